This is an optimization exercise on Yosys and OpenROAD, whose aim is small area, not a production implementation. The RTL was checked by simulation tests, not by an equivalence proof against the original design. Runs are listed by start time; runs that overlapped did not see each other's results, and the first one shown may already differ from the original design. Not every run is shown, and edits may drop behaviour that the tests do not exercise. The clock port is modelled as an ideal driver; clocking choices that lean on that would not hold on a real chip.

==> flow/design.v <==
package sdram_streamer_pkg;
   localparam int DEF_DATAWIDTH    = 32;
   localparam int DEF_ADDRESSWIDTH = 32;
   localparam int DEF_FIFO_DEPTH   = 16;
   localparam int DEF_COUNTWIDTH   = 16;
   typedef enum logic [1:0] {
      IDLE,
      WRITE,
      FLUSH,
      DONE
   } state_t;
   typedef struct packed {
      logic [DEF_ADDRESSWIDTH-1:0]  address;
      logic [DEF_DATAWIDTH/8-1:0]   byteenable;
      logic [DEF_DATAWIDTH-1:0]     data;
   } fifo_entry_t;
   function automatic int clog2(input int value);
      clog2 = 0;
      for (int i = 0; i < 31; i++) begin
         if ((1 << i) < value) begin
            clog2 = i + 1;
         end
      end
   endfunction
endpackage
module sync_fifo #(
   parameter int WIDTH = 8,
   parameter int DEPTH = 16,
   parameter int AW    = $clog2(DEPTH)
)(
   input  logic             clk,
   input  logic             rst_n,
   input  logic             push,
   input  logic [WIDTH-1:0] push_data,
   input  logic             pop,
   output logic [WIDTH-1:0] head_data,
   output logic [WIDTH-1:0] next_data,
   output logic             full,
   output logic             empty,
   output logic [AW:0]      count
);
   logic [WIDTH-1:0] mem [DEPTH];
   logic [AW-1:0]    wr_ptr_reg;
   logic [AW-1:0]    rd_ptr_reg;
   logic [AW:0]      count_reg;
   logic             do_push;
   logic             do_pop;
   assign full    = (count_reg == (AW+1)'(DEPTH));
   assign empty   = (count_reg == '0);
   assign count   = count_reg;
   assign do_push = push && !full;
   assign do_pop  = pop && !empty;
   assign head_data = mem[rd_ptr_reg];
   assign next_data = mem[rd_ptr_reg + AW'(1)];
   always_ff @(posedge clk) begin
      if (do_push) begin
         mem[wr_ptr_reg] <= push_data;
      end
   end
   always_ff @(posedge clk or negedge rst_n) begin
      if (!rst_n) begin
         wr_ptr_reg <= '0;
         rd_ptr_reg <= '0;
         count_reg  <= '0;
      end else begin
         if (do_push) begin
            wr_ptr_reg <= wr_ptr_reg + AW'(1);
         end
         if (do_pop) begin
            rd_ptr_reg <= rd_ptr_reg + AW'(1);
         end
         case ({do_push, do_pop})
            2'b10:   count_reg <= count_reg + (AW+1)'(1);
            2'b01:   count_reg <= count_reg - (AW+1)'(1);
            default: count_reg <= count_reg;
         endcase
      end
   end
endmodule
module sdram_write_streamer #(
   parameter int DATAWIDTH       = sdram_streamer_pkg::DEF_DATAWIDTH,
   parameter int BYTEENABLEWIDTH = DATAWIDTH / 8,
   parameter int ADDRESSWIDTH    = sdram_streamer_pkg::DEF_ADDRESSWIDTH,
   parameter int FIFO_DEPTH      = sdram_streamer_pkg::DEF_FIFO_DEPTH,
   parameter int COUNTWIDTH      = sdram_streamer_pkg::DEF_COUNTWIDTH
)(
   input  logic                       clock50MHz,
   input  logic                       reset,
   input  logic                       auto_incr,
   input  logic [ADDRESSWIDTH-1:0]    base_address,
   input  logic                       load_base,
   input  logic [ADDRESSWIDTH-1:0]    sdram_address,
   input  logic [BYTEENABLEWIDTH-1:0] sdram_byteenable,
   input  logic                       sdram_write,
   input  logic [DATAWIDTH-1:0]       sdram_writedata,
   output logic                       sdram_waitrequest,
   input  logic                       sdram_finished,
   input  logic                       irq_ack,
   output logic [ADDRESSWIDTH-1:0]    master_address,
   output logic [BYTEENABLEWIDTH-1:0] master_byteenable,
   output logic                       master_write,
   output logic [DATAWIDTH-1:0]       master_writedata,
   input  logic                       master_waitrequest,
   output logic                       irq,
   output logic [COUNTWIDTH-1:0]      word_count,
   output logic                       busy
);
   localparam int FIFO_AW = $clog2(FIFO_DEPTH);
   typedef struct packed {
      logic [ADDRESSWIDTH-1:0]    address;
      logic [BYTEENABLEWIDTH-1:0] byteenable;
      logic [DATAWIDTH-1:0]       data;
   } entry_t;
   localparam int ENTRY_W = ADDRESSWIDTH + BYTEENABLEWIDTH + DATAWIDTH;
   sdram_streamer_pkg::state_t state_reg, state_next;
   entry_t                  push_entry, head_entry, next_entry;
   entry_t                  master_reg, master_next;
   logic                    master_write_reg, master_write_next;
   logic [ADDRESSWIDTH-1:0] pointer_reg;
   logic [COUNTWIDTH-1:0]   word_count_reg;
   logic                    irq_reg;
   logic                    finish_pending_reg;
   logic                    fifo_full, fifo_empty;
   logic [FIFO_AW:0]        fifo_count;
   logic                    push, pop, set_irq;
   assign push = sdram_write && !fifo_full;
   always_comb begin
      push_entry.address    = auto_incr ? (load_base ? base_address : pointer_reg)
                                        : sdram_address;
      push_entry.byteenable = sdram_byteenable;
      push_entry.data       = sdram_writedata;
   end
   sync_fifo #(
      .WIDTH (ENTRY_W),
      .DEPTH (FIFO_DEPTH)
   ) u_fifo (
      .clk       (clock50MHz),
      .rst_n     (reset),
      .push      (push),
      .push_data (push_entry),
      .pop       (pop),
      .head_data (head_entry),
      .next_data (next_entry),
      .full      (fifo_full),
      .empty     (fifo_empty),
      .count     (fifo_count)
   );
   always_ff @(posedge clock50MHz or negedge reset) begin
      if (!reset) begin
         state_reg <= sdram_streamer_pkg::IDLE;
      end else begin
         state_reg <= state_next;
      end
   end
   always_comb begin
      state_next        = state_reg;
      master_next       = master_reg;
      master_write_next = master_write_reg;
      pop               = 1'b0;
      set_irq           = 1'b0;
      case (state_reg)
         sdram_streamer_pkg::IDLE, sdram_streamer_pkg::DONE: begin
            if (!fifo_empty) begin
               master_next       = head_entry;
               master_write_next = 1'b1;
               state_next        = sdram_streamer_pkg::WRITE;
            end else if (finish_pending_reg) begin
               state_next = sdram_streamer_pkg::FLUSH;
            end
         end
         sdram_streamer_pkg::WRITE: begin
            if (!master_waitrequest) begin
               pop = 1'b1;
               if (fifo_count > (FIFO_AW+1)'(1)) begin
                  master_next = next_entry;
               end else begin
                  master_write_next = 1'b0;
                  if ((finish_pending_reg || sdram_finished) && !push) begin
                     state_next = sdram_streamer_pkg::FLUSH;
                  end else begin
                     state_next = sdram_streamer_pkg::IDLE;
                  end
               end
            end
         end
         sdram_streamer_pkg::FLUSH: begin
            set_irq    = 1'b1;
            state_next = sdram_streamer_pkg::DONE;
         end
         default: state_next = sdram_streamer_pkg::IDLE;
      endcase
   end
   always_ff @(posedge clock50MHz or negedge reset) begin
      if (!reset) begin
         master_reg         <= '0;
         master_write_reg   <= 1'b0;
         pointer_reg        <= '0;
         word_count_reg     <= '0;
         irq_reg            <= 1'b0;
         finish_pending_reg <= 1'b0;
      end else begin
         master_reg       <= master_next;
         master_write_reg <= master_write_next;
         if (load_base) begin
            pointer_reg <= (push && auto_incr) ? base_address + ADDRESSWIDTH'(BYTEENABLEWIDTH)
                                               : base_address;
         end else if (push && auto_incr) begin
            pointer_reg <= pointer_reg + ADDRESSWIDTH'(BYTEENABLEWIDTH);
         end
         if (load_base) begin
            word_count_reg <= '0;
         end else if (pop) begin
            word_count_reg <= word_count_reg + COUNTWIDTH'(1);
         end
         if (set_irq) begin
            irq_reg <= 1'b1;
         end else if (irq_ack) begin
            irq_reg <= 1'b0;
         end
         if (set_irq) begin
            finish_pending_reg <= 1'b0;
         end else if (sdram_finished) begin
            finish_pending_reg <= 1'b1;
         end
      end
   end
   assign sdram_waitrequest = fifo_full;
   assign master_address    = master_reg.address;
   assign master_byteenable = master_reg.byteenable;
   assign master_writedata  = master_reg.data;
   assign master_write      = master_write_reg;
   assign irq               = irq_reg;
   assign word_count        = word_count_reg;
   assign busy              = !fifo_empty || master_write_reg;
endmodule
==> flow/run.sh <==
#!/bin/bash
# synth_recipe.tcl (not shown) runs the flow's synth.tcl, then flattens the netlist and writes it again
# the make line also repeats each setting of config.mk as NAME=value (left out here)
make -C /OpenROAD-flow-scripts/flow DESIGN_CONFIG=/design/flow/config.mk WORK_HOME=/design/flow/orfs CLKGATE_MAP_FILE= SYNTH_SCRIPT=/design/flow/synth_recipe.tcl finish
==> flow/config.mk <==
export PLATFORM = sky130hd
export DESIGN_NAME = sdram_write_streamer
export DESIGN_NICKNAME = sdram_write_streamer
export VERILOG_FILES = /design/flow/design.v
export SDC_FILE = /design/flow/constraint.sdc
export NUM_CORES = 4
export LEC_CHECK = 0
export CAP_MARGIN = 20
export CORE_MARGIN = 2
export CORE_UTILIZATION = 40
export SLEW_MARGIN = 20
==> flow/constraint.sdc <==
create_clock -name core_clock -period 5.0 [get_ports {clock50MHz}]
set_input_delay 1.0000 -clock core_clock [delete_from_list [all_inputs] [get_ports {clock50MHz}]]
set_output_delay 1.0000 -clock core_clock [all_outputs]
set_load 0.01 [all_outputs]
==> out/qor.yml, run 1 <==
status:
  status: "finished clean"
synth:
  yosysTopAreaCellShare_pct: 56.4
  synth_edf_count: 1088
  yosys_warnings: 2
  ys_seq_area_share_pct: 62.2
  mappedNetlistArea_um2: 58000
  synthTopCellsByCount: "1088 x edfxtp_1, 582 x mux2i_1, 243 x mux4_2"
  synth_top_area_cell: "edfxtp_1"
  synthCells: 3714
  synth_most_common_cell: "edfxtp_1"
  ys_types: 63
  async_flop_share_pct: 11.0
  synth_fp_nets: 3838
  yosys-top-cells-area: "edfxtp_1 56%, mux2i_1 10%, mux4_2 9.4%, dfrtp_1 5.8%, a22o_1 2.7%"
  synth-seq-cells: 1222
  synth_area_per_cell_um2: 15.6
  synth_flop_cell: "edfxtp_1"
clocking:
  htree_levels: 4
  clk_pin_slew_ns: 0.06
  clk_path_buf_depth: 3
  cts_resized: 0
  cts.sinks: 1222
  cts_setup_buffers: 0
  cts_tree: "done"
  clock_tree.root_cell: "clkbuf_16"
  numCtsBuffers: 134
  postCtsHoldBufs: 0
  insertion_delay_ns: 0.76
sta:
  setup_slack_ns: 1.13
  setup_viol_count_final: 0
  whs_ns: 0.346
  relSlewSlack_pct: 26.3
  drv_slew: 0
  worst_pin_slew_ns: 1.11
  fmax_ghz: 0.258
  rsz0062_at_grt: "no"
  clock_skew_ns: 0.0223
  layout_min_cycle_time_ns: 3.87
  fin_tns_setup_ns: 0
  fin_crit_sh_pct: 77.5
  hold_viol_final: 0
global_route:
  grt_pass1_vias: 35949
  grt_use_total_pct: 22.2
  antenna_found_initial: 6
  grt_pass1_wl_um: 242000
  grt_max_degree: 170
  grt_overflow: 0
route:
  detail-route-antenna-nets: 0
  num_vias: 36148
  drt_iter0_drc: 3604
  routed_wl_um: 166000
  vias_per_cell: 6.17
  avgRoutedWirePerCell_um: 28.3
  firstDrtPassIters: 17
  drc: 0
placement:
  dp_slack_ns: 1.37
  post-dp-hpwl_um: 93000
  gp_congestion: 0.808
  port_buffers: 195
die:
  dieWidth_um: 385
  io_pins: 196
  start_util_pct: 40.3
  core.rowCount: 139
  die_h_um: 385
  fp.coreArea_um2: 144000
  design.die.area_um2: 148000
min_path:
  hp-class: "primary input to async pin"
final_layout:
  drive_above_1_share_pct: 16.2
  syn2layout_area_growth_pct: 15.7
  largest_register_ffs: 1088
  final_nets: 3969
critical_path:
  crit_type: "register to primary output"
  required_ns: 4.00
  crit_fanout: 7
  cp_slowest_cell: "nor4b_1"
  crit_arrival_ns: 2.87
  cp-end-kind: "primary output"
  start_kind: "register"
  worst-path-buf-inv: 2
  path_delay_family: "simple AND/OR/NAND/NOR gates"
  critPathMaxStageDelay_ns: 0.60
  crit_chain: "inv_1 > ha_1 > nor4b_1 > or2b_1 > clkdlybuf4s50_1"
job:
  cap_violations: 0
area by class of cell:
cell class / count / area, um^2
multi-input combinational: 2164 / 20800
timing repair buffer: 307 / 3140
clock inverter: 73 / 881
antenna: 2 / 5.00
fill: 12406 / 76600
tap: 1903 / 2380
inverter: 16 / 62.6
sequential: 1222 / 36000
clock buffer: 174 / 3750
path summary, 6_finish.rpt:
path | from | end | slack [ns] | cells past startpoint
max | u_fifo.count_reg[0]$_DFFE_PN0P_ | busy | 1.13 | 5
min | reset | master_reg[24]$_DFFE_PN0P_ | 0.35 | 1
min reg2reg | irq_reg$_DFFE_PN0P_ | irq_reg$_DFFE_PN0P_ | 0.48 | 1
min in group core_clock | irq_reg$_DFFE_PN0P_ | irq_reg$_DFFE_PN0P_ | 0.48 | 1
max in group asynchronous | reset | word_count_reg[7]$_DFFE_PN0P_ | 3.61 | 2
max reg2reg | u_fifo.rd_ptr_reg[1]$_DFFE_PN0P_ | master_reg[33]$_DFFE_PN0P_ | 1.68 | 7
through the flow:
stage          area [um^2]  cells  utilization [%]
2_1_floorplan        58000   3714                -
5_1_grt              67000   5859             46.7
4_1_cts              67000   5859             46.7
3_3_place_gp         62300   5608             43.4
3_5_place_dp         62400   5612             43.4
6_report             67000   5861             46.7
kinds of logic (layout without fill, tap and decap cells):
group                      after synthesis  count (layout)  share of synthesized area (%)
and+or+nand+nor                        508             508                           4.81
DFF                                   1222            1222                           62.2
xor gates and xnor gates                77              77                           1.16
buffers and inverters                  328             570                           2.54
muxes                                  832             832                           19.6
other                                    0               2                              0
AOI/OAI and AO/OA                      731             731                           9.34
adders and majority gates               16              16                          0.345
placed cells by master, fill, tap and decap left out, types with 16 or more instances in the layout:
| master | instances |
|---|---|
| nand4_1 | 21 |
| a22oi_1 | 124 |
| a21oi_1 | 80 |
| buf_12 | 26 |
| a2111oi_0 | 76 |
| xor2_1 | 28 |
| mux4_2 | 243 |
| nor2b_1 | 84 |
| nand2_1 | 45 |
| nor2_4 | 16 |
| edfxtp_1 | 1088 |
| a31oi_1 | 38 |
| a22o_1 | 179 |
| mux2i_1 | 582 |
| clkinv_2 | 22 |
| buf_4 | 83 |
| clkdlybuf4s50_1 | 192 |
| o21ai_0 | 98 |
| a32oi_1 | 38 |
| a32o_1 | 24 |
| nor2_1 | 102 |
| xnor2_1 | 47 |
| o221ai_1 | 24 |
| dfrtp_1 | 131 |
| nand3_1 | 29 |
| and3_1 | 88 |
| a21oi_2 | 19 |
| clkbuf_1 | 22 |
| clkbuf_16 | 140 |
| nor4_1 | 62 |
| bufinv_16 | 18 |
layer usage:
metal | GRT usage, % | up-vias | wire, um
li1 | - | 15534 | -
met5 | 0 | - | 53
met3 | 3.69 | 236 | 11500
met2 | 35.4 | 1424 | 77800
met1 | 31.6 | 18946 | 73200
met4 | 5.68 | 8 | 3430
Power of run 1 is not shown: the default activity estimate is doubtful for this run.
==> run 2: changes to the inputs <==
==> flow/design.v (replaced) <==
package sdram_streamer_pkg;
   localparam int DEF_DATAWIDTH    = 32;
   localparam int DEF_ADDRESSWIDTH = 32;
   localparam int DEF_FIFO_DEPTH   = 16;
   localparam int DEF_COUNTWIDTH   = 16;
   typedef enum logic [1:0] {
      IDLE,
      WRITE,
      FLUSH,
      DONE
   } state_t;
   typedef struct packed {
      logic [DEF_ADDRESSWIDTH-1:0]  address;
      logic [DEF_DATAWIDTH/8-1:0]   byteenable;
      logic [DEF_DATAWIDTH-1:0]     data;
   } fifo_entry_t;
   function automatic int clog2(input int value);
      clog2 = 0;
      for (int i = 0; i < 31; i++) begin
         if ((1 << i) < value) begin
            clog2 = i + 1;
         end
      end
   endfunction
endpackage
module sync_fifo #(
   parameter int WIDTH = 8,
   parameter int DEPTH = 16,
   parameter int AW    = $clog2(DEPTH)
)(
   input  logic             clk,
   input  logic             rst_n,
   input  logic             push,
   input  logic [WIDTH-1:0] push_data,
   input  logic             pop,
   output logic [WIDTH-1:0] head_data,
   output logic             full,
   output logic             empty,
   output logic             more_than_one
);
   logic [WIDTH-1:0] mem [DEPTH];
   logic [AW-1:0]    wr_ptr_reg;
   logic [AW-1:0]    rd_ptr_reg;
   logic [AW:0]      count_reg;
   logic             do_push;
   assign full          = count_reg[AW];
   assign empty         = (count_reg == '0);
   assign more_than_one = |count_reg[AW:1];
   assign do_push       = push && !full;
   assign head_data = mem[rd_ptr_reg];
   always_ff @(posedge clk) begin
      if (do_push) begin
         mem[wr_ptr_reg] <= push_data;
      end
   end
   always_ff @(posedge clk or negedge rst_n) begin
      if (!rst_n) begin
         wr_ptr_reg <= '0;
         rd_ptr_reg <= '0;
         count_reg  <= '0;
      end else begin
         if (do_push) begin
            wr_ptr_reg <= wr_ptr_reg + AW'(1);
         end
         if (pop) begin
            rd_ptr_reg <= rd_ptr_reg + AW'(1);
         end
         case ({do_push, pop})
            2'b10:   count_reg <= count_reg + (AW+1)'(1);
            2'b01:   count_reg <= count_reg - (AW+1)'(1);
            default: count_reg <= count_reg;
         endcase
      end
   end
endmodule
module sdram_write_streamer #(
   parameter int DATAWIDTH       = sdram_streamer_pkg::DEF_DATAWIDTH,
   parameter int BYTEENABLEWIDTH = DATAWIDTH / 8,
   parameter int ADDRESSWIDTH    = sdram_streamer_pkg::DEF_ADDRESSWIDTH,
   parameter int FIFO_DEPTH      = sdram_streamer_pkg::DEF_FIFO_DEPTH,
   parameter int COUNTWIDTH      = sdram_streamer_pkg::DEF_COUNTWIDTH
)(
   input  logic                       clock50MHz,
   input  logic                       reset,
   input  logic                       auto_incr,
   input  logic [ADDRESSWIDTH-1:0]    base_address,
   input  logic                       load_base,
   input  logic [ADDRESSWIDTH-1:0]    sdram_address,
   input  logic [BYTEENABLEWIDTH-1:0] sdram_byteenable,
   input  logic                       sdram_write,
   input  logic [DATAWIDTH-1:0]       sdram_writedata,
   output logic                       sdram_waitrequest,
   input  logic                       sdram_finished,
   input  logic                       irq_ack,
   output logic [ADDRESSWIDTH-1:0]    master_address,
   output logic [BYTEENABLEWIDTH-1:0] master_byteenable,
   output logic                       master_write,
   output logic [DATAWIDTH-1:0]       master_writedata,
   input  logic                       master_waitrequest,
   output logic                       irq,
   output logic [COUNTWIDTH-1:0]      word_count,
   output logic                       busy
);
   localparam int ENTRY_W = ADDRESSWIDTH + BYTEENABLEWIDTH + DATAWIDTH;
   logic                    master_write_reg;
   logic                    flush_reg;
   logic [ADDRESSWIDTH-1:0] pointer_reg;
   logic [ADDRESSWIDTH-1:0] addr_src;
   logic [COUNTWIDTH-1:0]   word_count_reg;
   logic                    irq_reg;
   logic                    finish_pending_reg;
   logic                    fifo_full, fifo_empty, fifo_more;
   logic                    push, pop, inc;
   logic [ENTRY_W-1:0]      head_entry;
   assign push = sdram_write && !fifo_full;
   assign inc  = push && auto_incr;
   assign pop  = master_write_reg && !master_waitrequest;
   assign addr_src = load_base ? base_address : pointer_reg;
   sync_fifo #(
      .WIDTH (ENTRY_W),
      .DEPTH (FIFO_DEPTH)
   ) u_fifo (
      .clk           (clock50MHz),
      .rst_n         (reset),
      .push          (push),
      .push_data     ({auto_incr ? addr_src : sdram_address, sdram_byteenable, sdram_writedata}),
      .pop           (pop),
      .head_data     (head_entry),
      .full          (fifo_full),
      .empty         (fifo_empty),
      .more_than_one (fifo_more)
   );
   always_ff @(posedge clock50MHz or negedge reset) begin
      if (!reset) begin
         master_write_reg   <= 1'b0;
         flush_reg          <= 1'b0;
         pointer_reg        <= '0;
         word_count_reg     <= '0;
         irq_reg            <= 1'b0;
         finish_pending_reg <= 1'b0;
      end else begin
         if (master_write_reg) begin
            if (!master_waitrequest && !fifo_more) begin
               master_write_reg <= 1'b0;
               flush_reg        <= (finish_pending_reg || sdram_finished) && !push;
            end
         end else if (flush_reg) begin
            flush_reg <= 1'b0;
         end else if (!fifo_empty) begin
            master_write_reg <= 1'b1;
         end else begin
            flush_reg <= finish_pending_reg;
         end
         if (load_base || inc) begin
            pointer_reg <= addr_src + (inc ? ADDRESSWIDTH'(BYTEENABLEWIDTH) : '0);
         end
         if (load_base) begin
            word_count_reg <= '0;
         end else if (pop) begin
            word_count_reg <= word_count_reg + COUNTWIDTH'(1);
         end
         if (flush_reg) begin
            irq_reg <= 1'b1;
         end else if (irq_ack) begin
            irq_reg <= 1'b0;
         end
         if (flush_reg) begin
            finish_pending_reg <= 1'b0;
         end else if (sdram_finished) begin
            finish_pending_reg <= 1'b1;
         end
      end
   end
   assign sdram_waitrequest = fifo_full;
   assign master_address    = head_entry[ENTRY_W-1 -: ADDRESSWIDTH];
   assign master_byteenable = head_entry[DATAWIDTH +: BYTEENABLEWIDTH];
   assign master_writedata  = head_entry[DATAWIDTH-1:0];
   assign master_write      = master_write_reg;
   assign irq               = irq_reg;
   assign word_count        = word_count_reg;
   assign busy              = !fifo_empty || master_write_reg;
endmodule
==> run 2 against run 1 <==
Compared with the run above:
- cell count decreased by 33%
- flip-flop and latch count decreased by 69
- non-clock buffer count decreased by 36
- via count decreased by 40%
- critical path type unchanged
==> out/qor.yml, run 2 <==
min_path:
  hp-class: "primary input to async pin"  # unchanged
critical_path:
  required_ns: 4.00  # about the same
  crit_fanout: 31  # was 7
  crit_start: "u_fifo.rd_ptr_reg[0]$_DFFE_PN0P_"  # was u_fifo.count_reg[0]$_DFFE_PN0P_
  start_kind: "register"  # unchanged
  cp-endpoint: "master_address[2]"  # was busy
  worstRegToRegCells: 11  # was 7
  r2r_start: "u_fifo.count_reg[4]$_DFFE_PN0P_"  # was u_fifo.rd_ptr_reg[1]$_DFFE_PN0P_
  reg2reg_slack_ns: 2.18  # was 1.68 ns
  cp-end-kind: "primary output"  # unchanged
  r2r-end: "pointer_reg[22]$_DFFE_PN0P_"  # was master_reg[33]$_DFFE_PN0P_
  crit_arrival_ns: 3.70  # was 2.87 ns
  crit_type: "register to primary output"  # unchanged
die:
  core.rowCount: 124  # was 139
  start_util_pct: 40.1  # was 40.3%
  design.die.area_um2: 117000  # was 148000 um^2
  die_h_um: 342  # was 385 um
  io_pins: 196  # unchanged
  dieWidth_um: 342  # was 385 um
  fp.coreArea_um2: 114000  # was 144000 um^2
synth:
  synth_fp_nets: 2179  # was 3838
  synth_most_common_cell: "edfxtp_1"  # unchanged
  synthTopCellsByCount: "1088 x edfxtp_1, 340 x mux4_2, 79 x nor2_1"  # was 1088 x edfxtp_1, 582 x mux2i_1, 243 x mux4_2
  async_flop_share_pct: 5.64  # was 11.0%
  ys_seq_area_share_pct: 75.0  # was 62.2%
  yosys-top-cells-area: "edfxtp_1 71%, mux4_2 17%, dfrtp_1 3.6%, mux2i_1 0.90%, xnor2_1 0.77%"  # was edfxtp_1 56%, mux2i_1 10%, mux4_2 9.4%, dfrtp_1 5.8%, a22o_1 2.7%
  synth_comb_area_leader: "multiplexers"  # unchanged
  synth_flop_cell: "edfxtp_1"  # unchanged
  mappedNetlistArea_um2: 45700  # was 58000 um^2
  synthCells: 2060  # was 3714
  synth_edf_count: 1088  # unchanged
  synthAdderAreaFrac_pct: 0.301  # was 0.345%
  synth_xor_area_share_pct: 1.48  # was 1.16%
  synth_mux_area_share_pct: 18.0  # was 19.6%
  yosys.area_share.simple_pct: 2.75  # was 4.81%
  synth-seq-cells: 1153  # was 1222
  synth_compound_area_share_pct: 1.18  # was 9.34%
  synth_top_area_cell: "edfxtp_1"  # unchanged
  synth_area_per_cell_um2: 22.2  # was 15.6 um^2
  yosys_warnings: 2  # unchanged
  ys_types: 66  # was 63
  yosysTopAreaCellShare_pct: 71.5  # was 56.4%
final_layout:
  drive_above_1_share_pct: 26.5  # was 16.2%
  diodes: 0  # was 2
  fillCellCount: 9278  # was 12406
  multi_input_area_um2: 11000  # was 20800 um^2
  finalNonFillerCells: 3943  # was 5861
  syn2layout_area_growth_pct: 17.7  # was 15.7%
  layout_commonest_cell: "edfxtp_1"  # unchanged
  final_nets: 2456  # was 3969
  largest_register_ffs: 1088  # unchanged
  final_cell_mix: "1088 x edfxtp_1, 340 x mux4_2, 192 x clkdlybuf4s50_1, 115 x clkbuf_16, 67 x nor2_1"  # was 1088 x edfxtp_1, 582 x mux2i_1, 243 x mux4_2, 192 x clkdlybuf4s50_1, 179 x a22o_1
  seq_area_um2: 34300  # was 36000 um^2
clocking:
  cts_setup_buffers: 0  # unchanged
  cts_tree: "done"  # unchanged
  insertion_delay_ns: 0.70  # was 0.76 ns
  cts_resized: 0  # unchanged
  clk_pin_slew_ns: 0.07  # was 0.06 ns
  clk_path_buf_depth: 3  # unchanged
  clock_tree.root_cell: "clkbuf_16"  # unchanged
  cts.sinks: 1153  # was 1222
  postCtsHoldBufs: 0  # unchanged
  htree_levels: 3  # was 4
  numCtsBuffers: 114  # was 134
sta:
  whs_ns: 0.432  # was 0.346 ns
  rsz0062_at_grt: "no"  # unchanged
  clock_skew_ns: 0.0248  # was 0.0223 ns
  setup_slack_ns: 0.297  # was 1.13 ns
  setup_viol_count_final: 0  # unchanged
  drv_slew: 0  # unchanged
  fin_crit_sh_pct: 94.1  # was 77.5%
  layout_min_cycle_time_ns: 4.70  # was 3.87 ns
  hold_viol_final: 0  # unchanged
  fmax_ghz: 0.213  # was 0.258 GHz
  relSlewSlack_pct: 34.6  # was 26.3%
  worst_pin_slew_ns: 0.981  # was 1.11 ns
route:
  avgRoutedWirePerCell_um: 27.1  # was 28.3 um
  firstDrtPassIters: 5  # was 17
  routed_wl_um: 107000  # was 166000 um
  num_vias: 21847  # was 36148
  drc: 0  # unchanged
  vias_per_cell: 5.54  # was 6.17
  drt_iter0_drc: 1860  # was 3604
  detail-route-antenna-nets: 0  # unchanged
placement:
  port_buffers: 195  # unchanged
  gp_congestion: 0.785  # was 0.808
  dp_cells: 3732  # was 5612
  dp_slack_ns: 0.931  # was 1.37 ns
  post-dp-hpwl_um: 56800  # was 93000 um
global_route:
  grt_overflow: 0  # unchanged
  grt_pass1_vias: 23037  # was 35949
  grt_max_degree: 72  # was 170
  grt_use_total_pct: 18.4  # was 22.2%
  grt_pass1_wl_um: 156000  # was 242000 um
  antenna_found_initial: 3  # was 6
status:
  status: "finished clean"  # unchanged
job:
  cap_violations: 0  # unchanged
## run 2: changes by cell type in the layout (fill, tap and decap cells not counted), moves of 35 or more
cell,change
a2111oi_0,-76
nor4_1,-61
o21ai_0,-86
mux4_2,+97
a22o_1,-178
a21oi_1,-52
a22oi_1,-121
nor2b_1,-79
a32oi_1,-37
and3_1,-83
mux2i_1,-541
a31oi_1,-37
dfrtp_1,-70
nor2_1,-35
## run 2: critical path, stage by stage, from the launching register on
cell             delay (ns)
dfrtp_4                0.86
buf_4                  0.55
mux4_2                 0.56
mux4_2                 0.47
clkdlybuf4s50_1        0.53
## run 2: cell type report
type | count | share of cell area [%]
clock buffer | 149 | 5.66
clock inverter | 61 | 1.25
inverter | 13 | 0.0907
multi-input combinational | 784 | 20.5
sequential | 1153 | 63.8
tap | 1512 | 3.52
timing repair buffer | 271 | 5.22
## run 2: per-stage QoR
| stage | utilization, % | TNS [ns] | area (um^2) |
|---|---|---|---|
| 2_1_floorplan | - | -0.0435 | 45700 |
| 3_3_place_gp | 44.0 | 0 | 50100 |
| 3_5_place_dp | 44.0 | 0 | 50100 |
| 4_1_cts | 47.2 | 0 | 53800 |
| 5_1_grt | 47.3 | 0 | 53800 |
| 6_report | 47.3 | 0 | 53800 |
## run 2: logic make-up (layout without fill, tap and decap cells)
| family | Yosys count | count (layout) |
|---|---|---|
| flops | 1153 | 1153 |
| compound gates | 79 | 79 |
| fa+ha+maj | 11 | 11 |
| simple gates | 220 | 220 |
| xor+xnor | 77 | 77 |
| buf+inv | 123 | 494 |
| mux | 397 | 397 |
## run 2: how the worst min path moves through the flow
stage	startpoint	end	slack, ns	cells after the start
final	reset	pointer_reg[7]$_DFFE_PN0P_	0.43	1
after global routing	reset	pointer_reg[7]$_DFFE_PN0P_	0.48	1
after CTS	reset	pointer_reg[7]$_DFFE_PN0P_	0.44	1
after detailed placement	irq_reg$_DFFE_PN0P_	irq_reg$_DFFE_PN0P_	0.47	1
after global placement	irq_reg$_DFFE_PN0P_	irq_reg$_DFFE_PN0P_	0.47	1
after floorplan	flush_reg$_DFFE_PN0P_	finish_pending_reg$_DFFE_PN0P_	0.47	1
## run 2: per-layer routing
layer / global-route usage [%] / vias to the layer above / routed length, um / part of all wire (%)
met5: 0 / - / 27 / 0.025
li1: - / 9195 / - / -
met4: 4.08 / 4 / 1910 / 1.8
met3: 3.18 / 141 / 5990 / 5.6
met1: 25.5 / 11856 / 45900 / 43
met2: 30.5 / 651 / 53200 / 50
Power of run 2 is not shown: the default activity estimate is doubtful for this run.
==> run 3: changes to the inputs <==
--- a/flow/design.v
+++ b/flow/design.v
@@ -41,5 +41,5 @@
    logic [WIDTH-1:0] mem [DEPTH];
    logic [AW-1:0]    wr_ptr_reg;
-   logic [AW-1:0]    rd_ptr_reg;
+   logic [DEPTH-1:0] rd_sel_reg;    
    logic [AW:0]      count_reg;
    logic             do_push;
@@ -48,5 +48,10 @@
    assign more_than_one = |count_reg[AW:1];
    assign do_push       = push && !full;
-   assign head_data = mem[rd_ptr_reg];
+   always_comb begin
+      head_data = '0;
+      for (int i = 0; i < DEPTH; i++) begin
+         head_data = head_data | ({WIDTH{rd_sel_reg[i]}} & mem[i]);
+      end
+   end
    always_ff @(posedge clk) begin
       if (do_push) begin
@@ -57,5 +62,5 @@
       if (!rst_n) begin
          wr_ptr_reg <= '0;
-         rd_ptr_reg <= '0;
+         rd_sel_reg <= DEPTH'(1);
          count_reg  <= '0;
       end else begin
@@ -64,5 +69,5 @@
          end
          if (pop) begin
-            rd_ptr_reg <= rd_ptr_reg + AW'(1);
+            rd_sel_reg <= {rd_sel_reg[DEPTH-2:0], rd_sel_reg[DEPTH-1]};
          end
          case ({do_push, pop})
@@ -152,7 +157,5 @@
             flush_reg <= finish_pending_reg;
          end
-         if (load_base || inc) begin
-            pointer_reg <= addr_src + (inc ? ADDRESSWIDTH'(BYTEENABLEWIDTH) : '0);
-         end
+         pointer_reg <= addr_src + (inc ? ADDRESSWIDTH'(BYTEENABLEWIDTH) : '0);
          if (load_base) begin
             word_count_reg <= '0;
==> run 3 against run 2 <==
Compared with the run above:
- critical path depth is 1 higher
- die area is 5.9% lower
- register-to-register slack better by 0.13 ns
- sequential share of layout area is 4.5 points higher
- global-route usage is 3.0 points higher
- non-clock buffer count is 13 higher
- count of clock-buffer cells in the layout is 1 lower
- cell count is 3.5% higher
==> out/qor.yml, run 3 <==
clocking:
  clk_pin_slew_ns: 0.06  # was 0.07 ns
  postCtsHoldBufs: 0  # unchanged
  cts_tree: "done"  # unchanged
  clock_tree.root_cell: "clkbuf_16"  # unchanged
  clk_path_buf_depth: 3  # unchanged
  cts.sinks: 1165  # was 1153
  htree_levels: 3  # unchanged
  cts_resized: 0  # unchanged
  insertion_delay_ns: 0.69  # was 0.70 ns
  cts_setup_buffers: 0  # unchanged
  numCtsBuffers: 114  # unchanged
route:
  firstDrtPassIters: 5  # unchanged
  vias_per_cell: 6.05  # was 5.54
  drc: 0  # unchanged
  avgRoutedWirePerCell_um: 29.4  # was 27.1 um
  drt_iter0_drc: 2690  # was 1860
  routed_wl_um: 120000  # was 107000 um
  detail-route-antenna-nets: 0  # unchanged
  num_vias: 24686  # was 21847
placement:
  port_buffers: 195  # unchanged
  post-dp-hpwl_um: 65000  # was 56800 um
  gp_congestion: 0.815  # was 0.785
global_route:
  grt_max_degree: 89  # was 72
  grt_pass1_wl_um: 173000  # was 156000 um
  grt_use_total_pct: 21.4  # was 18.4%
  grt_overflow: 0  # unchanged
  grt_pass1_vias: 24933  # was 23037
  antenna_found_initial: 3  # unchanged
sta:
  rsz0062_at_grt: "no"  # unchanged
  setup_viol_count_final: 0  # unchanged
  drv_slew: 0  # unchanged
  worst_pin_slew_ns: 1.16  # was 0.981 ns
  fmax_ghz: 0.230  # was 0.213 GHz
  relSlewSlack_pct: 22.6  # was 34.6%
  clock_skew_ns: 0.0334  # was 0.0248 ns
  hold_viol_final: 0  # unchanged
  fin_tns_setup_ns: 0  # unchanged
  fin_crit_sh_pct: 86.8  # was 94.1%
  layout_min_cycle_time_ns: 4.34  # was 4.70 ns
final_layout:
  final_nets: 2700  # was 2456
  largest_register_ffs: 1088  # unchanged
  syn2layout_area_growth_pct: 18.0  # was 17.7%
  drive_above_1_share_pct: 11.4  # was 26.5%
  diodes: 0  # unchanged
  layout_commonest_cell: "edfxtp_1"  # unchanged
  final_cell_mix: "1088 x edfxtp_1, 273 x a22o_1, 273 x a221oi_1, 192 x clkdlybuf4s50_1, 114 x clkbuf_16"  # was 1088 x edfxtp_1, 340 x mux4_2, 192 x clkdlybuf4s50_1, 115 x clkbuf_16, 67 x nor2_1
die:
  dieWidth_um: 332  # was 342 um
  die_h_um: 332  # was 342 um
  fp.coreArea_um2: 107000  # was 114000 um^2
  design.die.area_um2: 110000  # was 117000 um^2
  start_util_pct: 40.2  # was 40.1%
  core.rowCount: 120  # was 124
  io_pins: 196  # unchanged
synth:
  synth_fp_nets: 2453  # was 2179
  yosys_warnings: 2  # unchanged
  mappedNetlistArea_um2: 43000  # was 45700 um^2
  synth_edf_count: 1088  # unchanged
  ys_types: 53  # was 66
  synthTopCellsByCount: "1088 x edfxtp_1, 273 x a221oi_1, 273 x a22o_1"  # was 1088 x edfxtp_1, 340 x mux4_2, 79 x nor2_1
  synthCells: 2333  # was 2060
  ys_seq_area_share_pct: 80.5  # was 75.0%
  synth-seq-cells: 1165  # was 1153
  synth_most_common_cell: "edfxtp_1"  # unchanged
  yosysTopAreaCellShare_pct: 76.0  # was 71.5%
  synth_area_per_cell_um2: 18.4  # was 22.2 um^2
  yosys-top-cells-area: "edfxtp_1 76%, a221oi_1 5.6%, a22o_1 5.6%, dfrtp_1 4.4%, nand4_1 1.2%"  # was edfxtp_1 71%, mux4_2 17%, dfrtp_1 3.6%, mux2i_1 0.90%, xnor2_1 0.77%
  synth_flop_cell: "edfxtp_1"  # unchanged
  async_flop_share_pct: 6.61  # was 5.64%
  synth_top_area_cell: "edfxtp_1"  # unchanged
status:
  status: "finished clean"  # unchanged
critical_path:
  r2r-end: "u_fifo.mem[10][15]$_DFFE_PP_"  # was pointer_reg[22]$_DFFE_PN0P_
  crit_fanout: 55  # was 31
  crit_arrival_ns: 3.34  # was 3.70 ns
  start_kind: "register"  # unchanged
  cp-end-kind: "primary output"  # unchanged
  r2r_start: "u_fifo.count_reg[4]$_DFFE_PN0P_"  # unchanged
  crit_type: "register to primary output"  # unchanged
  required_ns: 4.00  # about the same
  reg2reg_slack_ns: 2.31  # was 2.18 ns
  worstRegToRegCells: 6  # was 11
min_path:
  hp-class: "primary input to async pin"  # unchanged
job:
  cap_violations: 0  # unchanged
==> run 3: cell count changes in the layout (fill, tap and decap cells not counted), moves of 8 or more <==
| cell | change |
|---|---|
| a221oi_1 | +272 |
| a22o_1 | +272 |
| and2_4 | +16 |
| buf_4 | +14 |
| dfrtp_4 | +11 |
| mux2_2 | -8 |
| mux2i_1 | -14 |
| mux4_2 | -340 |
| nand2_1 | +28 |
| nand4_1 | +65 |
| nor2_1 | -16 |
| nor2_4 | -12 |
| xnor2_1 | -21 |
==> run 3: stage by stage <==
step	utilization (%)	cells	area [um^2]	hold slack, ns	worst slack (ns)
6_report	47.5	4080	50800	0.369	0.658
5_1_grt	47.5	4080	50800	0.412	0.570
4_1_cts	47.4	4080	50700	0.496	0.640
3_5_place_dp	44.1	3867	47100	0.482	1.20
3_3_place_gp	44.1	3865	47100	0.480	1.19
2_1_floorplan	-	2333	43000	0.466	1.16
==> run 3: critical path: stages, from the launching register on <==
cell	delay, ns
dfrtp_4	1.16
buf_4	0.44
a22o_1	0.17
a221oi_1	0.05
nand4_1	0.24
clkdlybuf4s50_1	0.58
==> run 3: worst max-delay path by stage <==
stage                                                  from  slack [ns]                          end
final                     u_fifo.rd_sel_reg[11]$_DFFE_PN0P_        0.66           master_address[31]
after global routing      u_fifo.rd_sel_reg[14]$_DFFE_PN0P_        0.57           master_address[25]
after CTS                 u_fifo.rd_sel_reg[14]$_DFFE_PN0P_        0.64           master_address[25]
after detailed placement                          load_base        1.20    pointer_reg[29]$_DFF_PN0_
after global placement                            load_base        1.19    pointer_reg[27]$_DFF_PN0_
after floorplan                                 sdram_write        1.16  u_fifo.mem[10][0]$_DFFE_PP_
==> run 3: logic make-up (layout without fill, tap and decap cells) <==
family	after synthesis	count (layout)	synth area share [%]
XOR/XNOR	49	49	0.998
multiplexers	35	35	0.838
AO/OA/AOI/OAI	621	621	12.2
buffers and inverters	165	509	1.58
adder cells (fa/ha/maj)	12	12	0.367
flip-flops	1165	1165	80.5
AND/OR/NAND/NOR	286	286	3.56
==> run 3: layout make-up <==
cell class                      count  area, um^2
Multi-Input combinational cell   1003        7800
Clock inverter                     65         591
Tap cell                         1403        1760
Fill cell                        8887       56100
Inverter                           12        45.0
Clock buffer                      148        3000
Sequential cell                  1165       34700
Timing Repair Buffer              284        2900
==> run 3: layer usage <==
layer | share of wire, % | up-vias | track usage, % | routed length [um]
met2 | 48 | 1237 | 34.4 | 57100
met1 | 42 | 12961 | 30.2 | 50100
met4 | 1.9 | 4 | 5.04 | 2310
met3 | 8.8 | 154 | 4.11 | 10600
met5 | 0.020 | - | 0 | 24
li1 | - | 10330 | - | -
Power of run 3 is not shown: the default activity estimate is doubtful for this run.
==> run 4: changes to the inputs <==
--- a/flow/config.mk
+++ b/flow/config.mk
@@ -9,3 +9,5 @@
 export CORE_MARGIN = 2
 export CORE_UTILIZATION = 40
+export CTS_BUF_LIST = sky130_fd_sc_hd__clkbuf_4 sky130_fd_sc_hd__clkbuf_8
+export GPL_TIMING_DRIVEN = 0
 export SLEW_MARGIN = 20
==> run 4 against run 3 <==
Compared with the run above:
- maximum frequency is 11% lower
- flip-flop and latch count stayed put
- cell count is 5.2% higher
- non-clock buffer count is 98 higher
- count of clock-buffer cells in the layout is 100 higher
- largest cell class unchanged
- clock skew is 0.021 ns higher
- routed wire length is 19% higher
- global-route usage is 4.1 points higher
==> out/qor.yml, run 4 <==
status:
  status: "finished clean"  # unchanged
synth:
  synth_top_area_cell: "edfxtp_1"  # unchanged
  async_flop_share_pct: 6.61  # unchanged
  synth_xor_area_share_pct: 0.998  # unchanged
  synth_flop_cell: "edfxtp_1"  # unchanged
  ys_seq_area_share_pct: 80.5  # unchanged
  synth_mux_area_share_pct: 0.838  # unchanged
  synth_comb_area_leader: "compound AO/OA/AOI/OAI gates"  # unchanged
  yosysTopAreaCellShare_pct: 76.0  # unchanged
  synthAdderAreaFrac_pct: 0.367  # unchanged
  synth-seq-cells: 1165  # unchanged
  ys_types: 53  # unchanged
  synth_most_common_cell: "edfxtp_1"  # unchanged
  synth_edf_count: 1088  # unchanged
  synthCells: 2333  # unchanged
  yosys.area_share.simple_pct: 3.56  # unchanged
  synthTopCellsByCount: "1088 x edfxtp_1, 273 x a221oi_1, 273 x a22o_1"  # unchanged
  synth_area_per_cell_um2: 18.4  # unchanged
  yosys_warnings: 2  # unchanged
  mappedNetlistArea_um2: 43000  # unchanged
  yosys-top-cells-area: "edfxtp_1 76%, a221oi_1 5.6%, a22o_1 5.6%, dfrtp_1 4.4%, nand4_1 1.2%"  # unchanged
  synth_compound_area_share_pct: 12.2  # unchanged
  synth_fp_nets: 2453  # unchanged
die:
  fp.coreArea_um2: 107000  # unchanged
  core.rowCount: 120  # unchanged
  design.die.area_um2: 110000  # unchanged
  dieWidth_um: 332  # unchanged
  io_pins: 196  # unchanged
  start_util_pct: 40.2  # unchanged
  die_h_um: 332  # unchanged
global_route:
  antenna_found_initial: 2  # was 3
  met2_usage_pct: 40.2  # was 34.4%
  grt_pass1_vias: 26050  # was 24933
  grt_busiest_layer: "met2"  # unchanged
  grt_max_degree: 46  # was 89
  grt_overflow: 0  # unchanged
  grt_pass1_wl_um: 197000  # was 173000 um
  grt_use_total_pct: 25.4  # was 21.4%
  grt_util_met1_pct: 35.0  # was 30.2%
  grt.met3_usage_pct: 4.78  # was 4.11%
sta:
  worst_pin_slew_ns: 1.30  # was 1.16 ns
  clock_skew_ns: 0.0547  # was 0.0334 ns
  hold_viol_final: 0  # unchanged
  setup_slack_ns: 0.104  # was 0.658 ns
  setup_viol_count_final: 0  # unchanged
  fmax_ghz: 0.204  # was 0.230 GHz
  relSlewSlack_pct: 13.0  # was 22.6%
  fin_crit_sh_pct: 97.9  # was 86.8%
  rsz0062_at_grt: "no"  # unchanged
  layout_min_cycle_time_ns: 4.90  # was 4.34 ns
  whs_ns: 0.153  # was 0.369 ns
  drv_slew: 0  # unchanged
min_path:
  hp-class: "primary input to async pin"  # unchanged
final_layout:
  drive_above_1_share_pct: 15.1  # was 11.4%
  fillCellCount: 8930  # was 8887
  layout_commonest_cell: "edfxtp_1"  # unchanged
  final_nets: 2862  # was 2700
  seq_area_um2: 34600  # was 34700 um^2
  largest_register_ffs: 1088  # unchanged
  syn2layout_area_growth_pct: 19.4  # was 18.0%
  final_cell_mix: "1088 x edfxtp_1, 273 x a22o_1, 273 x a221oi_1, 192 x clkdlybuf4s50_1, 184 x clkbuf_8"  # was 1088 x edfxtp_1, 273 x a22o_1, 273 x a221oi_1, 192 x clkdlybuf4s50_1, 114 x clkbuf_16
  multi_input_area_um2: 7850  # was 7800 um^2
critical_path:
  crit_chain: "clkbuf_1 > clkbuf_2 > buf_1 > a221oi_1 > nand4_1 > clkdlybuf4s50_1"  # was buf_4 > a22o_1 > a221oi_1 > nand4_1 > clkdlybuf4s50_1
  worstRegToRegCells: 12  # was 6
  worst-path-buf-inv: 4  # was 2
  crit_arrival_ns: 3.90  # was 3.34 ns
  cp-end-kind: "primary output"  # unchanged
  cp_slowest_cell: "buf_1"  # was dfrtp_4
  r2r_start: "master_write_reg$_DFF_PN0_"  # was u_fifo.count_reg[4]$_DFFE_PN0P_
  crit_type: "register to primary output"  # unchanged
  path_delay_family: "buffers and inverters"  # was flip-flops
  crit_fanout: 10  # was 55
  critPathMaxStageDelay_ns: 0.74  # was 1.16 ns
  required_ns: 4.00  # about the same
  crit_start: "u_fifo.rd_sel_reg[2]$_DFFE_PN0P_"  # was u_fifo.rd_sel_reg[11]$_DFFE_PN0P_
  cp.depth: 6  # was 5
  start_kind: "register"  # unchanged
placement:
  post-dp-hpwl_um: 87500  # was 65000 um
  gp_congestion: 0.840  # was 0.815
  dp_slack_ns: 0.148  # was 1.20 ns
  port_buffers: 193  # was 195
clocking:
  clk_path_buf_depth: 3  # unchanged
  cts_tree: "done"  # unchanged
  clock_tree.root_cell: "clkbuf_8"  # was clkbuf_16
  htree_levels: 4  # was 3
  numCtsBuffers: 178  # was 114
  postCtsHoldBufs: 0  # unchanged
  cts.sinks: 1165  # unchanged
  cts_setup_buffers: 0  # unchanged
  insertion_delay_ns: 0.87  # was 0.69 ns
  clk_pin_slew_ns: 0.07  # was 0.06 ns
route:
  drt_iter0_drc: 4145  # was 2690
  vias_per_cell: 6.15  # was 6.05
  drc: 0  # unchanged
  firstDrtPassIters: 6  # was 5
  avgRoutedWirePerCell_um: 33.3  # was 29.4 um
  detail-route-antenna-nets: 0  # unchanged
  num_vias: 26421  # was 24686
  routed_wl_um: 143000  # was 120000 um
job:
  cap_violations: 0  # unchanged
[run 4: final cells by class]
cell class                      count  share of cell area [%]
Tap cell                         1403                    3.42
Clock buffer                      248                    5.87
Sequential cell                  1165                    67.4
Inverter                           12                  0.0877
Clock inverter                     78                    1.11
Timing Repair Buffer              232                    5.46
Antenna cell                        2                 0.00975
Multi-Input combinational cell   1003                    15.3
Buffer                            150                    1.35
[run 4: worst paths after layout]
path,end,slack (ns)
max,master_address[16],0.10
min,u_fifo.rd_sel_reg[7]$_DFFE_PN0P_,0.15
max reg2reg,u_fifo.count_reg[4]$_DFFE_PN0P_,1.25
min reg2reg,irq_reg$_DFFE_PN0P_,0.49
max in group asynchronous,word_count_reg[10]$_DFFE_PN0P_,4.19
min in group core_clock,irq_reg$_DFFE_PN0P_,0.49
[run 4: what timing repair did]
action	in CTS	in global routing
endpoints found under the hold margin	0	0
endpoints found under the setup margin	49	3
cloned	0	0
resized for setup	10	0
[run 4: cells by family (layout without fill, tap and decap cells)]
family,count (synthesis),in the layout
other,0,2
AO/OA/AOI/OAI,621,621
XOR/XNOR,49,49
buffers and inverters,165,720
flip-flops,1165,1165
multiplexers,35,35
adder cells (fa/ha/maj),12,12
AND/OR/NAND/NOR,286,286
[run 4: through the flow]
step / cell area, um^2 / util [%] / instances / setup TNS, ns
after floorplan: 43000 / - / 2333 / 0
after global placement: 46700 / 43.7 / 3929 / -1966.75
after detailed placement: 47600 / 44.6 / 3966 / 0
after CTS: 51200 / 47.9 / 4290 / 0
after global routing: 51300 / 48.0 / 4293 / 0
final: 51300 / 48.0 / 4293 / 0
[run 4: per-layer routing]
metal,up-vias,routed length (um)
met5,-,0
met4,0,5250
met3,282,15900
met2,1856,66600
met1,13611,55100
li1,10672,-
Power of run 4 is not shown: the default activity estimate is doubtful for this run.
==> run 5: changes to the inputs <==
==> flow/flow/run.sh (new file) <==
#!/bin/bash
# Standard ORFS layout (standard.sh) with two changes that only affect buffering:
#  - port buffers use sky130_fd_sc_hd__buf_1 instead of the default pick;
#  - CTS clusters more sinks per leaf buffer and inserts no dummy loads.
# make's full output goes to orfs_make.log; ORFS keeps each step's log under orfs/logs.
set -euo pipefail
CTS_ARGS="-sink_clustering_enable -repair_clock_nets -dont_use_dummy_load -sink_clustering_size 30 -sink_clustering_max_diameter 100"
bash standard.sh \
  "BUFFER_PORTS_ARGS=-buffer_cell sky130_fd_sc_hd__buf_1" \
  "CTS_ARGS=$CTS_ARGS" \
  finish > orfs_make.log 2>&1
==> flow/standard.sh (new file) <==
#!/bin/bash
# synth_recipe.tcl (not shown) runs the flow's synth.tcl, then flattens the netlist and writes it again
# the make line also repeats each setting of config.mk as NAME=value (left out here)
make -C /OpenROAD-flow-scripts/flow DESIGN_CONFIG=/design/flow/config.mk WORK_HOME=/design/flow/orfs CLKGATE_MAP_FILE= SYNTH_SCRIPT=/design/flow/synth_recipe.tcl "${@:-finish}"
--- a/flow/config.mk
+++ b/flow/config.mk
@@ -9,5 +9,3 @@
 export CORE_MARGIN = 2
 export CORE_UTILIZATION = 40
-export CTS_BUF_LIST = sky130_fd_sc_hd__clkbuf_4 sky130_fd_sc_hd__clkbuf_8
-export GPL_TIMING_DRIVEN = 0
 export SLEW_MARGIN = 20
removed: flow/run.sh
==> run 5 against run 4 <==
Compared with the run above:
- hold slack better by 0.24 ns
- register-to-register slack better by 0.36 ns
- setup slack improved by 0.84 ns
- critical endpoint is now master_writedata[28]
- still clean
- critical path type unchanged
- cell count is 9.5% lower
- synthesized area did not move
- global-route usage down 4.1 points
- sequential share of layout area up 6.6 points
==> out/qor.yml, run 5 <==
status:
  status: "finished clean"  # unchanged
die:
  io_pins: 196  # unchanged
  design.die.area_um2: 110000  # unchanged
  core.rowCount: 120  # unchanged
  die_h_um: 332  # unchanged
  dieWidth_um: 332  # unchanged
  start_util_pct: 40.2  # unchanged
  fp.coreArea_um2: 107000  # unchanged
sta:
  layout_min_cycle_time_ns: 4.06  # was 4.90 ns
  fmax_ghz: 0.247  # was 0.204 GHz
  rsz0062_at_grt: "no"  # unchanged
  drv_slew: 0  # unchanged
  relSlewSlack_pct: 21.1  # was 13.0%
  fin_tns_setup_ns: 0  # unchanged
  setup_viol_count_final: 0  # unchanged
  worst_pin_slew_ns: 1.18  # was 1.30 ns
  clock_skew_ns: 0.0476  # was 0.0547 ns
  whs_ns: 0.390  # was 0.153 ns
  hold_viol_final: 0  # unchanged
  fin_crit_sh_pct: 81.1  # was 97.9%
job:
  cap_violations: 0  # unchanged
synth:
  synth_fp_nets: 2453  # unchanged
  synthCells: 2333  # unchanged
  ys_types: 53  # unchanged
  yosysTopAreaCellShare_pct: 76.0  # unchanged
  synth-seq-cells: 1165  # unchanged
  synth_area_per_cell_um2: 18.4  # unchanged
  yosys_warnings: 2  # unchanged
  synth_edf_count: 1088  # unchanged
  yosys-top-cells-area: "edfxtp_1 76%, a221oi_1 5.6%, a22o_1 5.6%, dfrtp_1 4.4%, nand4_1 1.2%"  # unchanged
  synth_most_common_cell: "edfxtp_1"  # unchanged
  synth_top_area_cell: "edfxtp_1"  # unchanged
  synthTopCellsByCount: "1088 x edfxtp_1, 273 x a221oi_1, 273 x a22o_1"  # unchanged
  synth_flop_cell: "edfxtp_1"  # unchanged
  ys_seq_area_share_pct: 80.5  # unchanged
  mappedNetlistArea_um2: 43000  # unchanged
  async_flop_share_pct: 6.61  # unchanged
clocking:
  cts_tree: "done"  # unchanged
  clk_pin_slew_ns: 0.11  # was 0.07 ns
  postCtsHoldBufs: 0  # unchanged
  numCtsBuffers: 46  # was 178
  cts.sinks: 1165  # unchanged
  clock_tree.root_cell: "clkbuf_16"  # was clkbuf_8
  htree_levels: 2  # was 4
  cts_resized: 0  # was 10
  clk_path_buf_depth: 3  # unchanged
  cts_setup_buffers: 0  # unchanged
  insertion_delay_ns: 0.63  # was 0.87 ns
placement:
  gp_congestion: 0.803  # was 0.840
  port_buffers: 195  # was 193
  post-dp-hpwl_um: 63800  # was 87500 um
  placed_area_um2: 45600  # was 47600 um^2
final_layout:
  layout_commonest_cell: "edfxtp_1"  # unchanged
  fillCellCount: 9191  # was 8930
  final_nets: 2602  # was 2862
  drive_above_1_share_pct: 7.18  # was 15.1%
  final_area_um2: 46800  # was 51300 um^2
  largest_register_ffs: 1088  # unchanged
  final_cell_mix: "1088 x edfxtp_1, 273 x a22o_1, 273 x a221oi_1, 192 x buf_1, 83 x nand4_1"  # was 1088 x edfxtp_1, 273 x a22o_1, 273 x a221oi_1, 192 x clkdlybuf4s50_1, 184 x clkbuf_8
  syn2layout_area_growth_pct: 8.91  # was 19.4%
critical_path:
  required_ns: 4.00  # about the same
  start_kind: "register"  # unchanged
  crit_fanout: 54  # was 10
  crit_type: "register to primary output"  # unchanged
  crit_arrival_ns: 3.06  # was 3.90 ns
  cp-end-kind: "primary output"  # unchanged
route:
  firstDrtPassIters: 5  # was 6
  drt_iter0_drc: 2689  # was 4145
  vias_per_cell: 6.16  # was 6.15
  avgRoutedWirePerCell_um: 31.0  # was 33.3 um
  detail-route-antenna-nets: 0  # unchanged
  routed_wl_um: 120000  # was 143000 um
  drc: 0  # unchanged
  num_vias: 23931  # was 26421
global_route:
  grt_max_degree: 78  # was 46
  grt_pass1_vias: 24117  # was 26050
  grt_use_total_pct: 21.3  # was 25.4%
  grt_pass1_wl_um: 172000  # was 197000 um
  antenna_found_initial: 3  # was 2
  grt_overflow: 0  # unchanged
min_path:
  hp-class: "primary input to async pin"  # unchanged
run 5: kinds of logic (layout without fill, tap and decap cells):
kind of cell             count (synthesis)  after routing  share of synthesized area [%]
AO/OA/AOI/OAI                          621            621                           12.2
adder cells (fa/ha/maj)                 12             12                          0.367
AND/OR/NAND/NOR                        286            286                           3.56
multiplexers                            35             35                          0.838
buffers and inverters                  165            312                           1.58
other                                    0              2                              0
flip-flops                            1165           1165                           80.5
XOR/XNOR                                49             49                          0.998
run 5: stage by stage:
stage	setup slack, ns	util [%]	cells
after floorplan	1.16	-	2333
after global placement	1.02	42.6	3837
after detailed placement	0.980	42.7	3837
after CTS	0.951	43.7	3883
after global routing	0.804	43.8	3883
final	0.943	43.8	3885
run 5: critical path, cell delays in order, from the launching register on:
cell and delay (ns):
dfrtp_4 1.14, buf_4 0.48, a22o_1 0.21, a221oi_1 0.05, nand4_1 0.27, buf_1 0.19
run 5: worst paths after layout:
| path | from | to | slack [ns] | cells past startpoint |
|---|---|---|---|---|
| setup / recovery | u_fifo.rd_sel_reg[3]$_DFFE_PN0P_ | master_writedata[28] | 0.94 | 5 |
| hold / removal | reset | pointer_reg[4]$_DFF_PN0_ | 0.39 | 1 |
| setup reg to reg | master_write_reg$_DFF_PN0_ | u_fifo.count_reg[4]$_DFFE_PN0P_ | 1.61 | 10 |
| hold reg to reg | irq_reg$_DFFE_PN0P_ | irq_reg$_DFFE_PN0P_ | 0.49 | 1 |
| max in group asynchronous | reset | u_fifo.rd_sel_reg[2]$_DFFE_PN0P_ | 3.99 | 1 |
| min in group core_clock | irq_reg$_DFFE_PN0P_ | irq_reg$_DFFE_PN0P_ | 0.49 | 1 |
run 5: routing by layer:
metal | part of all wire (%) | GRT usage, %
met1 | 42 | 30.3
met2 | 48 | 35.0
met3 | 8.2 | 3.13
met4 | 2.0 | 4.47
met5 | 0.022 | 0
run 5: layout make-up:
class	instances	area, um^2	area share [%]
repair buffers	254	1380	2.94
well taps	1403	1760	3.75
flip-flops and latches	1165	34700	74.0
diodes	2	5.00	0.0107
clock buffers	46	1150	2.46
inverters	12	45.0	0.0962
multi-input cells	1003	7840	16.7
Power of run 5 is not shown: the default activity estimate is doubtful for this run.
==> run 6: changes to the inputs <==
--- a/flow/design.v
+++ b/flow/design.v
@@ -26,6 +26,5 @@
 module sync_fifo #(
    parameter int WIDTH = 8,
-   parameter int DEPTH = 16,
-   parameter int AW    = $clog2(DEPTH)
+   parameter int DEPTH = 16
 )(
    input  logic             clk,
@@ -40,39 +39,34 @@
 );
    logic [WIDTH-1:0] mem [DEPTH];
-   logic [AW-1:0]    wr_ptr_reg;
-   logic [DEPTH-1:0] rd_sel_reg;    
-   logic [AW:0]      count_reg;
+   logic [DEPTH-1:0] occ_reg;
+   logic [DEPTH-1:0] head_sel;
    logic             do_push;
-   assign full          = count_reg[AW];
-   assign empty         = (count_reg == '0);
-   assign more_than_one = |count_reg[AW:1];
+   assign full          = occ_reg[DEPTH-1];
+   assign empty         = !occ_reg[0];
+   assign more_than_one = occ_reg[1];
    assign do_push       = push && !full;
+   assign head_sel = occ_reg & ~{1'b0, occ_reg[DEPTH-1:1]};
    always_comb begin
       head_data = '0;
       for (int i = 0; i < DEPTH; i++) begin
-         head_data = head_data | ({WIDTH{rd_sel_reg[i]}} & mem[i]);
+         head_data = head_data | ({WIDTH{head_sel[i]}} & mem[i]);
       end
    end
    always_ff @(posedge clk) begin
       if (do_push) begin
-         mem[wr_ptr_reg] <= push_data;
+         mem[0] <= push_data;
+         for (int i = 1; i < DEPTH; i++) begin
+            mem[i] <= mem[i-1];
+         end
       end
    end
    always_ff @(posedge clk or negedge rst_n) begin
       if (!rst_n) begin
-         wr_ptr_reg <= '0;
-         rd_sel_reg <= DEPTH'(1);
-         count_reg  <= '0;
+         occ_reg <= '0;
       end else begin
-         if (do_push) begin
-            wr_ptr_reg <= wr_ptr_reg + AW'(1);
-         end
-         if (pop) begin
-            rd_sel_reg <= {rd_sel_reg[DEPTH-2:0], rd_sel_reg[DEPTH-1]};
-         end
          case ({do_push, pop})
-            2'b10:   count_reg <= count_reg + (AW+1)'(1);
-            2'b01:   count_reg <= count_reg - (AW+1)'(1);
-            default: count_reg <= count_reg;
+            2'b10:   occ_reg <= {occ_reg[DEPTH-2:0], 1'b1};
+            2'b01:   occ_reg <= {1'b0, occ_reg[DEPTH-1:1]};
+            default: occ_reg <= occ_reg;
          endcase
       end
==> run 6 against run 5 <==
Compared with the run above:
- first-iteration DRC count increased by 14%
- via count decreased by 3.5%
- count of clock-buffer cells in the layout unchanged
- die area decreased by 1.5%
- synthesized area decreased by 1.5%
- critical path depth increased by 2
- clock skew increased by 0.0058 ns
- maximum frequency decreased by 2.5%
- setup slack got worse by 0.10 ns
- global-route usage decreased by 2.7 points
- cell area decreased by 1.2%
==> out/qor.yml, run 6 <==
synth:
  synth_most_common_cell: "edfxtp_1"  # unchanged
  synth_area_per_cell_um2: 18.7  # was 18.4 um^2
  mappedNetlistArea_um2: 42400  # was 43000 um^2
  yosys_warnings: 3  # was 2
  synthCells: 2259  # was 2333
  yosys-top-cells-area: "edfxtp_1 77%, a221oi_1 5.6%, a22o_1 5.6%, dfrtp_1 4.0%, nand4_1 1.2%"  # was edfxtp_1 76%, a221oi_1 5.6%, a22o_1 5.6%, dfrtp_1 4.4%, nand4_1 1.2%
  synthTopCellsByCount: "1088 x edfxtp_1, 273 x a221oi_1, 272 x a22o_1"  # was 1088 x edfxtp_1, 273 x a221oi_1, 273 x a22o_1
  synth_top_area_cell: "edfxtp_1"  # unchanged
  ys_seq_area_share_pct: 81.2  # was 80.5%
  yosysTopAreaCellShare_pct: 77.1  # was 76.0%
  synth-seq-cells: 1156  # was 1165
  synth_fp_nets: 2371  # was 2453
  ys_types: 41  # was 53
  synth_edf_count: 1088  # unchanged
  async_flop_share_pct: 5.88  # was 6.61%
  synth_flop_cell: "edfxtp_1"  # unchanged
clocking:
  postCtsHoldBufs: 0  # unchanged
  cts_tree: "done"  # unchanged
  cts_resized: 0  # unchanged
  clk_pin_slew_ns: 0.11  # about the same
  cts_setup_buffers: 0  # unchanged
  insertion_delay_ns: 0.65  # was 0.63 ns
  numCtsBuffers: 46  # unchanged
  clock_tree.root_cell: "clkbuf_16"  # unchanged
  clk_path_buf_depth: 3  # unchanged
  htree_levels: 2  # unchanged
  cts.sinks: 1156  # was 1165
final_layout:
  syn2layout_area_growth_pct: 9.20  # was 8.91%
  seq_area_um2: 34400  # was 34700 um^2
  multi_input_area_um2: 7580  # was 7840 um^2
  fillCellCount: 9154  # was 9191
  largest_register_ffs: 1088  # unchanged
  layout_commonest_cell: "edfxtp_1"  # unchanged
  diodes: 0  # was 2
  final_cell_mix: "1088 x edfxtp_1, 273 x a221oi_1, 272 x a22o_1, 192 x buf_1, 79 x nand4_1"  # was 1088 x edfxtp_1, 273 x a22o_1, 273 x a221oi_1, 192 x buf_1, 83 x nand4_1
  final_nets: 2520  # was 2602
  finalNonFillerCells: 3797  # was 3885
  drive_above_1_share_pct: 6.03  # was 7.18%
route:
  vias_per_cell: 6.08  # was 6.16
  firstDrtPassIters: 5  # unchanged
  avgRoutedWirePerCell_um: 27.5  # was 31.0 um
  num_vias: 23100  # was 23931
  drc: 0  # unchanged
  drt_iter0_drc: 3067  # was 2689
  detail-route-antenna-nets: 0  # unchanged
  routed_wl_um: 104000  # was 120000 um
critical_path:
  crit_chain: "nor2b_4 > buf_4 > buf_4 > a22o_1 > a221oi_1 > nand4_1 > buf_1"  # was buf_4 > a22o_1 > a221oi_1 > nand4_1 > buf_1
  crit_fanout: 19  # was 54
  critPathMaxStageDelay_ns: 0.80  # was 1.14 ns
  required_ns: 4.00  # about the same
  r2r_start: "u_fifo.occ_reg[15]$_DFFE_PN0P_"  # was master_write_reg$_DFF_PN0_
  start_kind: "register"  # unchanged
  cp-end-kind: "primary output"  # unchanged
  crit_arrival_ns: 3.16  # was 3.06 ns
  crit_type: "register to primary output"  # unchanged
  crit_top_cell: "buf_4"
  cp_slowest_cell: "nor2b_4"  # was dfrtp_4
  crit_start: "u_fifo.occ_reg[7]$_DFFE_PN0P_"  # was u_fifo.rd_sel_reg[3]$_DFFE_PN0P_
global_route:
  antenna_found_initial: 1  # was 3
  grt_overflow: 0  # unchanged
  grt_pass1_vias: 22802  # was 24117
  grt_pass1_wl_um: 152000  # was 172000 um
  grt_max_degree: 223  # was 78
  grt_use_total_pct: 18.7  # was 21.3%
sta:
  worst_pin_slew_ns: 1.01  # was 1.18 ns
  setup_slack_ns: 0.840  # was 0.943 ns
  setup_viol_count_final: 0  # unchanged
  fin_crit_sh_pct: 83.2  # was 81.1%
  rsz0062_at_grt: "no"  # unchanged
  hold_viol_final: 0  # unchanged
  fmax_ghz: 0.240  # was 0.247 GHz
  relSlewSlack_pct: 32.5  # was 21.1%
  clock_skew_ns: 0.0534  # was 0.0476 ns
  drv_slew: 0  # unchanged
  fin_tns_setup_ns: 0  # unchanged
  layout_min_cycle_time_ns: 4.16  # was 4.06 ns
placement:
  port_buffers: 195  # unchanged
  dp_slack_ns: 1.38  # was 0.980 ns
  dp_cells: 3750  # was 3837
  post-dp-hpwl_um: 59000  # was 63800 um
  gp_congestion: 0.786  # was 0.803
die:
  core.rowCount: 119  # was 120
  dieWidth_um: 329  # was 332 um
  design.die.area_um2: 109000  # was 110000 um^2
  start_util_pct: 40.3  # was 40.2%
  fp.coreArea_um2: 105000  # was 107000 um^2
  die_h_um: 329  # was 332 um
  io_pins: 196  # unchanged
job:
  cap_violations: 0  # unchanged
min_path:
  hp-class: "register to register"  # was primary input to async pin
  min_from: "u_fifo.mem[7][6]$_DFFE_PP_"
status:
  status: "finished clean"  # unchanged
[run 6: area by class of cell]
class / instances / share of cell area (%)
Sequential cell: 1156 / 74.3
Clock buffer: 46 / 2.49
Tap cell: 1391 / 3.76
Inverter: 5 / 0.0406
Multi-Input combinational cell: 951 / 16.4
Timing Repair Buffer: 248 / 2.99
[run 6: worst paths after layout]
kind	slack [ns]	depth (start not counted)	to
max	0.84	7	master_writedata[23]
min	0.42	0	u_fifo.mem[8][6]$_DFFE_PP_
max reg2reg	2.01	8	pointer_reg[31]$_DFF_PN0_
min reg2reg	0.42	0	u_fifo.mem[8][6]$_DFFE_PP_
max in group asynchronous	3.46	2	pointer_reg[1]$_DFF_PN0_
min in group asynchronous	0.52	1	u_fifo.occ_reg[2]$_DFFE_PN0P_
[run 6: logic make-up (layout without fill, tap and decap cells)]
group                    after synthesis  count (layout)  share of synthesized area, %
AO/OA/AOI/OAI                        609             609                          12.1
adder cells (fa/ha/maj)                4               4                         0.118
buffers and inverters                152             299                          1.37
AND/OR/NAND/NOR                      240             240                          3.05
multiplexers                          53              53                          1.28
flip-flops                          1156            1156                          81.2
XOR/XNOR                              45              45                         0.931
[run 6: metal layers]
metal,part of all wire [%],vias to the layer above,global-route usage (%)
li1,-,9782,-
met1,43,12151,26.2
met2,47,1055,30.2
met3,7.9,112,3.80
met4,1.8,0,3.96
met5,0,-,0
[run 6: stage by stage]
step	util [%]	hold WS, ns	area (um^2)
after global placement	42.9	0.429	45100
after detailed placement	42.9	0.433	45100
after global routing	44.0	0.443	46200
after CTS	44.0	0.425	46200
final	44.0	0.417	46200
after floorplan	-	0.426	42400
[run 6: critical path, delay by kind of cell (launching register included)]
kind	cells	cell delay (ns)
compound gates	2	0.24
buf+inv	3	0.79
flops	1	0.48
simple gates	2	0.98
Power of run 6 is not shown: the default activity estimate is doubtful for this run.
==> run 7: changes to the inputs <==
--- a/flow/design.v
+++ b/flow/design.v
@@ -39,16 +39,15 @@
 );
    logic [WIDTH-1:0] mem [DEPTH];
-   logic [DEPTH-1:0] occ_reg;
-   logic [DEPTH-1:0] head_sel;
+   logic [DEPTH-1:0] head_sel_reg;
+   logic             empty_reg;
    logic             do_push;
-   assign full          = occ_reg[DEPTH-1];
-   assign empty         = !occ_reg[0];
-   assign more_than_one = occ_reg[1];
+   assign full          = head_sel_reg[DEPTH-1];
+   assign empty         = empty_reg;
+   assign more_than_one = !head_sel_reg[0];
    assign do_push       = push && !full;
-   assign head_sel = occ_reg & ~{1'b0, occ_reg[DEPTH-1:1]};
    always_comb begin
       head_data = '0;
       for (int i = 0; i < DEPTH; i++) begin
-         head_data = head_data | ({WIDTH{head_sel[i]}} & mem[i]);
+         head_data = head_data | ({WIDTH{head_sel_reg[i]}} & mem[i]);
       end
    end
@@ -63,10 +62,23 @@
    always_ff @(posedge clk or negedge rst_n) begin
       if (!rst_n) begin
-         occ_reg <= '0;
+         head_sel_reg <= DEPTH'(1);
+         empty_reg    <= 1'b1;
       end else begin
          case ({do_push, pop})
-            2'b10:   occ_reg <= {occ_reg[DEPTH-2:0], 1'b1};
-            2'b01:   occ_reg <= {1'b0, occ_reg[DEPTH-1:1]};
-            default: occ_reg <= occ_reg;
+            2'b10: begin
+               if (empty_reg) begin
+                  empty_reg <= 1'b0;
+               end else begin
+                  head_sel_reg <= {head_sel_reg[DEPTH-2:0], 1'b0};
+               end
+            end
+            2'b01: begin
+               if (head_sel_reg[0]) begin
+                  empty_reg <= 1'b1;
+               end else begin
+                  head_sel_reg <= {1'b0, head_sel_reg[DEPTH-1:1]};
+               end
+            end
+            default: ;
          endcase
       end
@@ -116,4 +128,21 @@
    assign pop  = master_write_reg && !master_waitrequest;
    assign addr_src = load_base ? base_address : pointer_reg;
+   logic [ADDRESSWIDTH-1:0] ptr_next;
+   logic [ADDRESSWIDTH:2]   ptr_carry;
+   logic [COUNTWIDTH-1:0]   wc_next;
+   logic [COUNTWIDTH:0]     wc_carry;
+   always_comb begin
+      ptr_next[1:0] = addr_src[1:0];
+      ptr_carry[2]  = inc;
+      for (int i = 2; i < ADDRESSWIDTH; i++) begin
+         ptr_next[i]    = addr_src[i] ^ ptr_carry[i];
+         ptr_carry[i+1] = addr_src[i] & ptr_carry[i];
+      end
+      wc_carry[0] = 1'b1;
+      for (int i = 0; i < COUNTWIDTH; i++) begin
+         wc_next[i]    = word_count_reg[i] ^ wc_carry[i];
+         wc_carry[i+1] = word_count_reg[i] & wc_carry[i];
+      end
+   end
    sync_fifo #(
       .WIDTH (ENTRY_W),
@@ -151,9 +180,9 @@
             flush_reg <= finish_pending_reg;
          end
-         pointer_reg <= addr_src + (inc ? ADDRESSWIDTH'(BYTEENABLEWIDTH) : '0);
+         pointer_reg <= ptr_next;
          if (load_base) begin
             word_count_reg <= '0;
          end else if (pop) begin
-            word_count_reg <= word_count_reg + COUNTWIDTH'(1);
+            word_count_reg <= wc_next;
          end
          if (flush_reg) begin
==> flow/flow/run.sh (replaced) <==
#!/bin/bash
# Standard ORFS layout (standard.sh) with changes that only affect buffering and sizing:
#  - port buffers use sky130_fd_sc_hd__buf_1 instead of the default pick;
#  - CTS clusters more sinks per leaf buffer and inserts no dummy loads;
#  - after global routing, gates off the critical paths are downsized (RECOVER_POWER).
# make's full output goes to orfs_make.log; ORFS keeps each step's log under orfs/logs.
set -euo pipefail
CTS_ARGS="-sink_clustering_enable -repair_clock_nets -dont_use_dummy_load -sink_clustering_size 25 -sink_clustering_max_diameter 80"
bash standard.sh \
  "BUFFER_PORTS_ARGS=-buffer_cell sky130_fd_sc_hd__buf_1" \
  "CTS_ARGS=$CTS_ARGS" \
  RECOVER_POWER=100 \
  finish > orfs_make.log 2>&1
==> run 7 against run 6 <==
Compared with the run above:
- now fails the layout checks on capacitance limit, slew limit, setup timing
- count of clock-buffer cells in the layout is 11 higher
- via count is 2.7% lower
- sequential share of layout area is 0.19 points higher
- flip-flop and latch count is 1 higher
- hold slack worse by 0.016 ns
- die area is 0.36% lower
- cell count is 3.2% lower
- utilization is 0.058 points higher
- cell area hardly changed
- first-iteration DRC count is 16% lower
- critical endpoint is now pointer_reg[31]$_DFF_PN0_
- largest cell class unchanged
==> out/qor.yml, run 7 <==
route:
  routed_wl_um: 103000  # was 104000 um
  detail-route-antenna-nets: 0  # unchanged
  firstDrtPassIters: 6  # was 5
  avgRoutedWirePerCell_um: 28.0  # was 27.5 um
  drc: 0  # unchanged
  drt_iter0_drc: 2586  # was 3067
  vias_per_cell: 6.12  # was 6.08
  num_vias: 22485  # was 23100
critical_path:
  cp_slowest_cell: "dfrtp_4"  # was nor2b_4
  worst-path-buf-inv: 1  # was 3
  crit_arrival_ns: 6.34  # was 3.16 ns
  crit_type: "register to register"  # was register to primary output
  reg2reg_slack_ns: -0.79  # was 2.01 ns
  r2r_start: "u_fifo.head_sel_reg[15]$_DFFE_PN0P_"  # was u_fifo.occ_reg[15]$_DFFE_PN0P_
  crit_top_cell: "ha_4"  # was buf_4
  critPathMaxStageDelay_ns: 0.42  # was 0.80 ns
  crit_start: "u_fifo.head_sel_reg[15]$_DFFE_PN0P_"  # was u_fifo.occ_reg[7]$_DFFE_PN0P_
  required_ns: 5.55  # was 4.00 ns
  path_delay_family: "adder cells"  # was simple AND/OR/NAND/NOR gates
  cp-end-kind: "register"  # was primary output
  crit_fanout: 2  # was 19
  start_kind: "register"  # unchanged
sta:
  hold_viol_final: 0  # unchanged
  fin_crit_sh_pct: 116  # was 83.2%
  clock_skew_ns: 0.0613  # was 0.0534 ns
  relSlewSlack_pct: -66.8  # was 32.5%
  setup_slack_ns: -0.793  # was 0.840 ns
  setup_viol_count_final: 6  # was 0
  drv_slew: 106  # was 0
  layout_min_cycle_time_ns: 5.79  # was 4.16 ns
  worst_pin_slew_ns: 2.50  # was 1.01 ns
  fmax_ghz: 0.173  # was 0.240 GHz
  rsz0062_at_grt: "yes"  # was no
global_route:
  grt_max_degree: 177  # was 223
  grt_overflow: 0  # unchanged
  grt_pass1_wl_um: 149000  # was 152000 um
  antenna_found_initial: 3  # was 1
  grt_use_total_pct: 18.5  # was 18.7%
  grt_pass1_vias: 22619  # was 22802
synth:
  synth_fp_nets: 2284  # was 2371
  synthCells: 2131  # was 2259
  ys_types: 32  # was 41
  yosys_warnings: 3  # unchanged
  synth-seq-cells: 1157  # was 1156
  synth_flop_cell: "edfxtp_1"  # unchanged
  yosysTopAreaCellShare_pct: 77.4  # was 77.1%
  yosys-top-cells-area: "edfxtp_1 77%, a22o_1 5.7%, a221oi_1 5.6%, dfrtp_1 4.0%, mux2_2 1.6%"  # was edfxtp_1 77%, a221oi_1 5.6%, a22o_1 5.6%, dfrtp_1 4.0%, nand4_1 1.2%
  synth_edf_count: 1088  # unchanged
  synth_area_per_cell_um2: 19.8  # was 18.7 um^2
  mappedNetlistArea_um2: 42200  # was 42400 um^2
  synth_top_area_cell: "edfxtp_1"  # unchanged
  async_flop_share_pct: 5.96  # was 5.88%
  synthTopCellsByCount: "1088 x edfxtp_1, 273 x a22o_1, 272 x a221oi_1"  # was 1088 x edfxtp_1, 273 x a221oi_1, 272 x a22o_1
  synth_most_common_cell: "edfxtp_1"  # unchanged
  ys_seq_area_share_pct: 81.5  # was 81.2%
die:
  die_h_um: 329  # about the same
  design.die.area_um2: 108000  # was 109000 um^2
  io_pins: 196  # unchanged
  core.rowCount: 119  # unchanged
  dieWidth_um: 329  # about the same
  fp.coreArea_um2: 105000  # about the same
  start_util_pct: 40.2  # was 40.3%
clocking:
  postCtsHoldBufs: 0  # unchanged
  clk_pin_slew_ns: 0.10  # was 0.11 ns
  cts.sinks: 1157  # was 1156
  htree_levels: 2  # unchanged
  clk_path_buf_depth: 3  # unchanged
  numCtsBuffers: 57  # was 46
  cts_setup_buffers: 0  # unchanged
  clock_tree.root_cell: "clkbuf_16"  # unchanged
  cts_tree: "done"  # unchanged
  insertion_delay_ns: 0.69  # was 0.65 ns
final_layout:
  syn2layout_area_growth_pct: 9.58  # was 9.20%
  finalNonFillerCells: 3675  # was 3797
  drive_above_1_share_pct: 9.73  # was 6.03%
  largest_register_ffs: 1088  # unchanged
  fillCellCount: 9012  # was 9154
  final_cell_mix: "1088 x edfxtp_1, 273 x a22o_1, 272 x a221oi_1, 192 x buf_1, 68 x nand4_1"  # was 1088 x edfxtp_1, 273 x a221oi_1, 272 x a22o_1, 192 x buf_1, 79 x nand4_1
  layout_commonest_cell: "edfxtp_1"  # unchanged
  final_nets: 2437  # was 2520
status:
  status: "complete, but fails checks"  # was finished clean
  check-failures: "capacitance limit, slew limit, setup timing"
min_path:
  hp-class: "register to register"  # unchanged
  min_from: "u_fifo.mem[9][58]$_DFFE_PP_"  # was u_fifo.mem[7][6]$_DFFE_PP_
placement:
  post-dp-hpwl_um: 56000  # was 59000 um
  port_buffers: 195  # unchanged
  gp_congestion: 0.775  # was 0.786
  dp_cells: 3617  # was 3750
job:
  cap_violations: 3  # was 0
run 7: cell type report:
cell class | count | area (um^2) | area share (%)
diodes | 2 | 5.00 | 0.0108
well taps | 1391 | 1740 | 3.76
flip-flops and latches | 1157 | 34500 | 74.5
repair buffers | 239 | 1090 | 2.35
clock buffers | 57 | 1430 | 3.08
multi-input cells | 824 | 7500 | 16.2
inverters | 5 | 22.5 | 0.0487
run 7: path summary, 6_finish.rpt:
check	depth (start not counted)	end
max in group asynchronous	2	u_fifo.head_sel_reg[15]$_DFFE_PN0P_
max reg2reg	33	pointer_reg[31]$_DFF_PN0_
min reg2reg	0	u_fifo.mem[10][58]$_DFFE_PP_
min in group asynchronous	1	pointer_reg[14]$_DFF_PN0_
min	0	u_fifo.mem[10][58]$_DFFE_PP_
max	33	pointer_reg[31]$_DFF_PN0_
run 7: timing repair:
| action | 4_1_cts | 5_1_grt |
|---|---|---|
| hold endpoints to repair | 0 | 0 |
| cloned | 0 | 0 |
| setup endpoints to repair | 59 | 59 |
| gates resized for setup | 3 | 0 |
run 7: routing by layer:
layer  vias up  routed length [um]  track usage (%)  share of wire (%)
met5         -                  32                0              0.031
met4         4                1840             4.03                1.8
met3       130                8180             3.24                8.0
met2      1029               49500             30.0                 48
met1     11937               43200             26.1                 42
li1       9385                   -                -                  -
run 7: through the flow:
| step | cell area [um^2] | setup slack (ns) | util [%] | hold WS (ns) | setup TNS [ns] |
|---|---|---|---|---|---|
| 2_1_floorplan | 42600 | -16.33 | - | 0.426 | - |
| 3_3_place_gp | 44800 | -1.52 | 42.7 | 0.428 | -29.34 |
| 3_5_place_dp | 44800 | -1.54 | 42.7 | 0.434 | -56.15 |
| 4_1_cts | 46300 | -0.874 | 44.1 | 0.326 | -3.39 |
| 5_1_grt | 46200 | -0.935 | 44.1 | 0.432 | -3.77 |
| 6_report | 46200 | -0.793 | 44.1 | 0.401 | -2.85 |
run 7: cells by family after synthesis:
family                     synth area share, %
xor gates and xnor gates                0.0623
AOI/OAI and AO/OA                         12.3
adders and majority gates                 1.33
and+or+nand+nor                           1.50
DFF                                       81.5
muxes                                     1.70
buffers and inverters                     1.59
Power of run 7 is not shown: the default activity estimate is doubtful for this run.
==> run 8: changes to the inputs <==
--- a/flow/design.v
+++ b/flow/design.v
@@ -116,5 +116,6 @@
    logic                    master_write_reg;
    logic                    flush_reg;
-   logic [ADDRESSWIDTH-1:0] pointer_reg;
+   logic [ADDRESSWIDTH-1:0] pointer_reg;     
+   logic                    ptr_valid_reg;
    logic [ADDRESSWIDTH-1:0] addr_src;
    logic [COUNTWIDTH-1:0]   word_count_reg;
@@ -127,16 +128,10 @@
    assign inc  = push && auto_incr;
    assign pop  = master_write_reg && !master_waitrequest;
-   assign addr_src = load_base ? base_address : pointer_reg;
+   assign addr_src = load_base ? base_address : (ptr_valid_reg ? pointer_reg : '0);
    logic [ADDRESSWIDTH-1:0] ptr_next;
-   logic [ADDRESSWIDTH:2]   ptr_carry;
+   assign ptr_next = inc ? addr_src + ADDRESSWIDTH'(BYTEENABLEWIDTH) : addr_src;
    logic [COUNTWIDTH-1:0]   wc_next;
    logic [COUNTWIDTH:0]     wc_carry;
    always_comb begin
-      ptr_next[1:0] = addr_src[1:0];
-      ptr_carry[2]  = inc;
-      for (int i = 2; i < ADDRESSWIDTH; i++) begin
-         ptr_next[i]    = addr_src[i] ^ ptr_carry[i];
-         ptr_carry[i+1] = addr_src[i] & ptr_carry[i];
-      end
       wc_carry[0] = 1'b1;
       for (int i = 0; i < COUNTWIDTH; i++) begin
@@ -159,9 +154,12 @@
       .more_than_one (fifo_more)
    );
+   always_ff @(posedge clock50MHz) begin
+      pointer_reg <= ptr_next;
+   end
    always_ff @(posedge clock50MHz or negedge reset) begin
       if (!reset) begin
          master_write_reg   <= 1'b0;
          flush_reg          <= 1'b0;
-         pointer_reg        <= '0;
+         ptr_valid_reg      <= 1'b0;
          word_count_reg     <= '0;
          irq_reg            <= 1'b0;
@@ -180,5 +178,5 @@
             flush_reg <= finish_pending_reg;
          end
-         pointer_reg <= ptr_next;
+         ptr_valid_reg <= 1'b1;
          if (load_base) begin
             word_count_reg <= '0;
--- a/flow/flow/run.sh
+++ b/flow/flow/run.sh
@@ -3,5 +3,4 @@
 #  - port buffers use sky130_fd_sc_hd__buf_1 instead of the default pick;
 #  - CTS clusters more sinks per leaf buffer and inserts no dummy loads;
-#  - after global routing, gates off the critical paths are downsized (RECOVER_POWER).
 # make's full output goes to orfs_make.log; ORFS keeps each step's log under orfs/logs.
 set -euo pipefail
@@ -10,4 +9,3 @@
   "BUFFER_PORTS_ARGS=-buffer_cell sky130_fd_sc_hd__buf_1" \
   "CTS_ARGS=$CTS_ARGS" \
-  RECOVER_POWER=100 \
   finish > orfs_make.log 2>&1
==> run 8 against run 7 <==
Compared with the run above:
- now clean on timing, DRC and antenna
- first-iteration DRC count up 10%
- clock skew down 0.016 ns
- cell area is 0.42% lower
- utilization is 0.19 points lower
- critical path type is now register to primary output
- critical endpoint is now master_address[9]
==> out/qor.yml, run 8 <==
status:
  status: "finished clean"  # was complete, but fails checks
placement:
  port_buffers: 195  # unchanged
  post-dp-hpwl_um: 56700  # was 56000 um
  gp_congestion: 0.838  # was 0.775
  placed_area_um2: 44700  # was 44800 um^2
sta:
  relSlewSlack_pct: 31.2  # was -66.8%
  layout_min_cycle_time_ns: 4.04  # was 5.79 ns
  whs_ns: 0.420  # was 0.401 ns
  clock_skew_ns: 0.0451  # was 0.0613 ns
  drv_slew: 0  # was 106
  rsz0062_at_grt: "no"  # was yes
  fin_tns_setup_ns: 0  # was -2.85 ns
  worst_pin_slew_ns: 1.03  # was 2.50 ns
  fmax_ghz: 0.248  # was 0.173 GHz
  fin_crit_sh_pct: 80.8  # was 116%
  setup_viol_count_final: 0  # was 6
  hold_viol_final: 0  # unchanged
synth:
  synth_area_per_cell_um2: 18.4  # was 19.8 um^2
  synthTopCellsByCount: "1088 x edfxtp_1, 278 x a22o_1, 276 x a221oi_1"  # was 1088 x edfxtp_1, 273 x a22o_1, 272 x a221oi_1
  mappedNetlistArea_um2: 42300  # was 42200 um^2
  synth_flop_cell: "edfxtp_1"  # unchanged
  async_flop_share_pct: 3.28  # was 5.96%
  synth_edf_count: 1088  # unchanged
  yosys-top-cells-area: "edfxtp_1 77%, a22o_1 5.8%, a221oi_1 5.7%, dfrtp_1 2.1%, dfxtp_1 1.5%"  # was edfxtp_1 77%, a22o_1 5.7%, a221oi_1 5.6%, dfrtp_1 4.0%, mux2_2 1.6%
  synth_top_area_cell: "edfxtp_1"  # unchanged
  synth_most_common_cell: "edfxtp_1"  # unchanged
  yosysTopAreaCellShare_pct: 77.3  # was 77.4%
  synth_fp_nets: 2424  # was 2284
  synthCells: 2299  # was 2131
  ys_types: 46  # was 32
  yosys_warnings: 3  # unchanged
  synth-seq-cells: 1158  # was 1157
  ys_seq_area_share_pct: 81.1  # was 81.5%
final_layout:
  syn2layout_area_growth_pct: 8.95  # was 9.58%
  final_area_um2: 46000  # was 46200 um^2
  drive_above_1_share_pct: 5.10  # was 9.73%
  diodes: 0  # was 2
  layout_commonest_cell: "edfxtp_1"  # unchanged
  fillCellCount: 9030  # was 9012
  final_cell_mix: "1088 x edfxtp_1, 278 x a22o_1, 276 x a221oi_1, 192 x buf_1, 74 x nand4_1"  # was 1088 x edfxtp_1, 273 x a22o_1, 272 x a221oi_1, 192 x buf_1, 68 x nand4_1
  largest_register_ffs: 1088  # unchanged
  multi_input_area_um2: 7380  # was 7500 um^2
  seq_area_um2: 34300  # was 34500 um^2
  final_nets: 2557  # was 2437
clocking:
  cts.sinks: 1158  # was 1157
  postCtsHoldBufs: 0  # unchanged
  clk_pin_slew_ns: 0.10  # about the same
  cts_setup_buffers: 0  # unchanged
  clk_path_buf_depth: 3  # unchanged
  htree_levels: 2  # unchanged
  numCtsBuffers: 54  # was 57
  insertion_delay_ns: 0.65  # was 0.69 ns
  cts_resized: 0  # was 3
  clock_tree.root_cell: "clkbuf_16"  # unchanged
  cts_tree: "done"  # unchanged
critical_path:
  start_kind: "register"  # unchanged
  crit_arrival_ns: 3.04  # was 6.34 ns
  crit_chain: "buf_4 > a22o_1 > a221oi_1 > nand4_1 > buf_1"
  critPathMaxStageDelay_ns: 1.10  # was 0.42 ns
  cp.depth: 5  # was 33
  r2r-end: "word_count_reg[15]$_DFFE_PN0P_"  # was pointer_reg[31]$_DFF_PN0_
  r2r_start: "word_count_reg[0]$_DFFE_PN0P_"  # was u_fifo.head_sel_reg[15]$_DFFE_PN0P_
  reg2reg_slack_ns: 1.55  # was -0.79 ns
  cp-end-kind: "primary output"  # was register
  crit_type: "register to primary output"  # was register to register
  path_delay_family: "flip-flops"  # was adder cells
  worst-path-buf-inv: 2  # was 1
  crit_fanout: 51  # was 2
  cp_slowest_cell: "dfrtp_4"  # unchanged
  required_ns: 4.00  # was 5.55 ns
  worstRegToRegCells: 17  # was 33
route:
  routed_wl_um: 104000  # was 103000 um
  wl_met1_um: 44600  # was 43200 um
  wl_met3_um: 9010  # was 8180 um
  avgRoutedWirePerCell_um: 27.1  # was 28.0 um
  drc: 0  # unchanged
  detail-route-antenna-nets: 0  # unchanged
  dr_wl_met2_um: 47800  # was 49500 um
  firstDrtPassIters: 6  # unchanged
  drt_iter0_drc: 2856  # was 2586
  vias_per_cell: 6.22  # was 6.12
  top_layer: "met4"  # was met5
  num_vias: 23765  # was 22485
global_route:
  grt_max_degree: 186  # was 177
  grt_pass1_vias: 23492  # was 22619
  grt_use_total_pct: 18.6  # was 18.5%
  antenna_found_initial: 2  # was 3
  grt_pass1_wl_um: 152000  # was 149000 um
  grt_overflow: 0  # unchanged
die:
  io_pins: 196  # unchanged
  die_h_um: 329  # about the same
  fp.coreArea_um2: 105000  # unchanged
  start_util_pct: 40.3  # was 40.2%
  design.die.area_um2: 108000  # about the same
  dieWidth_um: 329  # about the same
  core.rowCount: 119  # unchanged
job:
  cap_violations: 0  # was 3
min_path:
  holdPathEnd: "u_fifo.mem[7][24]$_DFFE_PP_"  # was u_fifo.mem[10][58]$_DFFE_PP_
  hp-class: "register to register"  # unchanged
  min_from: "u_fifo.mem[6][24]$_DFFE_PP_"  # was u_fifo.mem[9][58]$_DFFE_PP_
  min_path_cells: 0  # unchanged
==> run 8: worst max path at each step <==
stage                                   startpoint                                  end  slack (ns)
2_1_floorplan                          sdram_write  u_fifo.head_sel_reg[10]$_DFFE_PN0P_      -13.99
3_3_place_gp                    master_waitrequest  u_fifo.head_sel_reg[10]$_DFFE_PN0P_        1.13
3_5_place_dp                    master_waitrequest   u_fifo.head_sel_reg[8]$_DFFE_PN0P_        0.99
4_1_cts        u_fifo.head_sel_reg[15]$_DFFE_PN0P_                    master_address[9]        0.90
5_1_grt        u_fifo.head_sel_reg[15]$_DFFE_PN0P_                    master_address[9]        0.84
6_report       u_fifo.head_sel_reg[15]$_DFFE_PN0P_                    master_address[9]        0.96
==> run 8: per-stage QoR <==
step | setup slack (ns) | utilization (%) | cells
6_report | 0.962 | 43.9 | 3821
3_3_place_gp | 1.13 | 42.6 | 3767
3_5_place_dp | 0.987 | 42.6 | 3767
2_1_floorplan | -13.99 | - | 2299
4_1_cts | 0.895 | 43.9 | 3821
5_1_grt | 0.843 | 43.9 | 3821
==> run 8: layout make-up <==
type	instances	share of cell area, %
timing repair buffer	234	2.64
multi-input combinational	977	16.0
sequential	1158	74.5
clock buffer	54	2.93
inverter	7	0.0652
tap	1391	3.78
==> run 8: kinds of logic (layout without fill, tap and decap cells) <==
logic type,after synthesis,in the layout,share of synthesized area (%)
AND/OR/NAND/NOR,255,255,3.12
AO/OA/AOI/OAI,669,669,13.0
buffers and inverters,164,295,1.49
other,1,1,0.00887
adder cells (fa/ha/maj),17,17,0.503
XOR/XNOR,31,31,0.642
flip-flops,1158,1158,81.1
multiplexers,4,4,0.107
==> run 8: layer usage <==
layer  up-vias  track usage (%)
met3       137             3.60
met5         -                0
met1     12450             27.0
met4         0             4.65
met2      1259             28.9
li1       9919                -
Power of run 8 is not shown: the default activity estimate is doubtful for this run.
==> run 9: changes to the inputs <==
--- a/flow/flow/run.sh
+++ b/flow/flow/run.sh
@@ -5,5 +5,5 @@
 # make's full output goes to orfs_make.log; ORFS keeps each step's log under orfs/logs.
 set -euo pipefail
-CTS_ARGS="-sink_clustering_enable -repair_clock_nets -dont_use_dummy_load -sink_clustering_size 25 -sink_clustering_max_diameter 80"
+CTS_ARGS="-sink_clustering_enable -repair_clock_nets -dont_use_dummy_load -sink_clustering_size 30 -sink_clustering_max_diameter 100"
 bash standard.sh \
   "BUFFER_PORTS_ARGS=-buffer_cell sky130_fd_sc_hd__buf_1" \
==> run 9 against run 8 <==
Compared with the run above:
- critical path depth is the same
- flip-flop and latch count is the same
- via count shrank 0.38%
- die area is the same
- register-to-register slack is essentially flat
- clock skew shrank 0.0044 ns
- setup slack lost 0.0076 ns
- utilization shrank 0.21 points
- cell area shrank 0.49%
- routed wire length shrank 0.27%
- synthesized cell count is the same
- largest cell class unchanged
==> out/qor.yml, run 9 <==
clocking:
  clk_pin_slew_ns: 0.11  # was 0.10 ns
  clk_path_buf_depth: 3  # unchanged
  postCtsHoldBufs: 0  # unchanged
  cts_setup_buffers: 0  # unchanged
  insertion_delay_ns: 0.63  # was 0.65 ns
  htree_levels: 2  # unchanged
  cts_resized: 0  # unchanged
  clock_tree.root_cell: "clkbuf_16"  # unchanged
  numCtsBuffers: 45  # was 54
  cts.sinks: 1158  # unchanged
  cts_tree: "done"  # unchanged
final_layout:
  diodes: 0  # unchanged
  drive_above_1_share_pct: 4.75  # was 5.10%
  syn2layout_area_growth_pct: 8.42  # was 8.95%
  multi_input_area_um2: 7380  # unchanged
  fillCellCount: 9057  # was 9030
  final_cell_mix: "1088 x edfxtp_1, 278 x a22o_1, 276 x a221oi_1, 192 x buf_1, 74 x nand4_1"  # unchanged
  layout_commonest_cell: "edfxtp_1"  # unchanged
  largest_register_ffs: 1088  # unchanged
  seq_area_um2: 34300  # unchanged
  final_nets: 2548  # was 2557
critical_path:
  reg2reg_slack_ns: 1.55  # about the same
  crit_type: "register to primary output"  # unchanged
  cp-end-kind: "primary output"  # unchanged
  required_ns: 4.00  # about the same
  crit_arrival_ns: 3.05  # was 3.04 ns
  start_kind: "register"  # unchanged
  crit_fanout: 51  # unchanged
sta:
  relSlewSlack_pct: 30.9  # was 31.2%
  drv_slew: 0  # unchanged
  rsz0062_at_grt: "no"  # unchanged
  whs_ns: 0.429  # was 0.420 ns
  fin_tns_setup_ns: 0  # unchanged
  worst_pin_slew_ns: 1.04  # was 1.03 ns
  clock_skew_ns: 0.0407  # was 0.0451 ns
  setup_viol_count_final: 0  # unchanged
  layout_min_cycle_time_ns: 4.05  # was 4.04 ns
  hold_viol_final: 0  # unchanged
  fmax_ghz: 0.247  # was 0.248 GHz
  fin_crit_sh_pct: 80.9  # was 80.8%
route:
  detail-route-antenna-nets: 0  # unchanged
  num_vias: 23675  # was 23765
  vias_per_cell: 6.21  # was 6.22
  drt_iter0_drc: 2971  # was 2856
  avgRoutedWirePerCell_um: 27.1  # about the same
  firstDrtPassIters: 6  # unchanged
  routed_wl_um: 103000  # was 104000 um
  drc: 0  # unchanged
synth:
  ys_types: 46  # unchanged
  synth_most_common_cell: "edfxtp_1"  # unchanged
  yosys_warnings: 3  # unchanged
  mappedNetlistArea_um2: 42300  # unchanged
  synth_area_per_cell_um2: 18.4  # unchanged
  synthTopCellsByCount: "1088 x edfxtp_1, 278 x a22o_1, 276 x a221oi_1"  # unchanged
  ys_seq_area_share_pct: 81.1  # unchanged
  synth_flop_cell: "edfxtp_1"  # unchanged
  yosysTopAreaCellShare_pct: 77.3  # unchanged
  async_flop_share_pct: 3.28  # unchanged
  synthCells: 2299  # unchanged
  synth_top_area_cell: "edfxtp_1"  # unchanged
  synth_fp_nets: 2424  # unchanged
  synth_edf_count: 1088  # unchanged
  yosys-top-cells-area: "edfxtp_1 77%, a22o_1 5.8%, a221oi_1 5.7%, dfrtp_1 2.1%, dfxtp_1 1.5%"  # unchanged
  synth-seq-cells: 1158  # unchanged
global_route:
  grt_pass1_vias: 23435  # was 23492
  grt_max_degree: 186  # unchanged
  antenna_found_initial: 2  # unchanged
  grt_use_total_pct: 18.6  # about the same
  grt_pass1_wl_um: 152000  # about the same
  grt_overflow: 0  # unchanged
die:
  fp.coreArea_um2: 105000  # unchanged
  design.die.area_um2: 108000  # unchanged
  die_h_um: 329  # unchanged
  dieWidth_um: 329  # unchanged
  io_pins: 196  # unchanged
  core.rowCount: 119  # unchanged
  start_util_pct: 40.3  # unchanged
status:
  status: "finished clean"  # unchanged
min_path:
  hp-class: "register to register"  # unchanged
placement:
  port_buffers: 195  # unchanged
  post-dp-hpwl_um: 56700  # unchanged
  gp_congestion: 0.838  # unchanged
job:
  cap_violations: 0  # unchanged
[run 9: cell counts after synthesis]
No cell type changed its count.
[run 9: layer usage]
| layer | share of wire [%] | GRT usage (%) |
|---|---|---|
| met5 | 0 | 0 |
| met1 | 44 | 27.1 |
| met4 | 1.9 | 4.29 |
| met3 | 8.1 | 3.46 |
| met2 | 46 | 29.0 |
[run 9: final cells by class]
type	count	share of cell area, %
clock buffer	45	2.46
inverter	7	0.0655
multi-input combinational	977	16.1
sequential	1158	74.9
tap	1391	3.80
timing repair buffer	234	2.65
[run 9: cells by family (layout without fill, tap and decap cells)]
logic type,Yosys count,in the layout,synth area share [%]
flops,1158,1158,81.1
fa+ha+maj,17,17,0.503
xor+xnor,31,31,0.642
compound gates,669,669,13.0
buf+inv,164,286,1.49
other cells,1,1,0.00887
mux,4,4,0.107
simple gates,255,255,3.12
[run 9: through the flow]
| step | util (%) | area (um^2) | instances | setup WS, ns |
|---|---|---|---|---|
| final | 43.7 | 45800 | 3812 | 0.954 |
| after global routing | 43.7 | 45800 | 3812 | 0.843 |
| after CTS | 43.7 | 45800 | 3812 | 0.901 |
| after detailed placement | 42.6 | 44700 | 3767 | 0.987 |
| after global placement | 42.6 | 44700 | 3767 | 1.13 |
| after floorplan | - | 42300 | 2299 | -13.99 |
[run 9: final timing paths]
kind,start,depth (start not counted),endpoint
worst max-delay path,u_fifo.head_sel_reg[15]$_DFFE_PN0P_,5,master_address[18]
worst min-delay path,u_fifo.mem[11][26]$_DFFE_PP_,0,u_fifo.mem[12][26]$_DFFE_PP_
worst max register to register,word_count_reg[0]$_DFFE_PN0P_,17,word_count_reg[15]$_DFFE_PN0P_
worst min register to register,u_fifo.mem[11][26]$_DFFE_PP_,0,u_fifo.mem[12][26]$_DFFE_PP_
max in group asynchronous,reset,1,u_fifo.head_sel_reg[2]$_DFFE_PN0P_
min in group asynchronous,reset,1,word_count_reg[5]$_DFFE_PN0P_
[run 9: critical path, stage by stage, from the launching register on]
cell	delay, ns
dfrtp_4	1.11
buf_4	0.55
a22o_1	0.19
a221oi_1	0.05
nand4_1	0.27
buf_1	0.18
Power of run 9 is not shown: the default activity estimate is doubtful for this run.

[static timing again, ports no longer ideal]
How much do the figures lean on ideal ports? The routed layouts below were timed once more, with nothing changed but the port constraints. Step 1, drivers: a clkbuf_16 drives clock50MHz and a buf_2 each remaining input, both assumed. Step 2, shift: input delay + t, output delay - t, t = (earliest + latest rising clock arrival at the registers) / 2. This alone moves slack from input paths to output paths. a / b / c = ideal ports / drivers / drivers and shift; a / b = the first two.
| run | t (ns) | setup WS [ns] | worst register clock-pin slew, ns |
|---|---|---|---|
| run 1 | 0.822 | 1.127 / 1.051 / 1.360 | 0.06 / 0.06 |
| run 2 | 0.764 | 0.297 / 0.226 / 0.990 | 0.07 / 0.07 |
| run 3 | 0.742 | 0.658 / 0.588 / 1.173 | 0.07 / 0.07 |
| run 4 | 0.905 | 0.104 / 0.038 / 0.127 | 0.07 / 0.07 |
| run 5 | 0.684 | 0.943 / 0.874 / 0.906 | 0.11 / 0.11 |
| run 6 | 0.683 | 0.840 / 0.772 / 1.373 | 0.12 / 0.12 |
| run 7 | 0.723 | -0.793 / -0.793 / -1.468 | 0.10 / 0.10 |
| run 8 | 0.698 | 0.962 / 0.895 / 0.967 | 0.10 / 0.10 |
| run 9 | 0.684 | 0.954 / 0.888 / 0.985 | 0.12 / 0.12 |
For run 7, which loses most, drivers alone change the setup slack by 0.000 ns; drivers and shift together by -0.675 ns.
